This design comes from an exercise in tuning for small area, a short achievable clock period and few clock cycles per item on the open sky130 flow, not from production work.
At most, simulation tests tie the RTL to the original design; equivalence was not proved.
Runs are listed by start time; runs that overlapped did not see each other's results, and the first one shown may already differ from the original design.
The series may have gaps, and a smaller design here may also do less where the tests do not look.
For run 2, only the layout was checked, not whether the RTL still works.
No activity file was given, so power comes from the tool's default toggle rates.

**config.mk**
```make
export PLATFORM = sky130hd
export DESIGN_NAME = exec_unit
export DESIGN_NICKNAME = exec_unit
export VERILOG_FILES = /design/flow/design.v
export SDC_FILE = /design/flow/constraint.sdc
export NUM_CORES = 4
export LEC_CHECK = 0
export CAP_MARGIN = 20
export CORE_MARGIN = 2
export CORE_UTILIZATION = 40
export SETUP_SLACK_MARGIN = 0.4
export SLEW_MARGIN = 20
```
**constraint.sdc**
```tcl
create_clock -name core_clock -period 7.0 [get_ports {clk}]
set_input_delay 1.4000 -clock core_clock [delete_from_list [all_inputs] [get_ports {clk}]]
set_output_delay 1.4000 -clock core_clock [all_outputs]
set_load 0.01 [all_outputs]
```
**design.v**
```verilog
package alu_pkg;
	typedef logic [32-1:0] word_t;
	typedef enum logic [3:0] {
		ALU_ADD  = 4'd0,
		ALU_SUB  = 4'd1,
		ALU_AND  = 4'd2,
		ALU_OR   = 4'd3,
		ALU_XOR  = 4'd4,
		ALU_SL   = 4'd5,
		ALU_SRL  = 4'd6,
		ALU_SRA  = 4'd7,
		ALU_SLT  = 4'd8,
		ALU_SLTU = 4'd9
	} alu_op_e;
endpackage
package exec_pkg;
	typedef logic [$clog2(16)-1:0] reg_idx_t;
	typedef struct packed {
		logic [3:0]        op;
		reg_idx_t         rs1;
		reg_idx_t         rs2;
		reg_idx_t         rd;
		logic             use_imm;
		logic [32-1:0] imm;
	} issue_t;
	localparam int ISSUE_W = 4 + 3*$clog2(16) + 1 + 32;
	typedef struct packed {
		reg_idx_t rd;
		logic [32-1:0] data;
	} result_t;
	localparam int RESULT_W = $clog2(16) + 32;
endpackage
module pipe_stage #(
	parameter int WIDTH = 1
) (
	input  logic     clk,
	input  logic     reset,
	input  logic     in_valid,
	output logic     in_ready,
	input  logic [WIDTH-1:0] in_data,
	output logic     out_valid,
	input  logic     out_ready,
	output logic [WIDTH-1:0] out_data
);
	logic load;
	assign in_ready = !out_valid || out_ready;
	assign load = in_valid && in_ready;
	always_ff @(posedge clk) begin
		if (reset) begin
			out_valid <= 1'b0;
		end else if (in_ready) begin
			out_valid <= in_valid;
		end
	end
	always_ff @(posedge clk) begin
		if (load) begin
			out_data <= in_data;
		end
	end
endmodule
module regfile (
	input  logic               clk,
	input  logic               reset,
	input  exec_pkg::reg_idx_t rd_idx_a,
	input  exec_pkg::reg_idx_t rd_idx_b,
	output alu_pkg::word_t     rd_data_a,
	output alu_pkg::word_t     rd_data_b,
	input  logic               wr_en,
	input  exec_pkg::reg_idx_t wr_idx,
	input  alu_pkg::word_t     wr_data
);
	alu_pkg::word_t regs [16];
	always_ff @(posedge clk) begin
		if (reset) begin
			for (int i = 0; i < 16; i++) begin
				regs[i] <= '0;
			end
		end else if (wr_en && (wr_idx != '0)) begin
			regs[wr_idx] <= wr_data;
		end
	end
	always_comb begin
		if (rd_idx_a == '0) begin
			rd_data_a = '0;
		end else begin
			rd_data_a = regs[rd_idx_a];
		end
		if (rd_idx_b == '0) begin
			rd_data_b = '0;
		end else begin
			rd_data_b = regs[rd_idx_b];
		end
	end
endmodule
module alu (
	input  logic               clk,
	input  logic               reset,
	input  logic               in_valid,
	output logic               in_ready,
	input  alu_pkg::alu_op_e   op,
	input  alu_pkg::word_t     rs1_data,
	input  alu_pkg::word_t     rs2_data,
	input  alu_pkg::word_t     imm,
	input  logic               use_imm,
	input  exec_pkg::reg_idx_t rd,
	output logic               wr_en,
	output exec_pkg::reg_idx_t wr_idx,
	output alu_pkg::word_t     wr_data,
	output logic               out_valid,
	input  logic               out_ready,
	output exec_pkg::result_t  out_data
);
	alu_pkg::word_t                  opnd_a;
	alu_pkg::word_t                  opnd_b;
	logic [5-1:0] shamt;
	alu_pkg::word_t                  result;
	logic                   load;
	assign opnd_a = rs1_data;
	assign opnd_b = use_imm ? imm : rs2_data;
	assign shamt = opnd_b[5-1:0];
	always_comb begin
		case (op)
			alu_pkg::ALU_ADD:  result = opnd_a + opnd_b;
			alu_pkg::ALU_SUB:  result = opnd_a - opnd_b;
			alu_pkg::ALU_AND:  result = opnd_a & opnd_b;
			alu_pkg::ALU_OR:   result = opnd_a | opnd_b;
			alu_pkg::ALU_XOR:  result = opnd_a ^ opnd_b;
			alu_pkg::ALU_SL:   result = opnd_a << shamt;
			alu_pkg::ALU_SRL:  result = opnd_a >> shamt;
			alu_pkg::ALU_SRA:  result = $signed(opnd_a) >>> shamt;
			alu_pkg::ALU_SLT:  result = alu_pkg::word_t'($signed(opnd_a) < $signed(opnd_b));
			alu_pkg::ALU_SLTU: result = alu_pkg::word_t'(opnd_a < opnd_b);
			default:  result = '0;
		endcase
	end
	assign in_ready = !out_valid || out_ready;
	assign load = in_valid && in_ready;
	assign wr_en = load;
	assign wr_idx = rd;
	assign wr_data = result;
	always_ff @(posedge clk) begin
		if (reset) begin
			out_valid <= 1'b0;
		end else if (in_ready) begin
			out_valid <= in_valid;
		end
	end
	always_ff @(posedge clk) begin
		if (load) begin
			out_data.rd   <= rd;
			out_data.data <= result;
		end
	end
endmodule
module exec_unit (
	input  logic               clk,
	input  logic               reset,
	input  logic               cmd_valid,
	output logic               cmd_ready,
	input  alu_pkg::alu_op_e   cmd_op,
	input  exec_pkg::reg_idx_t cmd_rs1,
	input  exec_pkg::reg_idx_t cmd_rs2,
	input  exec_pkg::reg_idx_t cmd_rd,
	input  logic               cmd_use_imm,
	input  alu_pkg::word_t     cmd_imm,
	output logic               res_valid,
	input  logic               res_ready,
	output exec_pkg::reg_idx_t res_rd,
	output alu_pkg::word_t     res_data
);
	exec_pkg::issue_t  cmd_issue;
	exec_pkg::issue_t  iss;
	logic    iss_valid;
	logic    iss_ready;
	alu_pkg::word_t   rs1_data;
	alu_pkg::word_t   rs2_data;
	logic    wr_en;
	exec_pkg::reg_idx_t wr_idx;
	alu_pkg::word_t   wr_data;
	logic    alu_valid;
	logic    alu_ready;
	exec_pkg::result_t alu_res;
	exec_pkg::result_t res;
	assign cmd_issue.op      = cmd_op;
	assign cmd_issue.rs1     = cmd_rs1;
	assign cmd_issue.rs2     = cmd_rs2;
	assign cmd_issue.rd      = cmd_rd;
	assign cmd_issue.use_imm = cmd_use_imm;
	assign cmd_issue.imm     = cmd_imm;
	pipe_stage #(.WIDTH(exec_pkg::ISSUE_W)) u_issue (
		.clk(clk), .reset(reset),
		.in_valid(cmd_valid), .in_ready(cmd_ready), .in_data(cmd_issue),
		.out_valid(iss_valid), .out_ready(iss_ready), .out_data(iss)
	);
	regfile u_regfile (
		.clk(clk), .reset(reset),
		.rd_idx_a(iss.rs1), .rd_idx_b(iss.rs2),
		.rd_data_a(rs1_data), .rd_data_b(rs2_data),
		.wr_en(wr_en), .wr_idx(wr_idx), .wr_data(wr_data)
	);
	alu u_alu (
		.clk(clk), .reset(reset),
		.in_valid(iss_valid), .in_ready(iss_ready),
		.op(iss.op), .rs1_data(rs1_data), .rs2_data(rs2_data),
		.imm(iss.imm), .use_imm(iss.use_imm), .rd(iss.rd),
		.wr_en(wr_en), .wr_idx(wr_idx), .wr_data(wr_data),
		.out_valid(alu_valid), .out_ready(alu_ready), .out_data(alu_res)
	);
	pipe_stage #(.WIDTH(exec_pkg::RESULT_W)) u_result (
		.clk(clk), .reset(reset),
		.in_valid(alu_valid), .in_ready(alu_ready), .in_data(alu_res),
		.out_valid(res_valid), .out_ready(res_ready), .out_data(res)
	);
	assign res_rd   = res.rd;
	assign res_data = res.data;
endmodule
```
**run.sh**
```bash
#!/bin/bash
# synth_recipe.tcl (not shown) runs the flow's synth.tcl, then flattens the netlist and writes it again
# the make line also repeats each setting of config.mk as NAME=value (left out here)
make -C /OpenROAD-flow-scripts/flow DESIGN_CONFIG=/design/flow/config.mk WORK_HOME=/design/flow/orfs CLKGATE_MAP_FILE= SYNTH_SCRIPT=/design/flow/synth_recipe.tcl finish
```
==> results of run 1 <==
[kinds of logic (layout without fill, tap and decap cells)]
logic type / count (synthesis) / after routing / synth area share
and+or+nand+nor: 1051 / 1051 / 0.116
AOI/OAI and AO/OA: 828 / 828 / 0.142
DFF: 644 / 644 / 0.472
buffers and inverters: 444 / 554 / 0.0519
muxes: 416 / 416 / 0.186
adders and majority gates: 100 / 100 / 0.0311
xor gates and xnor gates: 5 / 5 / 0.00107
other: 1 / 32 / 0.0000920
[state kept, by name, summed over array words and instances, names as in the netlist, named ones only]
register and count:
u_regfile.regs 512, u_issue.out_data 49, u_alu.out_data 36, u_result.out_data 36, u_alu.out_valid 1, u_issue.out_valid 1
u_result.out_valid 1
[layout make-up]
type                    instances  area [sq um]
repair buffers                280          2500
multi-input cells            2432         19700
flip-flops and latches        644         19200
clock buffers                  97          2030
fillers                      9116         55300
well taps                    1368          1710
inverters                     139           529
clock inverters                38           354
[synthesized netlist by cell type, types with 13 or more instances]
cell type    n  area (sq um)
a211oi_1    57           428
mux2_2      33           372
nand2_1    196           736
o21bai_1    13          97.6
nor2_1     581          2180
mux2i_1    111          1110
a22oi_1     13          97.6
o211ai_1    79           593
o2111ai_1   17           149
a22o_1      31           272
mux4_2     271          6100
o22a_1      13           114
buf_4       43           323
a221oi_1    25           219
nand3_1     67           335
buf_6       22           248
buf_1       18          67.6
a21o_1      19           143
inv_1      121           454
o221ai_1    20           175
a211o_1     13           114
nand4_1     19           119
o22ai_1     18           113
edfxtp_1   633         19000
nor3_1      40           200
nor2b_1     27           169
o21ai_0    130           651
nand2b_1    27           169
ha_1        98          1230
a21oi_1    217          1090
buf_2       83           415
a31oi_1     24           150
inv_2       14          52.6
clkbuf_1   138           518
[power by group]
part | switching (mW) | internal (mW) | leakage [nW]
registers | 0.156 | 4.46 | 6.52
clock network | 1.68 | 2.21 | 1.16
logic | 3.15 | 1.49 | 8.90
[repair_timing]
| action | 4_1_cts | 5_1_grt |
|---|---|---|
| setup buffers | 0 | 1 |
| hold endpoints to repair | 0 | 0 |
| resized for setup | 0 | 4 |
| endpoints found under the setup margin | 0 | 125 |
[layer usage]
metal / share of wire / wire [um]
met5: 0.00024 / 41
met4: 0.064 / 10800
met3: 0.13 / 22000
met2: 0.44 / 73500
met1: 0.37 / 62400
[how the worst min path moves through the flow]
stage / from / to / slack [ps] / cells past startpoint
global placement: u_alu.out_data[33]$_DFFE_PP_ / u_result.out_data[33]$_DFFE_PP_ / 400 / 0
floorplan: u_alu.out_data[0]$_DFFE_PP_ / u_result.out_data[0]$_DFFE_PP_ / 400 / 0
CTS: u_alu.out_data[24]$_DFFE_PP_ / u_result.out_data[24]$_DFFE_PP_ / 400 / 0
detailed placement: u_alu.out_data[17]$_DFFE_PP_ / u_result.out_data[17]$_DFFE_PP_ / 400 / 0
finish: u_alu.out_data[35]$_DFFE_PP_ / u_result.out_data[35]$_DFFE_PP_ / 410 / 0
global route: u_alu.out_data[35]$_DFFE_PP_ / u_result.out_data[35]$_DFFE_PP_ / 420 / 0
==> impl.org, run 1 <==
** Logic synthesis
- Share of synthesized registers carrying an async set or reset :: 0
- Synthesis produced a netlist whose cell count is 3489.
- The average instance in the mapped netlist occupies 11.7 sq um.
- Synthesis inferred 644 register bits.
- Sequential area share after synthesis :: 0.472
- Post-synthesis instance area :: 40800 sq um
- Number of enable flip-flop cells after synthesis :: 633
- Total number of yosys warnings :: 4
- Most used DFF post-synth :: edfxtp_1
- In this run, distinct cell masters in the synthesized netlist total 107.

** Detailed routing
- After detailed routing, the number of remaining DRC violations is 0.
- DR WL/cell :: 33.8 um
- The first detailed-routing pass took 6 iterations.
- For this block, the routed nets add up to 169 mm of wire.
- Post-detailed-route via-to-cell ratio :: 6.66
- Post-route ant nets :: 0
- The first routing iteration left 5484 violations.
- The routed layout has 33300 vias.

** Min path
- The tightest min-delay check is of the flip-flop to flip-flop type.

** Placed design
- Routability-driven placement finished with a final weighted congestion of 1.06.
- Area post-placement :: 43700 sq um
- Prior to clock tree synthesis, the placed netlist has a worst setup slack of 523 ps.
- The count of buffers added on input and output ports is 90.
- Once detailed placement completed, the half-perimeter wirelength came to 111 mm.
- # placed instances :: 4862

** Global route
- The global routing stage identified its most utilized layer as met2.
- The number of antenna violations at the first check in global routing is 4.
- Across every metal layer, demand over resource in global routing totals 0.320.
- Entering global routing, the biggest net connects 62 pins.
- Met2 Resource Use GR :: 0.480
- Met1 Usage GRT :: 0.426
- The first global-routing pass estimated 237 mm of wire.
- In the global route stage, met3 resource usage came out at 0.0819.
- Via count of the first global-routing pass :: 32000
- Summed over all layers, the global routing overflow is 0.

** STA
- Static timing analysis puts the maximum clock frequency at 153 MHz.
- The worst path meets setup with 451 ps of slack.
- Setup violations remaining at the end of the flow were counted as 0.
- Final worst clock skew :: 41.0 ps
- Sum Neg Setup Slack :: 0 ps
- RSZ-0062 raised after global routing :: yes
- The number of max-slew violations in the final report is 0.
- Slew headroom :: 0.204
- Hold WS :: 410 ps
- Of the available clock period, the critical path in the final layout requires 0.936.
- At the pin with the least slew margin, the transition time is 1180 ps.
- Fin crit period :: 6550 ps
- Number of hold violations in the final report :: 0

** CTS
- In this run the deepest clock path goes through 3 buffers.
- CTS built an H-tree with a depth of 3.
- Worst-skew pair later-pin latency :: 660 ps
- The root buffer cell chosen for the clock tree is clkbuf_16.
- Total clock sinks :: 644
- The number of hold buffers added after CTS was 0.
- Clock-pin slew of the registers on the worst-case setup and hold paths :: 70 ps
- Clock buffer count from CTS :: 74
- TritonCTS clock tree :: built

** Outcome
- The flow ran to the end and the layout has no timing, DRC or antenna violations.

** Worst setup path
- Together, buffers and inverters on the worst path number 3.
- Crit-path max cell delay :: 620 ps
- CP cell instances :: buf_12 > mux4_2 > mux4_2 > a22o_1 > ha_1 > nor4_1 > inv_1 > a211oi_1 > or3_1 > a221oi_1 > o31ai_2 > a21oi_1 > o221ai_1 > o2111a_1 > buf_4 > nor2_1
- Grouping stages by cell kind, the critical path spends the most delay in compound AO/OA/AOI/OAI gates.
- Endpoint required time on the critical path :: 7390 ps
- The critical path crosses 16 cells after its start point.
- STA classifies the critical path startpoint as a flip-flop.
- Worst Path Arrival :: 6940 ps
- Cell depth of the worst flop-to-flop path :: 16
- Destination of the critical timing path :: u_regfile.regs[10][0]$_SDFFCE_PN0P_
- For this design, the slowest cell found on the critical path is o221ai_1.
- The worst setup path is captured at a flip-flop.
- Crit-path max FO :: 21
- Cell seen most often among critical-path stages :: mux4_2
- Setup slack on the worst reg-to-reg path comes out at 450 ps.
- Worst R2R End :: u_regfile.regs[10][0]$_SDFFCE_PN0P_
- The setup path with the least slack is of type flip-flop to flip-flop.

** Pwr
- Power comes to 13.2 mW.
- Maximum resistive drop on vdd :: 0.176 mV
- Power density over the cells :: 285 nW/um^2
- Static leakage :: 16.6 nW

** Floorplanning
- Die Span Y :: 323 um
- The region available for standard cell placement spans 101000 sq um.
- Std cell rows :: 117
- Num ports :: 91
- Die Width :: 323 um
- Initial standard-cell utilization of the core :: 0.402
- The floorplan step defined a die boundary enclosing 104000 sq um.

** Finish
- Diode insertion count for antenna repair :: 0
- Finished Cell Area :: 46100 sq um
- For this run, the number of standard cells in the final layout without fillers is 4998.
- Compared with the post-synthesis result, the final layout area differs by 13.1%.
- In the layout the commonest cells are 633 x edfxtp_1, 580 x nor2_1, 271 x mux4_2, 217 x a21oi_1, 182 x nand2_1.
- Leaving out fill and tap cells, the most frequent cell in the layout is edfxtp_1.
- For this run, the post-layout net count is 3724.
- Share of layout cells above drive strength 1 :: 0.207
- Post-Route Utilization :: 0.455

** Run
- The tool flagged a number of max-cap violations equal to 0.
Testbench counts, summed over its fixed seeds: cycles 16,024, items 16,000.
==> run 2, diff against run 1 <==
==> design.v (replaced) <==
package alu_pkg;
	typedef logic [32-1:0] word_t;
	typedef enum logic [3:0] {
		ALU_ADD  = 4'd0,
		ALU_SUB  = 4'd1,
		ALU_AND  = 4'd2,
		ALU_OR   = 4'd3,
		ALU_XOR  = 4'd4,
		ALU_SL   = 4'd5,
		ALU_SRL  = 4'd6,
		ALU_SRA  = 4'd7,
		ALU_SLT  = 4'd8,
		ALU_SLTU = 4'd9
	} alu_op_e;
endpackage
package exec_pkg;
	typedef logic [$clog2(16)-1:0] reg_idx_t;
	typedef struct packed {
		logic [3:0]        op;
		reg_idx_t         rs1;
		reg_idx_t         rs2;
		reg_idx_t         rd;
		logic             use_imm;
		logic [32-1:0] imm;
	} issue_t;
	localparam int ISSUE_W = 4 + 3*$clog2(16) + 1 + 32;
	typedef struct packed {
		reg_idx_t rd;
		logic [32-1:0] data;
	} result_t;
	localparam int RESULT_W = $clog2(16) + 32;
endpackage
module regfile (
	input  logic                  clk,
	input  logic                  reset,
	input  exec_pkg::reg_idx_t    rd_idx_a,
	input  exec_pkg::reg_idx_t    rd_idx_b,
	output logic [32-1:0] rd_data_a,
	output logic [32-1:0] rd_data_b,
	input  logic                  wr_en,
	input  exec_pkg::reg_idx_t    wr_idx,
	input  logic [32-1:0] wr_data
);
	logic [32-1:0] regs [1:16-1];
	logic [16-1:0] written;
	always_ff @(posedge clk) begin
		for (int i = 1; i < 16; i++) begin
			if (wr_en && wr_idx == i) regs[i] <= wr_data;
		end
	end
	always_ff @(posedge clk) begin
		if (reset) begin
			written <= '0;
		end else if (wr_en) begin
			written[wr_idx] <= 1'b1;
		end
	end
	always_comb begin
		rd_data_a = '0;
		rd_data_b = '0;
		for (int i = 1; i < 16; i++) begin
			if (rd_idx_a == i && written[i]) rd_data_a = rd_data_a | regs[i];
			if (rd_idx_b == i && written[i]) rd_data_b = rd_data_b | regs[i];
		end
	end
endmodule
module alu (
	input  logic [3:0]             op,
	input  logic                   sub,
	input  logic                   sl,
	input  logic [32-1:0]  a,
	input  logic [32-1:0]  b_x,
	input  logic [5-1:0] shamt,
	output logic [32-1:0]  result
);
	localparam int W = 32;
	logic [W-1:0] gen, prop, sum;
	logic [W-1:0] gg [0:5];
	logic [W-1:0] pp [0:5];
	logic         cout;
	assign gen  = a & b_x;
	assign prop = a ^ b_x;
	always_comb begin
		gg[0] = gen;
		pp[0] = prop;
		gg[0][0] = gen[0] | (prop[0] & sub);
		for (int l = 0; l < 5; l++) begin
			for (int i = 0; i < W; i++) begin
				if (i >= (1 << l)) begin
					gg[l+1][i] = gg[l][i] | (pp[l][i] & gg[l][i - (1 << l)]);
					pp[l+1][i] = pp[l][i] & pp[l][i - (1 << l)];
				end else begin
					gg[l+1][i] = gg[l][i];
					pp[l+1][i] = pp[l][i];
				end
			end
		end
	end
	assign sum  = prop ^ {gg[5][W-2:0], sub};
	assign cout = gg[5][W-1];
	logic lt_u, lt_s;
	assign lt_u = !cout;
	assign lt_s = (a[W-1] ^ ~b_x[W-1]) ? a[W-1] : sum[W-1];
	logic [W-1:0] sh_in, sh_out, sh_rev;
	logic         fill;
	assign fill  = op[0] && op[1] && a[W-1];
	always_comb begin
		for (int i = 0; i < W; i++) sh_in[i] = sl ? a[W-1-i] : a[i];
	end
	always_comb begin
		logic [W-1:0] s;
		s = sh_in;
		for (int k = 0; k < 5; k++) begin
			if (shamt[k]) begin
				for (int i = 0; i < W; i++)
					s[i] = (i + (1 << k) < W) ? s[i + (1 << k)] : fill;
			end
		end
		sh_out = s;
	end
	always_comb begin
		for (int i = 0; i < W; i++) sh_rev[i] = sh_out[W-1-i];
	end
	always_comb begin
		if (op[3]) begin
			result = {{(W-1){1'b0}}, op[0] ? lt_u : lt_s};
		end else begin
			case (op[2:0])
				3'd0, 3'd1: result = sum;
				3'd2:       result = a & b_x;
				3'd3:       result = a | b_x;
				3'd4:       result = a ^ b_x;
				3'd5:       result = sh_rev;
				default:    result = sh_out;
			endcase
		end
	end
endmodule
module exec_unit (
	input  logic               clk,
	input  logic               reset,
	input  logic               cmd_valid,
	output logic               cmd_ready,
	input  alu_pkg::alu_op_e   cmd_op,
	input  exec_pkg::reg_idx_t cmd_rs1,
	input  exec_pkg::reg_idx_t cmd_rs2,
	input  exec_pkg::reg_idx_t cmd_rd,
	input  logic               cmd_use_imm,
	input  alu_pkg::word_t     cmd_imm,
	output logic               res_valid,
	input  logic               res_ready,
	output exec_pkg::reg_idx_t res_rd,
	output alu_pkg::word_t     res_data
);
	localparam int W = 32;
	logic               ex_valid;
	logic [3:0]         ex_op;
	logic               ex_sub;
	logic               ex_sl;
	exec_pkg::reg_idx_t ex_rd;
	logic [W-1:0]       ex_a;
	logic [W-1:0]       ex_b;    
	logic [4:0]         ex_sh;   
	logic [W-1:0]       ex_res;
	logic               rs_valid;
	exec_pkg::reg_idx_t rs_rd;
	logic [W-1:0]       rs_data;
	logic rs_free, ex_free, ex_adv, accept;
	assign rs_free = !rs_valid || res_ready;
	assign ex_free = !ex_valid || rs_free;
	assign ex_adv  = ex_valid && rs_free;
	assign cmd_ready = ex_free;
	assign accept  = cmd_valid && ex_free;
	logic [W-1:0] rf_a, rf_b;
	regfile u_regfile (
		.clk(clk), .reset(reset),
		.rd_idx_a(cmd_rs1), .rd_idx_b(cmd_rs2),
		.rd_data_a(rf_a), .rd_data_b(rf_b),
		.wr_en(ex_adv && ex_rd != '0), .wr_idx(ex_rd), .wr_data(ex_res)
	);
	logic ex_hit_a, ex_hit_b;
	assign ex_hit_a = ex_valid && ex_rd != '0 && ex_rd == cmd_rs1;
	assign ex_hit_b = ex_valid && ex_rd != '0 && ex_rd == cmd_rs2 && !cmd_use_imm;
	logic in_sub, in_sl;
	assign in_sub = cmd_op == alu_pkg::ALU_SUB || cmd_op == alu_pkg::ALU_SLT
		|| cmd_op == alu_pkg::ALU_SLTU;
	assign in_sl = cmd_op == alu_pkg::ALU_SL;
	logic [W-1:0] in_a, in_b;
	assign in_a = rf_a;
	assign in_b = cmd_use_imm ? cmd_imm : rf_b;
	alu u_alu (
		.op(ex_op), .sub(ex_sub), .sl(ex_sl),
		.a(ex_a), .b_x(ex_b), .shamt(ex_sh), .result(ex_res)
	);
	always_ff @(posedge clk) begin
		if (reset) begin
			ex_valid <= 1'b0;
			rs_valid <= 1'b0;
		end else begin
			ex_valid <= accept || (ex_valid && !rs_free);
			rs_valid <= ex_adv || (rs_valid && !res_ready);
		end
	end
	always_ff @(posedge clk) begin
		if (ex_free) begin
			ex_op  <= cmd_op;
			ex_sub <= in_sub;
			ex_sl  <= in_sl;
			ex_rd  <= cmd_rd;
			ex_a   <= ex_hit_a ? ex_res : in_a;
			ex_b   <= (ex_hit_b ? ex_res : in_b) ^ {W{in_sub}};
			ex_sh  <= ex_hit_b ? ex_res[4:0] : in_b[4:0];
		end
	end
	always_ff @(posedge clk) begin
		if (rs_free) begin
			rs_rd   <= ex_rd;
			rs_data <= ex_res;
		end
	end
	assign res_valid = rs_valid;
	assign res_rd    = rs_rd;
	assign res_data  = rs_data;
endmodule
--- a/config.mk
+++ b/config.mk
@@ -7,6 +7,6 @@
 export LEC_CHECK = 0
 export CAP_MARGIN = 20
 export CORE_MARGIN = 2
-export CORE_UTILIZATION = 40
-export SETUP_SLACK_MARGIN = 0.4
+export CORE_UTILIZATION = 55
+export SETUP_SLACK_MARGIN = 4.0
 export SLEW_MARGIN = 20
==> impl.org, run 2 <==
** Outcome
- Outcome :: timing/DRC/antenna clean

** Logic synthesis
- edfxtp_1 takes more of the synthesized area than any other cell.
- During synthesis, Yosys emitted a total of 6 warnings.
- After synthesis, the cell types taking the most area are edfxtp_1 55%, a22oi_1 9.0%, mux4_2 3.6%.
- In this run the cell area of the synthesized design comes to 32300 sq um.
- Most instantiated library cell after synthesis :: edfxtp_1
- Avg Inst Size Synth :: 11.8 sq um
- Most used DFF post-synth :: edfxtp_1
- Sequential area share after synthesis :: 0.563
- Synth cell count leaders :: 595 x edfxtp_1, 387 x a22oi_1, 191 x clkbuf_1, 174 x nand2_1
- Register bit count reported by yosys :: 612
- Share of synthesized registers carrying an async set or reset :: 0
- Share of the synthesized area in the top cell type :: 0.553
- The synthesized netlist contains 76 unique library cells.
- Number of instances in the synthesized netlist :: 2731
- Yosys mapped a number of flops with a built-in enable equal to 595.

** Global route
- The number of antenna violations at the first check in global routing is 12.
- Aggregate global routing overflow :: 0
- Global-route wire length before repair :: 207 mm
- Entering global routing, the biggest net connects 66 pins.
- In the global route stage, overall resource usage came out at 0.485.
- Via count of the first global-routing pass :: 28500

** Worst setup path
- The critical path is of the flip-flop to flip-flop type.
- Crit path buf inv count :: 0
- Endpoint required time on the critical path :: 7350 ps
- Cell depth of the worst flop-to-flop path :: 16
- Register-to-Register Setup Slack :: 2950 ps
- The endpoint identified for the worst register-to-register timing path is ex_b[31]$_DFFE_PN_.
- Data on the critical path arrives at its endpoint at 4400 ps.
- Crit-path max cell delay :: 500 ps
- FF-to-FF Start :: ex_b[5]$_DFFE_PN_
- The worst setup path is captured at a flip-flop.
- Of all nets on the critical path, the largest fanout is 4.
- The critical path goes through ha_1 > a211oi_2 > nor2_1 > nor2_2 > a21oi_4 > o21ai_2 > o21a_1 > nand2_4 > a21oi_2 > fa_1 > nor2_2 > a211oi_2 > a41o_1 > a221oi_4 > a21oi_2 > xnor2_1.
- Cell at the slowest stage of the critical path :: edfxtp_1
- STA classifies the critical path startpoint as a flip-flop.
- Cell family with most CP delay :: compound AO/OA/AOI/OAI gates

** Min path
- Class of the tightest hold or removal check :: flip-flop to flip-flop
- The path with the worst hold slack has its endpoint at u_regfile.written[10]$_SDFFE_PP0P_.
- The worst hold path passes through 2 cells.
- In this run the most critical hold path is launched from u_regfile.written[10]$_SDFFE_PP0P_.

** STA
- RSZ-0062 raised after global routing :: yes
- Fin crit period :: 4050 ps
- Total setup violations reported at the end of the flow :: 0
- Between clock sinks in the finished design, the worst skew comes to 16.4 ps.
- In the finished design, the share of the clock period the worst path needs comes to 0.579.
- The worst pin sits at a relative slew slack of 0.304.
- Max-slew violation count :: 0
- Setup total negative slack on the finished layout was measured at 0 ps.
- Post-route worst setup slack :: 2950 ps
- The number of hold-slack violations in the final timing report came to 0.
- Based on the critical path, the design can be clocked at up to 247 MHz.
- Transition time at the pin with the least slew margin :: 1040 ps

** Detailed routing
- DR WL/cell :: 39.1 um
- In the routed design, unresolved DRC markers number 0.
- In this run the remaining antenna-violating nets after routing total 0.
- The first detailed-routing pass ran for 10 iterations.
- For this block, the routed nets add up to 152 mm of wire.
- For this block, the via count after detailed routing is 30200.
- Starting DRC count in detailed routing :: 5882
- Post-detailed-route via-to-cell ratio :: 7.77

** Finish
- Share of layout cells above drive strength 1 :: 0.317
- The library cell used most frequently in the layout, excluding fill and tap cells, is edfxtp_1.
- Max reg flops :: 480
- After filler insertion, the fill cell instance count of the layout stands at 3815.
- Most frequent cells in the layout :: 595 x edfxtp_1, 324 x a22oi_1, 207 x buf_4, 154 x nand2_1, 119 x buf_6
- In the final design database the tool counted 3186 nets.
- Top reg by flops :: u_regfile.regs
- From synthesis to final layout, the design area changed by 31.2%.

** CTS
- The longest clock path from root to sink contains 3 buffers.
- Clock buffer count from CTS :: 60
- Total clock sinks :: 612
- After clock tree synthesis, the flow added hold-fix buffers numbering 0.
- CTS H-tree lvls :: 2
- The tree is rooted in a clkbuf_16.
- Clock-pin slew was measured on the worst setup and hold paths at 60 ps.
- TritonCTS built the clock tree.
- Clock latency on the worst-skew pair, taken at its later pin, is 640 ps.

** Floorplanning
- Total Die Area :: 60700 sq um
- Die Width :: 246 um
- Placeable core region :: 57900 sq um
- 91 I/O pins were placed.
- Std cell rows :: 88
- Die Span Y :: 246 um
- For this configuration, the core starts out at a cell density of 0.558.

** Placed design
- Worst slack after detailed placement :: 1980 ps
- The count of buffers added on input and output ports is 90.
- Routability-driven placement finished with a final weighted congestion of 1.09.
- Detail Placement HPWL :: 83.1 mm

** Pwr
- Summed over all cells, the static leakage comes to 14.7 nW.
- Across the VDD grid, the largest voltage drop is 0.306 mV.
- Power spread over the standard cell area amounts to 217 nW/um^2.

** Run
- The tool flagged a number of max-cap violations equal to 0.
==> run 2: cell count changes in the layout (fill, tap and decap cells not counted), moves of 82 or more <==
cell     previous run  this run
a22oi_1            13       324
mux2i_1           111        22
nor2_1            580       117
buf_6               0       119
o21ai_0           129        47
mux4_2            271        52
a21oi_1           217       112
==> run 2: worst reg2reg max path, stage by stage (launching register included) <==
cell      delay [ps]
edfxtp_1         500
ha_1             390
a211oi_2         330
nor2_1           130
nor2_2           220
a21oi_4          100
o21ai_2          130
o21a_1           210
nand2_4          100
a21oi_2          150
fa_1             430
nor2_2           110
a211oi_2          60
a41o_1           260
a221oi_4         400
a21oi_2          120
xnor2_1          140
==> run 2: final cells by class <==
cell class                      count  area [sq um]  area share
Timing Repair Buffer              485          5190       0.122
Antenna cell                        6          15.0    0.000354
Clock buffer                       72          1570      0.0370
Tap cell                          765           957      0.0226
Sequential cell                   612         18200       0.429
Multi-Input combinational cell   1800         15600       0.367
Clock inverter                     41           470      0.0111
Inverter                          100           403     0.00950
Timing Repair inverter              2          15.0    0.000354
==> run 2: timing repair <==
action | CTS | global route
setup buffers | 211 | 81
resized for setup | 455 | 196
cloned | 19 | 7
setup endpoints to repair | 810 | 910
pin swaps | 75 | 67
==> run 2: power by group <==
group          leakage, nW  internal (mW)  switching (mW)  total, mW
Clock                0.989           1.96            1.41       3.38
Sequential            5.70           4.17          0.0775       4.24
Combinational         7.97          0.642           0.952       1.59
Total                 14.7           6.77            2.44       9.21
==> run 2: worst max path at each step <==
stage | endpoint | slack [ps] | startpoint | depth (start not counted)
3_3_place_gp | ex_b[19]$_DFFE_PN_ | 1950 | cmd_rs2[1] | 10
4_1_cts | ex_b[31]$_DFFE_PN_ | 3080 | ex_a[4]$_DFFE_PN_ | 17
2_1_floorplan | ex_b[31]$_DFFE_PN_ | 3300 | ex_a[24]$_DFFE_PN_ | 18
6_report | ex_b[31]$_DFFE_PN_ | 2950 | ex_b[5]$_DFFE_PN_ | 16
3_5_place_dp | ex_b[19]$_DFFE_PN_ | 1980 | cmd_rs2[0] | 10
5_1_grt | ex_b[31]$_DFFE_PN_ | 2870 | ex_b[5]$_DFFE_PN_ | 16
==> run 2: cells by family (layout without fill, tap and decap cells) <==
kind of cell | count (synthesis) | count (layout) | synth area share
AND/OR/NAND/NOR | 633 | 642 | 0.0940
multiplexers | 127 | 127 | 0.0607
other | 0 | 6 | 0
adder cells (fa/ha/maj) | 72 | 72 | 0.0286
XOR/XNOR | 64 | 64 | 0.0173
buffers and inverters | 328 | 700 | 0.0402
AO/OA/AOI/OAI | 895 | 895 | 0.196
flip-flops | 612 | 612 | 0.563
==> run 2: layer usage <==
layer  global-route usage  vias to the layer above  wire (um)
met2                0.705                     3291      63900
met3                0.193                      962      25400
met4                0.349                       12      14300
li1                     -                    11600          -
met1                0.586                    14300      48000
met5              0.00408                        -         80
==> run 2: metrics by stage <==
step	utilization	hold WS (ps)	area, sq um	power, mW	instances
global route	0.732	546	42400	9.39	3877
CTS	0.703	514	40700	8.96	3789
finish	0.732	523	42400	9.21	3883
detailed placement	0.601	495	34800	5.34	3446
floorplan	-	442	33700	4.92	2731
global placement	0.601	483	34800	5.33	3446
==> run 3, diff against run 2 <==
==> design.v (replaced) <==
package alu_pkg;
	typedef logic [32-1:0] word_t;
	typedef enum logic [3:0] {
		ALU_ADD  = 4'd0,
		ALU_SUB  = 4'd1,
		ALU_AND  = 4'd2,
		ALU_OR   = 4'd3,
		ALU_XOR  = 4'd4,
		ALU_SL   = 4'd5,
		ALU_SRL  = 4'd6,
		ALU_SRA  = 4'd7,
		ALU_SLT  = 4'd8,
		ALU_SLTU = 4'd9
	} alu_op_e;
endpackage
package exec_pkg;
	typedef logic [$clog2(16)-1:0] reg_idx_t;
	typedef struct packed {
		logic [3:0]        op;
		reg_idx_t         rs1;
		reg_idx_t         rs2;
		reg_idx_t         rd;
		logic             use_imm;
		logic [32-1:0] imm;
	} issue_t;
	localparam int ISSUE_W = 4 + 3*$clog2(16) + 1 + 32;
	typedef struct packed {
		reg_idx_t rd;
		logic [32-1:0] data;
	} result_t;
	localparam int RESULT_W = $clog2(16) + 32;
	localparam int SEL_ARITH = 0;   
	localparam int SEL_P     = 1;   
	localparam int SEL_AND   = 2;
	localparam int SEL_OR    = 3;
	localparam int SEL_SR    = 4;   
	localparam int SEL_SRA   = 5;   
	localparam int SEL_SL    = 6;
	localparam int SEL_LTS   = 7;   
	localparam int SEL_LTU   = 8;   
	localparam int SEL_W     = 9;
endpackage
module regfile (
	input  logic                  clk,
	input  logic                  reset,
	input  exec_pkg::reg_idx_t    rd_idx_a,
	input  exec_pkg::reg_idx_t    rd_idx_b,
	output logic [32-1:0] rd_data_a,
	output logic [32-1:0] rd_data_b,
	input  logic                  wr_en,
	input  exec_pkg::reg_idx_t    wr_idx,
	input  logic [32-1:0] wr_data
);
	logic [32-1:0] regs [1:16-1];
	logic [16-1:0] written;
	always_ff @(posedge clk) begin
		for (int i = 1; i < 16; i++) begin
			if (wr_en && wr_idx == i) regs[i] <= wr_data;
		end
	end
	always_ff @(posedge clk) begin
		if (reset) begin
			written <= '0;
		end else if (wr_en) begin
			written[wr_idx] <= 1'b1;
		end
	end
	always_comb begin
		rd_data_a = '0;
		rd_data_b = '0;
		for (int i = 1; i < 16; i++) begin
			if (rd_idx_a == i && written[i]) rd_data_a = rd_data_a | regs[i];
			if (rd_idx_b == i && written[i]) rd_data_b = rd_data_b | regs[i];
		end
	end
endmodule
module alu (
	input  logic [exec_pkg::SEL_W-1:0] sel,
	input  logic                   sub,
	input  logic [32-1:0]  a,
	input  logic [32-1:0]  b_x,
	input  logic [3:0]             sh_lo,
	input  logic [3:0]             sh_mid,
	input  logic                   sh_hi,
	output logic [32-1:0]  result
);
	localparam int W = 32;
	logic [W-1:0] gen, prop;
	logic [W-1:0] gg [0:5];
	logic [W-1:0] pp [0:5];
	logic         cout;
	assign gen  = a & b_x;
	assign prop = a ^ b_x;
	always_comb begin
		gg[0] = gen;
		pp[0] = prop;
		gg[0][0] = gen[0] | (prop[0] & sub);
		for (int l = 0; l < 5; l++) begin
			for (int i = 0; i < W; i++) begin
				if (i >= (1 << l)) begin
					gg[l+1][i] = gg[l][i] | (pp[l][i] & gg[l][i - (1 << l)]);
					pp[l+1][i] = pp[l][i] & pp[l][i - (1 << l)];
				end else begin
					gg[l+1][i] = gg[l][i];
					pp[l+1][i] = pp[l][i];
				end
			end
		end
	end
	assign cout = gg[5][W-1];
	logic lt_flip, lt_en;
	assign lt_en   = sel[exec_pkg::SEL_LTS] | sel[exec_pkg::SEL_LTU];
	assign lt_flip = sel[exec_pkg::SEL_LTU] | prop[W-1];
	logic [W-1:0] sh_out, sh_rev;
	logic         fill;
	assign fill  = sel[exec_pkg::SEL_SRA] && a[W-1];
	logic [W-1:0] s1, s2;
	always_comb begin
		for (int i = 0; i < W; i++) begin
			s1[i] = 1'b0;
			for (int k = 0; k < 4; k++)
				s1[i] = s1[i] | (sh_lo[k] & ((i + k < W) ? a[i + k] : fill));
		end
		for (int i = 0; i < W; i++) begin
			s2[i] = 1'b0;
			for (int k = 0; k < 4; k++)
				s2[i] = s2[i] | (sh_mid[k] & ((i + 4*k < W) ? s1[i + 4*k] : fill));
		end
		for (int i = 0; i < W; i++)
			sh_out[i] = sh_hi ? ((i + 16 < W) ? s2[i + 16] : fill) : s2[i];
	end
	always_comb begin
		for (int i = 0; i < W; i++) sh_rev[i] = sh_out[W-1-i];
	end
	logic [W-1:0] pre_early, pre, carries;
	assign pre_early = ({W{sel[exec_pkg::SEL_P]}}   & prop)
	                 | ({W{sel[exec_pkg::SEL_AND]}} & gen)
	                 | ({W{sel[exec_pkg::SEL_OR]}}  & (prop | gen))
	                 | {{(W-1){1'b0}}, lt_en & lt_flip};
	assign pre = pre_early
	           | ({W{sel[exec_pkg::SEL_SR]}} & sh_out)
	           | ({W{sel[exec_pkg::SEL_SL]}} & sh_rev);
	assign carries = {gg[5][W-2:0] & {(W-1){sel[exec_pkg::SEL_ARITH]}},
		(sub & sel[exec_pkg::SEL_ARITH]) | (cout & lt_en)};
	assign result = pre ^ carries;
endmodule
module exec_unit (
	input  logic               clk,
	input  logic               reset,
	input  logic               cmd_valid,
	output logic               cmd_ready,
	input  alu_pkg::alu_op_e   cmd_op,
	input  exec_pkg::reg_idx_t cmd_rs1,
	input  exec_pkg::reg_idx_t cmd_rs2,
	input  exec_pkg::reg_idx_t cmd_rd,
	input  logic               cmd_use_imm,
	input  alu_pkg::word_t     cmd_imm,
	output logic               res_valid,
	input  logic               res_ready,
	output exec_pkg::reg_idx_t res_rd,
	output alu_pkg::word_t     res_data
);
	localparam int W = 32;
	logic               ex_valid;
	logic [exec_pkg::SEL_W-1:0] ex_sel;
	logic               ex_sub;
	exec_pkg::reg_idx_t ex_rd;
	logic [W-1:0]       ex_a;    
	logic [W-1:0]       ex_b;    
	logic [3:0]         ex_sh_lo;   
	logic [3:0]         ex_sh_mid;  
	logic               ex_sh_hi;   
	logic [W-1:0]       ex_res;
	logic               r0_valid, r1_valid, r2_valid;
	exec_pkg::reg_idx_t r0_rd, r1_rd, r2_rd;
	logic [W-1:0]       r0_data, r1_data, r2_data;
	logic take, push, accept;
	assign take      = r0_valid && res_ready;
	assign push      = ex_valid;
	assign cmd_ready = !r2_valid && !(r1_valid && ex_valid);
	assign accept    = cmd_valid && cmd_ready;
	logic [W-1:0] rf_a, rf_b;
	regfile u_regfile (
		.clk(clk), .reset(reset),
		.rd_idx_a(cmd_rs1), .rd_idx_b(cmd_rs2),
		.rd_data_a(rf_a), .rd_data_b(rf_b),
		.wr_en(ex_valid && ex_rd != '0), .wr_idx(ex_rd), .wr_data(ex_res)
	);
	logic ex_hit_a, ex_hit_b;
	assign ex_hit_a = ex_valid && ex_rd != '0 && ex_rd == cmd_rs1;
	assign ex_hit_b = ex_valid && ex_rd != '0 && ex_rd == cmd_rs2 && !cmd_use_imm;
	logic in_sub, in_sl;
	assign in_sub = cmd_op == alu_pkg::ALU_SUB || cmd_op == alu_pkg::ALU_SLT
		|| cmd_op == alu_pkg::ALU_SLTU;
	assign in_sl = cmd_op == alu_pkg::ALU_SL;
	logic [exec_pkg::SEL_W-1:0] in_sel;
	always_comb begin
		in_sel = '0;
		in_sel[exec_pkg::SEL_ARITH] = cmd_op == alu_pkg::ALU_ADD || cmd_op == alu_pkg::ALU_SUB;
		in_sel[exec_pkg::SEL_P]     = cmd_op == alu_pkg::ALU_ADD || cmd_op == alu_pkg::ALU_SUB
			|| cmd_op == alu_pkg::ALU_XOR;
		in_sel[exec_pkg::SEL_AND]   = cmd_op == alu_pkg::ALU_AND;
		in_sel[exec_pkg::SEL_OR]    = cmd_op == alu_pkg::ALU_OR;
		in_sel[exec_pkg::SEL_SR]    = cmd_op == alu_pkg::ALU_SRL || cmd_op == alu_pkg::ALU_SRA;
		in_sel[exec_pkg::SEL_SRA]   = cmd_op == alu_pkg::ALU_SRA;
		in_sel[exec_pkg::SEL_SL]    = in_sl;
		in_sel[exec_pkg::SEL_LTS]   = cmd_op == alu_pkg::ALU_SLT;
		in_sel[exec_pkg::SEL_LTU]   = cmd_op == alu_pkg::ALU_SLTU;
	end
	logic [W-1:0] in_a, in_b, in_a_rev;
	assign in_a = ex_hit_a ? ex_res : rf_a;
	assign in_b = ex_hit_b ? ex_res : (cmd_use_imm ? cmd_imm : rf_b);
	always_comb begin
		for (int i = 0; i < W; i++) in_a_rev[i] = in_a[W-1-i];
	end
	alu u_alu (
		.sel(ex_sel), .sub(ex_sub),
		.a(ex_a), .b_x(ex_b),
		.sh_lo(ex_sh_lo), .sh_mid(ex_sh_mid), .sh_hi(ex_sh_hi),
		.result(ex_res)
	);
	always_ff @(posedge clk) begin
		if (reset) begin
			ex_valid <= 1'b0;
			r0_valid <= 1'b0;
			r1_valid <= 1'b0;
			r2_valid <= 1'b0;
		end else begin
			ex_valid <= accept;
			if (take) begin
				r0_valid <= r1_valid || push;
				r1_valid <= r2_valid || (push && r1_valid);
				r2_valid <= push && r2_valid;
			end else begin
				r0_valid <= r0_valid || push;
				r1_valid <= r1_valid || (push && r0_valid);
				r2_valid <= r2_valid || (push && r1_valid);
			end
		end
	end
	always_ff @(posedge clk) begin
		ex_sel <= in_sel;
		ex_sub <= in_sub;
		ex_rd  <= cmd_rd;
		ex_a   <= in_sl ? in_a_rev : in_a;
		ex_b   <= in_b ^ {W{in_sub}};
		ex_sh_lo  <= 4'b0001 << in_b[1:0];
		ex_sh_mid <= 4'b0001 << in_b[3:2];
		ex_sh_hi  <= in_b[4];
	end
	always_ff @(posedge clk) begin
		if (take || !r0_valid) begin
			r0_rd   <= r1_valid ? r1_rd : ex_rd;
			r0_data <= r1_valid ? r1_data : ex_res;
		end
		if (take || !r1_valid) begin
			r1_rd   <= r2_valid ? r2_rd : ex_rd;
			r1_data <= r2_valid ? r2_data : ex_res;
		end
		if (take || !r2_valid) begin
			r2_rd   <= ex_rd;
			r2_data <= ex_res;
		end
	end
	assign res_valid = r0_valid;
	assign res_rd    = r0_rd;
	assign res_data  = r0_data;
endmodule
==> impl.org, run 3 <==
** CTS
- In this run the number of H-tree levels came out at 3.
- Cell at the root of the clock tree :: clkbuf_16
- The clock drives 694 sinks.
- The number of clock buffers added by TritonCTS is 71.
- Max Root-Sink Buffers :: 3
- Clock-pin slew of the registers on the worst-case setup and hold paths :: 60 ps
- Clock latency on the worst-skew pair, taken at its later pin, is 620 ps.
- Post-CTS Hold Fix Bufs :: 0
- TritonCTS built the clock tree.

** Detailed routing
- Post-detailed-route via-to-cell ratio :: 7.78
- Total number of vias :: 29900
- The detailed router finished its first iteration with 6485 violations.
- In this run the remaining antenna-violating nets after routing total 0.
- For this run, design rule violations remaining after detail routing come to 0.
- Detailed-router iteration count before antenna repair :: 15
- DR WL/cell :: 39.6 um
- Summed over all layers, the routed wires come to 152 mm.

** Placed design
- # placed instances :: 3481
- Port buffering added 90 buffers.
- GP Congestion :: 1.02
- Detail Placement HPWL :: 80.5 mm
- OpenSTA, run right after detailed placement, puts the worst setup slack at 2420 ps.

** Pwr
- The worst-case IR drop observed on VDD is 0.269 mV.
- Static leakage :: 14.9 nW
- Power density over the cells :: 234 nW/um^2

** Global route
- The number of antenna violations at the first check in global routing is 10.
- The number of global-route vias before repair was 27300.
- Global-route total usage across every layer :: 0.474
- Entering global routing, the biggest net connects 51 pins.
- Global-route wire length before repair :: 207 mm
- After global routing the overflow that remains totals 0.

** Logic synthesis
- Post-synthesis instance area :: 33200 sq um
- Of all flip-flops after synthesis, the portion carrying an async set or reset was 0.
- The synthesized design contains 588 enable-type register cells.
- Register bit count reported by yosys :: 694
- For this run, the register share of the synthesized area comes to 0.596.
- Ranked by instance count, the synthesized netlist is headed by 588 x edfxtp_1, 365 x a22oi_1, 183 x clkbuf_1, 161 x nand2_1, 125 x a21oi_1.
- Number of instances in the synthesized netlist :: 2743
- Most used DFF post-synth :: edfxtp_1
- The Yosys step of the flow raised 6 warnings.
- Leading cell types by total area after synthesis :: edfxtp_1 53%, a22oi_1 8.3%, dfxtp_1 6.4%
- Share of the synthesized area in the top cell type :: 0.532
- Synth unique cells :: 79
- Among all cell types in the netlist, the one instantiated most often is edfxtp_1.
- Each instance of the synthesized netlist takes up on average 12.1 sq um.
- The largest total area in the synthesized netlist belongs to edfxtp_1.

** STA
- Number of hold violations in the final report :: 0
- Final worst clock skew :: 24.2 ps
- Of the available clock period, the critical path in the final layout requires 0.451.
- Setup violations remaining at the end of the flow were counted as 0.
- In this run the tightest slew margin relative to its limit is 0.201.
- RSZ-0062 raised after global routing :: yes
- Max Fclk :: 317 MHz
- Sum Neg Setup Slack :: 0 ps
- Transition time at the pin with the least slew margin :: 1200 ps
- Max-slew violation count :: 0
- Post-route worst setup slack :: 3850 ps
- The worst path needs 3150 ps of the cycle, external delays included.

** Finish
- In the layout the commonest cells are 588 x edfxtp_1, 348 x a22oi_1, 208 x buf_4, 153 x nand2_1, 106 x inv_1.
- Max reg flops :: 480
- Area growth, synth to finish :: 27.2%
- Top reg by flops :: u_regfile.regs
- Share of layout cells above drive strength 1 :: 0.264
- Leading cell type in the layout, fill and taps excluded :: edfxtp_1
- The count of cells in the finished layout, fillers not included, comes to 3840.
- The final layout contains 3120 nets.

** Worst setup path
- CP cell instances :: buf_4 > clkbuf_16 > a22oi_1 > nand2_1 > a22oi_1 > a31oi_2 > a221oi_4 > xnor2_2 > buf_6 > clkinvlp_4 > buf_6 > o21ai_4 > mux2i_1
- In this design, the stage delay of the slowest critical-path cell is 390 ps.
- The worst setup path is launched from a flip-flop.
- Along the worst path, the maximum fanout reaches 16.
- Path type of the worst setup path :: flip-flop to flip-flop
- The slowest stage of the critical path is the a221oi_4 cell.
- Crit end category :: flip-flop
- Endpoint required time on the critical path :: 7460 ps
- Worst Path Arrival :: 3610 ps

** Floorplanning
- The core region is 60000 sq um.
- In this run the vertical extent of the chip is 250 um.
- Std cell rows :: 90
- Die Width :: 250 um
- Initial standard-cell utilization of the core :: 0.553
- Num ports :: 91
- The die covers 62300 sq um.

** Run
- Max-capacitance violation count :: 0

** Min path
- The tightest min-delay check is of the flip-flop to flip-flop type.

** Outcome
- The run finished with no timing, DRC or antenna violations.
==> run 3: path summary, 6_finish.rpt <==
| check | from | cells past startpoint | end | slack, ps |
|---|---|---|---|---|
| worst max-delay path | ex_sh_lo[2]$_SDFF_PN0_ | 13 | ex_a[8]$_DFF_P_ | 3850 |
| worst min-delay path | r2_data[21]$_DFFE_PP_ | 2 | r1_data[21]$_DFFE_PP_ | 510 |
| worst max register to register | ex_sh_lo[2]$_SDFF_PN0_ | 13 | ex_a[8]$_DFF_P_ | 3850 |
| worst min register to register | r2_data[21]$_DFFE_PP_ | 2 | r1_data[21]$_DFFE_PP_ | 510 |
==> run 3: kinds of logic after synthesis <==
group           count (synthesis)  share of synthesized area
compound gates                982                      0.216
xor+xnor                       72                     0.0206
fa+ha+maj                      69                     0.0260
buf+inv                       339                     0.0394
flops                         694                      0.596
mux                            75                     0.0239
simple gates                  512                     0.0779
==> run 3: routing by layer <==
layer | part of all wire | global-route usage
met1 | 0.32 | 0.578
met2 | 0.40 | 0.664
met3 | 0.17 | 0.210
met4 | 0.10 | 0.348
met5 | 0.0013 | 0.0139
==> run 3: worst max-delay path, delay by kind of cell (launching register included) <==
kind / cells / cell delay, ps
buf+inv: 5 / 710
flops: 1 / 350
mux: 1 / 170
compound gates: 5 / 1380
xor+xnor: 1 / 160
simple gates: 1 / 210
==> run 3: layout make-up <==
type | instances | area, sq um
Timing Repair Buffer | 377 | 3830
Fill cell | 4133 | 17800
Sequential cell | 694 | 19900
Antenna cell | 4 | 10.0
Inverter | 124 | 517
Clock buffer | 93 | 1960
Multi-Input combinational cell | 1730 | 14600
Tap cell | 782 | 978
Clock inverter | 36 | 410
==> run 3: where the power goes <==
part           total [mW]  switching [mW]  internal, mW
Sequential           4.76          0.0950          4.66
Combinational        1.20           0.747         0.448
Clock                3.91            1.63          2.28
Total                9.87            2.47          7.39
==> run 3: stage by stage <==
step                      hold slack (ps)   util  power, mW  instance area [sq um]
after detailed placement              472  0.584       5.65                  35100
after global routing                  538  0.703       10.0                  42200
after floorplan                       403      -       5.24                  33300
final                                 507  0.703       9.87                  42200
after global placement                471  0.583       5.63                  35000
after CTS                             509  0.676       9.67                  40600
==> run 3: timing repair <==
action,in CTS,in global routing
resized for setup,399,193
cloned,26,3
endpoints found under the setup margin,555,396
pin swaps,79,83
setup buffers,116,81
Testbench counts for the RTL of run 3, summed over its fixed seeds: cycles 16,016, items 16,000.
==> run 4, diff against run 3 <==
--- a/config.mk
+++ b/config.mk
@@ -8,5 +8,6 @@
 export CAP_MARGIN = 20
 export CORE_MARGIN = 2
 export CORE_UTILIZATION = 55
+export CTS_BUF_LIST = sky130_fd_sc_hd__clkbuf_8
 export SETUP_SLACK_MARGIN = 4.0
 export SLEW_MARGIN = 20
==> impl.org, run 4 <==
** Detailed routing
- After detailed routing, the total wire length is 149 mm.
- In the routed layout, each cell is associated on average with a via count of 7.65.
- For this run, the detailed router's first-pass iteration total came to 14.
- After detailed routing, the number of remaining DRC violations is 0.
- The detailed router placed 29600 vias in this run.
- DR WL/cell :: 38.5 um
- The detail route stage leaves a number of antenna-violating nets equal to 0.
- Starting DRC count in detailed routing :: 6547

** Pwr
- The completed layout was analyzed and its total power is 9.22 mW.
- The analysis attributes to net switching a power of 2.47 mW.
- Clock power frac :: 0.359
- Of the total power, registers draw 0.516.
- In this run the power density over the cells is 224 nW/um^2.
- Of the total power, the share spent switching nets is 0.268.
- The analysis attributes to cell leakage a power of 14.9 nW.
- Internal power consumption :: 6.75 mW
- The worst-case IR drop observed on VDD is 0.218 mV.
- Combinational cell fraction of total power :: 0.125

** Finish
- Finished Cell Area :: 41200 sq um
- The register with the most flip-flops in the layout has 480 of them.
- The net count of the finished layout is 3111.
- Compared with the post-synthesis result, the final layout area differs by 24.2%.
- In the layout the commonest cells are 588 x edfxtp_1, 347 x a22oi_1, 177 x buf_4, 153 x inv_1, 153 x nand2_1.
- Of the cells placed in the final design, the portion with a size suffix greater than 1 is 0.251.
- Top reg by flops :: u_regfile.regs
- The library cell used most frequently in the layout, excluding fill and tap cells, is edfxtp_1.
- Fill cells in the final layout number 4315.

** Outcome
- Outcome :: timing/DRC/antenna clean

** Floorplanning
- The total area inside the core boundary comes to 60000 sq um.
- Initial standard-cell utilization of the core :: 0.553
- Die Span Y :: 250 um
- Die Width :: 250 um
- Total Die Area :: 62300 sq um
- Num ports :: 91
- Std cell rows :: 90

** STA
- Setup violations remaining at the end of the flow were counted as 0.
- For this run, the top clock speed supported by timing is 310 MHz.
- Slew headroom :: 0.297
- Final clock period utilization by the worst path :: 0.461
- Final worst clock skew :: 68.6 ps
- Number of hold violations in the final report :: 0
- Setup repair after global routing could not meet its margin everywhere.
- The routed design could run at a clock period as short as 3230 ps.
- In the post-route analysis, the smallest setup slack over all paths is 3770 ps.
- The number of max-slew violations in the final report is 0.
- Summed over all failing endpoints, the final setup total negative slack is 0 ps.
- For the pin with the worst max-slew slack, the measured transition is 1050 ps.

** CTS
- TritonCTS clock tree :: built
- CTS H-tree lvls :: 3
- Cell at the root of the clock tree :: clkbuf_8
- TritonCTS created 108 clock buffers.
- Clock-pin slew of the registers on the worst-case setup and hold paths :: 70 ps
- Worst-skew pair later-pin latency :: 770 ps
- Max Root-Sink Buffers :: 3
- CTS saw 694 sinks.

** Logic synthesis
- Number of instances in the synthesized netlist :: 2743
- Most used DFF post-synth :: edfxtp_1
- Number of enable flip-flop cells after synthesis :: 588
- Sequential area share after synthesis :: 0.596
- Counting flops with an async set or reset pin after synthesis yields a share of 0.
- Most instantiated library cell after synthesis :: edfxtp_1
- Cell taking the most area after synthesis :: edfxtp_1
- Synth unique cells :: 79
- Synth cell count leaders :: 588 x edfxtp_1, 365 x a22oi_1, 183 x clkbuf_1, 161 x nand2_1, 125 x a21oi_1
- The mapped netlist covers 33200 sq um.
- Leading cell types by total area after synthesis :: edfxtp_1 53%, a22oi_1 8.3%, dfxtp_1 6.4%
- Of the post-synthesis cell area, the dominant cell type holds 0.532.
- Dividing the synthesized area by the synthesized cell count gives 12.1 sq um.
- Register bit count reported by yosys :: 694
- Total number of yosys warnings :: 6

** Placed design
- GP Congestion :: 1.02
- IO buf count :: 90
- Area post-placement :: 35100 sq um
- Detail Placement HPWL :: 80.5 mm
- Worst slack after detailed placement :: 2420 ps

** Worst setup path
- Crit path buf inv count :: 3
- At the worst endpoint, the arrival time is 3790 ps.
- Crit-path max cell delay :: 450 ps
- The critical path ends at ex_a[8]$_DFF_P_.
- Crit end category :: flip-flop
- FF-to-FF Start :: ex_a[22]$_DFF_P_
- Traced cell by cell, the critical path runs through inv_1 > ha_1 > nand2_2 > o21ai_0 > a41oi_2 > nand2_1 > o21ai_1 > xnor2_2 > buf_6 > clkinvlp_4 > o21ai_4 > mux2i_1.
- The worst setup path is launched from a flip-flop.
- The worst register-to-register path has a depth of 12.
- The endpoint identified for the worst register-to-register timing path is ex_a[8]$_DFF_P_.
- WP depth :: 12
- Register-to-Register Setup Slack :: 3770 ps
- The worst setup path is of the flip-flop to flip-flop kind.
- Endpoint required time on the critical path :: 7560 ps
- The largest individual stage delay along the critical path comes from the cell dfxtp_4.
- Cell family with most CP delay :: compound AO/OA/AOI/OAI gates
- Of all nets on the critical path, the largest fanout is 6.
- Critical Path Start :: ex_a[22]$_DFF_P_

** Global route
- Via count of the first global-routing pass :: 27200
- Entering global routing, the biggest net connects 51 pins.
- The total overflow left after global routing is 0.
- Across every metal layer, demand over resource in global routing totals 0.465.
- The first global-routing pass estimated 204 mm of wire.
- Initial antenna violation count :: 12

** Min path
- Class of the tightest hold or removal check :: flip-flop to flip-flop

** Run
- Max-capacitance violation count :: 0
run 4: power by group through the flow:
stage | logic, mW | clock network (mW) | registers, mW
2_1_floorplan | 0.428 | 0 | 4.81
3_3_place_gp | 0.790 | 0 | 4.84
3_5_place_dp | 0.806 | 0 | 4.84
4_1_cts | 0.999 | 3.30 | 4.75
5_1_grt | 1.18 | 3.49 | 4.77
6_report | 1.15 | 3.31 | 4.76
run 4: through the flow:
step,cells,hold slack (ps),util
floorplan,2743,403,-
global placement,3479,471,0.583
detailed placement,3481,472,0.584
CTS,3808,490,0.666
global route,3866,524,0.686
finish,3875,497,0.686
run 4: cell type report:
cell class                      count  area, sq um  share of cell area
Clock inverter                     86          488              0.0118
Clock buffer                      115         1580              0.0384
Sequential cell                   694        19900               0.483
Inverter                          124          512              0.0124
Timing Repair Buffer              331         3310              0.0803
Antenna cell                       13         32.5            0.000790
Multi-Input combinational cell   1730        14400               0.349
Tap cell                          782          978              0.0238
run 4: logic make-up (layout without fill, tap and decap cells):
| kind of cell | count (synthesis) | count (layout) | synth area share |
|---|---|---|---|
| AOI/OAI and AO/OA | 982 | 982 | 0.216 |
| DFF | 694 | 694 | 0.596 |
| and+or+nand+nor | 512 | 522 | 0.0779 |
| buffers and inverters | 339 | 656 | 0.0394 |
| muxes | 75 | 75 | 0.0239 |
| xor gates and xnor gates | 72 | 82 | 0.0206 |
| adders and majority gates | 69 | 69 | 0.0260 |
| other | 0 | 13 | 0 |
run 4: worst register-to-register path, stage by stage (launching register included):
cell	delay, ps
dfxtp_4	450
inv_1	70
ha_1	380
nand2_2	200
o21ai_0	230
a41oi_2	290
nand2_1	140
o21ai_1	220
xnor2_2	140
buf_6	150
clkinvlp_4	220
o21ai_4	380
mux2i_1	150
run 4: worst min path at each step:
stage | startpoint | endpoint | slack [ps] | depth (start not counted)
after floorplan | ex_rd[2]$_DFF_P_ | r2_rd[2]$_DFFE_PP_ | 400 | 0
final | u_regfile.written[15]$_SDFFE_PP0P_ | u_regfile.written[15]$_SDFFE_PP0P_ | 500 | 2
after global placement | u_regfile.written[7]$_SDFFE_PP0P_ | u_regfile.written[7]$_SDFFE_PP0P_ | 470 | 2
after detailed placement | u_regfile.written[15]$_SDFFE_PP0P_ | u_regfile.written[15]$_SDFFE_PP0P_ | 470 | 2
after CTS | u_regfile.written[15]$_SDFFE_PP0P_ | u_regfile.written[15]$_SDFFE_PP0P_ | 490 | 2
after global routing | r2_data[15]$_DFFE_PP_ | r1_data[15]$_DFFE_PP_ | 520 | 2
run 4: layer usage:
metal	up-vias	part of all wire	track usage	routed length, um
met1	13900	0.33	0.580	49300
met2	3223	0.40	0.645	60400
met4	6	0.093	0.330	13900
met3	927	0.17	0.205	25700
li1	11500	-	-	-
met5	-	0.00025	0.00463	37
run 4: what timing repair did:
action,in CTS,in global routing
gates cloned,23,3
hold buffers,0,0
pin swaps,83,52
setup endpoints to repair,587,452
setup buffers,103,51
resized for setup,392,175
==> run 5, diff against run 4 <==
--- a/design.v
+++ b/design.v
@@ -171,13 +171,13 @@
 	logic [3:0]         ex_sh_mid;  
 	logic               ex_sh_hi;   
 	logic [W-1:0]       ex_res;
-	logic               r0_valid, r1_valid, r2_valid;
-	exec_pkg::reg_idx_t r0_rd, r1_rd, r2_rd;
-	logic [W-1:0]       r0_data, r1_data, r2_data;
+	logic               r0_valid, r1_valid;
+	exec_pkg::reg_idx_t r0_rd, r1_rd;
+	logic [W-1:0]       r0_data, r1_data;
 	logic take, push, accept;
 	assign take      = r0_valid && res_ready;
 	assign push      = ex_valid;
-	assign cmd_ready = !r2_valid && !(r1_valid && ex_valid);
+	assign cmd_ready = take ? !(r1_valid && ex_valid) : !(r0_valid && (r1_valid || ex_valid));
 	assign accept    = cmd_valid && cmd_ready;
 	logic [W-1:0] rf_a, rf_b;
 	regfile u_regfile (
@@ -224,17 +224,14 @@
 			ex_valid <= 1'b0;
 			r0_valid <= 1'b0;
 			r1_valid <= 1'b0;
-			r2_valid <= 1'b0;
 		end else begin
 			ex_valid <= accept;
 			if (take) begin
 				r0_valid <= r1_valid || push;
-				r1_valid <= r2_valid || (push && r1_valid);
-				r2_valid <= push && r2_valid;
+				r1_valid <= push && r1_valid;
 			end else begin
 				r0_valid <= r0_valid || push;
 				r1_valid <= r1_valid || (push && r0_valid);
-				r2_valid <= r2_valid || (push && r1_valid);
 			end
 		end
 	end
@@ -254,12 +251,8 @@
 			r0_data <= r1_valid ? r1_data : ex_res;
 		end
 		if (take || !r1_valid) begin
-			r1_rd   <= r2_valid ? r2_rd : ex_rd;
-			r1_data <= r2_valid ? r2_data : ex_res;
-		end
-		if (take || !r2_valid) begin
-			r2_rd   <= ex_rd;
-			r2_data <= ex_res;
+			r1_rd   <= ex_rd;
+			r1_data <= ex_res;
 		end
 	end
 	assign res_valid = r0_valid;
==> impl.org, run 5 <==
** STA
- Transition time at the pin with the least slew margin :: 895 ps
- The number of hold-slack violations in the final timing report came to 0.
- Max-slew violation count :: 0
- Sum Neg Setup Slack :: 0 ps
- Max Fclk :: 302 MHz
- Hold WS :: 476 ps
- Final clock period utilization by the worst path :: 0.474
- Setup repair after global routing could not meet its margin everywhere.
- Clock skew on the completed layout was measured at 55.4 ps.
- Slew headroom :: 0.403
- Setup violations remaining at the end of the flow were counted as 0.
- Fin crit period :: 3320 ps

** Logic synthesis
- Most instantiated library cell after synthesis :: edfxtp_1
- Counting flops and latches in the post-synthesis netlist gives 657.
- Synth unique cells :: 97
- Share of the synthesized area in the top cell type :: 0.516
- Synth cell count leaders :: 552 x edfxtp_1, 340 x a22oi_1, 152 x clkbuf_1, 123 x inv_1, 112 x a21oi_1
- Number of instances in the synthesized netlist :: 2652
- For this run, the leading register cell type out of synthesis is edfxtp_1.
- Share of synthesized registers carrying an async set or reset :: 0
- Yosys mapped a number of flops with a built-in enable equal to 552.
- Leading cell types by total area after synthesis :: edfxtp_1 52%, a22oi_1 7.9%, dfxtp_1 6.5%
- Post-synthesis instance area :: 32100 sq um
- Sequential area share after synthesis :: 0.581
- Total number of yosys warnings :: 6
- The largest total area in the synthesized netlist belongs to edfxtp_1.
- Avg Inst Size Synth :: 12.1 sq um

** Min path
- Min-delay src :: ex_rd[0]$_DFF_P_
- Class of the tightest hold or removal check :: flip-flop to flip-flop

** Worst setup path
- Worst Path Arrival :: 1920 ps
- Cell at the slowest stage of the critical path :: buf_2
- Path type of the worst setup path :: input pin to output pin
- Crit start category :: input pin
- Critical Path Start :: res_ready
- Data on the critical path is required at its endpoint by 5600 ps.
- CP cell instances :: buf_8 > inv_8 > o21ai_2 > o21ai_1 > nand2_1 > buf_2
- Crit-path max FO :: 3
- Crit-path max cell delay :: 130 ps
- FF-to-FF Start :: ex_a[17]$_DFF_P_
- Crit end category :: output pin

** CTS
- After clock tree synthesis, the flow added hold-fix buffers numbering 0.
- Total clock sinks :: 657
- Clock buffer count from CTS :: 105
- The clock passes through at most 3 buffers.
- The H-tree generated during clock tree synthesis spans 3 levels.
- Clock latency on the worst-skew pair, taken at its later pin, is 750 ps.
- TritonCTS built the clock tree.
- The root buffer cell chosen for the clock tree is clkbuf_8.
- Clock-pin slew of the registers on the worst-case setup and hold paths :: 60 ps

** Pwr
- Maximum resistive drop on vdd :: 0.220 mV
- Final Total Pwr :: 8.92 mW
- Dividing total power by cell area gives a power density of 220 nW/um^2.
- Static leakage :: 14.8 nW

** Detailed routing
- Post-detailed-route via-to-cell ratio :: 7.66
- Dividing the detail-routed wire length by the instance count gives 38.1 um.
- The first routing iteration left 6618 violations.
- The first detailed-routing pass ran for 13 iterations.
- Once detail routing completed, the nets flagged for antenna violations numbered 0.
- Total number of vias :: 29400
- Post-Route WL :: 146 mm
- For this run, design rule violations remaining after detail routing come to 0.

** Global route
- In this run the most used layer during global routing was met2.
- The first global-routing pass estimated 197 mm of wire.
- The number of global-route vias before repair came to 27500.
- Met2 Resource Use GR :: 0.671
- Aggregate global routing overflow :: 0
- The number of antenna violations at the first check in global routing was 7.
- For this run, global-route usage on met1 was measured as 0.568.
- Pin count of the biggest net entering global routing :: 54
- M3 GR Usage :: 0.175
- Global-route total usage across every layer :: 0.461

** Run
- Max-capacitance violation count :: 0

** Finish
- # fillers :: 4046
- At the end of the flow, the number of nets in the layout was 3104.
- Finished Cell Area :: 40600 sq um
- Share of layout cells above drive strength 1 :: 0.288
- The register with the most flip-flops in the layout has 480 of them.
- Storage cell area :: 18800 sq um
- The library cell used most frequently in the layout, excluding fill and tap cells, is edfxtp_1.
- Number of cells in the finished layout apart from fillers :: 3840
- In the layout the commonest cells are 552 x edfxtp_1, 329 x a22oi_1, 235 x buf_4, 136 x inv_1, 112 x clkbuf_8.
- In the final layout, the multi-input gates occupy 14100 sq um.
- The area growth from synthesis to layout is 26.3%.
- Ranked by flip-flop count, first place goes to u_regfile.regs.

** Placed design
- Area post-placement :: 33900 sq um
- At the end of routability-driven placement, the weighted congestion stood at 1.02.
- After detailed placement, the design holds a cell count of 3383.
- Detail Placement HPWL :: 79.9 mm
- The count of buffers added on input and output ports is 90.

** Floorplanning
- The initialized floorplan defines 88 standard-cell rows.
- Initial standard-cell utilization of the core :: 0.557
- Measured along the x axis, the die boundary spans 246 um.
- Measured along the y axis, the die boundary spans 246 um.
- The die covers 60400 sq um.
- Num ports :: 91
- The floorplan step defined a core boundary enclosing 57700 sq um.

** Outcome
- Outcome :: timing/DRC/antenna clean
==> run 5: changes by cell type in the layout (fill, tap and decap cells not counted), sizes merged, moves of 14 or more <==
cell | previous run | this run
buf | 241 | 332
nand2 | 161 | 106
edfxtp | 588 | 552
a22oi | 365 | 346
xor2 | 33 | 19
==> run 5: path summary, 6_finish.rpt <==
check / slack [ps] / cells after the start / to
worst max-delay path: 3680 / 6 / cmd_ready
worst min-delay path: 480 / 0 / r1_rd[0]$_DFFE_PP_
worst max register to register: 3730 / 12 / r0_data[0]$_DFFE_PP_
worst min register to register: 480 / 0 / r1_rd[0]$_DFFE_PP_
==> run 5: metal layers <==
metal  share of wire  vias to the layer above
li1                -                    11400
met1            0.33                    13800
met2            0.41                     3228
met3            0.17                      948
met4           0.095                        8
met5         0.00066                        -
==> run 5: final cells by class <==
type                            count  share of cell area
Antenna cell                        5            0.000308
Clock buffer                      112              0.0380
Clock inverter                     83              0.0134
Inverter                          126              0.0133
Multi-Input combinational cell   1667               0.347
Sequential cell                   657               0.463
Tap cell                          765              0.0236
Timing Repair Buffer              424               0.101
Timing Repair inverter              1            0.000185
==> run 5: stage by stage <==
stage	util	worst slack, ps
2_1_floorplan	-	3890
3_3_place_gp	0.587	2250
3_5_place_dp	0.587	2240
4_1_cts	0.668	3700
5_1_grt	0.703	3670
6_report	0.703	3680
==> run 5: critical path, delay by kind of cell <==
kind | cells | cell delay (ps)
AO/OA/AOI/OAI | 2 | 170
AND/OR/NAND/NOR | 1 | 90
buffers and inverters | 3 | 250
==> run 5: kinds of logic after synthesis <==
logic type,count (synthesis),share of synthesized area
fa+ha+maj,69,0.0269
xor+xnor,69,0.0210
mux,68,0.0223
simple gates,477,0.0779
flops,657,0.581
compound gates,976,0.228
buf+inv,336,0.0427
==> run 5: report_power, final <==
group / internal, mW / leakage [nW] / total (mW) / switching [mW]
clock: 1.74 / 1.21 / 3.33 / 1.59
combinational: 0.440 / 7.54 / 1.12 / 0.676
sequential: 4.39 / 6.06 / 4.48 / 0.0856
==> run 5: what timing repair did <==
action / in CTS / in global routing
gates cloned: 11 / 13
setup buffers: 129 / 104
pin swaps: 82 / 95
gates resized for setup: 410 / 250
endpoints found under the setup margin: 685 / 457
Testbench counts for the RTL of run 5, summed over its fixed seeds: cycles 16,016, items 16,000.
==> run 6, diff against run 5 <==
--- a/design.v
+++ b/design.v
@@ -171,13 +171,13 @@
 	logic [3:0]         ex_sh_mid;  
 	logic               ex_sh_hi;   
 	logic [W-1:0]       ex_res;
-	logic               r0_valid, r1_valid;
-	exec_pkg::reg_idx_t r0_rd, r1_rd;
-	logic [W-1:0]       r0_data, r1_data;
+	logic               r0_valid, r1_valid, r2_valid;
+	exec_pkg::reg_idx_t r0_rd, r1_rd, r2_rd;
+	logic [W-1:0]       r0_data, r1_data, r2_data;
 	logic take, push, accept;
 	assign take      = r0_valid && res_ready;
 	assign push      = ex_valid;
-	assign cmd_ready = take ? !(r1_valid && ex_valid) : !(r0_valid && (r1_valid || ex_valid));
+	assign cmd_ready = !r2_valid && !(r1_valid && ex_valid);
 	assign accept    = cmd_valid && cmd_ready;
 	logic [W-1:0] rf_a, rf_b;
 	regfile u_regfile (
@@ -224,14 +224,17 @@
 			ex_valid <= 1'b0;
 			r0_valid <= 1'b0;
 			r1_valid <= 1'b0;
+			r2_valid <= 1'b0;
 		end else begin
 			ex_valid <= accept;
 			if (take) begin
 				r0_valid <= r1_valid || push;
-				r1_valid <= push && r1_valid;
+				r1_valid <= r2_valid || (push && r1_valid);
+				r2_valid <= push && r2_valid;
 			end else begin
 				r0_valid <= r0_valid || push;
 				r1_valid <= r1_valid || (push && r0_valid);
+				r2_valid <= r2_valid || (push && r1_valid);
 			end
 		end
 	end
@@ -251,8 +254,12 @@
 			r0_data <= r1_valid ? r1_data : ex_res;
 		end
 		if (take || !r1_valid) begin
-			r1_rd   <= ex_rd;
-			r1_data <= ex_res;
+			r1_rd   <= r2_valid ? r2_rd : ex_rd;
+			r1_data <= r2_valid ? r2_data : ex_res;
+		end
+		if (take || !r2_valid) begin
+			r2_rd   <= ex_rd;
+			r2_data <= ex_res;
 		end
 	end
 	assign res_valid = r0_valid;
--- a/config.mk
+++ b/config.mk
@@ -7,7 +7,9 @@
 export LEC_CHECK = 0
 export CAP_MARGIN = 20
 export CORE_MARGIN = 2
-export CORE_UTILIZATION = 55
+export CORE_UTILIZATION = 65
 export CTS_BUF_LIST = sky130_fd_sc_hd__clkbuf_8
+export CTS_CLUSTER_DIAMETER = 50
+export CTS_CLUSTER_SIZE = 14
 export SETUP_SLACK_MARGIN = 4.0
 export SLEW_MARGIN = 20
==> impl.org, run 6 <==
** Logic synthesis
- Yosys mapped a number of flops with a built-in enable equal to 588.
- Post-synthesis instance area :: 33200 sq um
- Most used DFF post-synth :: edfxtp_1
- Leading cell types by total area after synthesis :: edfxtp_1 53%, a22oi_1 8.3%, dfxtp_1 6.4%
- The number of different library cells used by synthesis comes to 79.
- Total number of yosys warnings :: 6
- Of the synthesized area, sequential elements account for 0.596.
- Most instantiated library cell after synthesis :: edfxtp_1
- Sorting the synthesized cells by how often they occur yields 588 x edfxtp_1, 365 x a22oi_1, 183 x clkbuf_1, 161 x nand2_1, 125 x a21oi_1.
- Of the post-synthesis cell area, the dominant cell type holds 0.532.
- Counting flops with an async set or reset pin after synthesis yields a share of 0.
- Cell taking the most area after synthesis :: edfxtp_1
- Avg Inst Size Synth :: 12.1 sq um
- Number of instances in the synthesized netlist :: 2743
- Register bit count reported by yosys :: 694

** Worst setup path
- Of all nets on the critical path, the largest fanout is 6.
- Traced cell by cell, the critical path runs through buf_4 > inv_1 > ha_4 > nand2_1 > nor2_1 > and3_1 > nand2_1 > o21ai_4 > o21ai_2 > xnor2_1 > buf_4 > clkinvlp_4 > o21ai_4 > buf_12 > mux2i_1.
- The cell family contributing the most delay on the critical path is buffers and inverters.
- Destination of the critical timing path :: ex_a[28]$_DFF_P_
- Critical Path Start :: ex_a[21]$_DFF_P_
- Endpoint required time on the critical path :: 7600 ps
- STA classifies the critical path endpoint as a flip-flop.
- WP depth :: 15
- STA classifies the critical path startpoint as a flip-flop.
- Counting cells, the worst reg-to-reg path comes to 15.
- The number of buffers and inverters on the critical path is 5.
- The slowest stage of the critical path is the dfxtp_1 cell.
- In this run the register-to-register setup slack is 3850 ps.
- Worst R2R End :: ex_a[28]$_DFF_P_
- FF-to-FF Start :: ex_a[21]$_DFF_P_
- By startpoint and endpoint, the worst setup path is classified as flip-flop to flip-flop.
- In this design, the stage delay of the slowest critical-path cell is 330 ps.
- Data on the critical path arrives at its endpoint at 3740 ps.

** CTS
- Counting every sink on the clock net gives 694.
- Clock tree synthesis inserted a total of 60 buffers.
- After clock tree synthesis, the clock-pin slew on the worst setup and hold paths is 100 ps.
- Worst-skew pair later-pin latency :: 750 ps
- TritonCTS clock tree :: built
- Post-CTS Hold Fix Bufs :: 0
- The tree is rooted in a clkbuf_8.
- The H-tree was split into 2 levels.
- The clock passes through at most 3 buffers.

** Floorplanning
- In this run the core area contains 82 standard-cell rows.
- Die Width :: 230 um
- Total Die Area :: 52800 sq um
- 91 I/O pins were placed.
- Die Span Y :: 230 um
- Initial standard-cell utilization of the core :: 0.660
- In this run the standard cell core region covers 50300 sq um.

** STA
- Final clock period utilization by the worst path :: 0.449
- The number of hold-slack violations in the final timing report came to 0.
- For the pin with the worst max-slew slack, the measured transition is 946 ps.
- RSZ-0062 raised after global routing :: yes
- Max Fclk :: 318 MHz
- Sum Neg Setup Slack :: 0 ps
- The worst path needs 3150 ps of the cycle, external delays included.
- Between clock sinks in the finished design, the worst skew comes to 64.8 ps.
- Max-slew violation count :: 0
- Setup violations remaining at the end of the flow were counted as 0.
- Measured against its own limit, the worst slew margin works out to 0.369.

** Detailed routing
- Post-Route WL :: 139 mm
- Before antenna repair, the detailed router went through 12 iterations.
- The first routing iteration left 7863 violations.
- Post-detailed-route via-to-cell ratio :: 8.19
- The detail route stage leaves a number of antenna-violating nets equal to 0.
- The detailed router placed 30100 vias in this run.
- DRC :: 0
- Dividing the detail-routed wire length by the instance count gives 37.9 um.

** Min path
- The min-delay analysis places its worst path in the category flip-flop to flip-flop.

** Pwr
- Switching power :: 2.22 mW
- IR analysis of the VDD net gives a maximum drop of 0.323 mV.
- Sw frac :: 0.268
- Combinational cell fraction of total power :: 0.136
- Clock power frac :: 0.288
- Internal power consumption :: 6.06 mW
- The share of total power dissipated in sequential elements is 0.576.
- For this design the ratio of total power to cell area is 206 nW/um^2.
- Summed over all cells, the static leakage comes to 14.5 nW.

** Finish
- Most frequent cells in the layout :: 588 x edfxtp_1, 357 x a22oi_1, 188 x buf_4, 148 x nand2_1, 135 x inv_1
- Share of layout cells above drive strength 1 :: 0.242
- Leading cell type in the layout, fill and taps excluded :: edfxtp_1
- Counting flops per register, the top entry is u_regfile.regs.
- The register with the most flip-flops in the layout has 480 of them.
- After filler insertion, the fill cell instance count of the layout stands at 2801.
- Compared with the post-synthesis result, the final layout area differs by 21.0%.
- The net count of the finished layout is 3069.
- For this run, the share of the core covered by cells in the final layout is 0.798.

** Outcome
- Outcome :: timing/DRC/antenna clean

** Placed design
- Buffers placed on the I/O ports in this run total 90.
- At the end of routability-driven placement, the weighted congestion stood at 1.05.
- Detailed placement finished with a half-perimeter wire length of 78.6 mm.

** Global route
- Initial antenna violation count :: 3
- Entering global routing, the biggest net connects 44 pins.
- The number of global-route vias before repair was 28100.
- Global-route total usage across every layer :: 0.505
- Aggregate global routing overflow :: 0
- The first global-routing pass estimated 192 mm of wire.

** Run
- Max-capacitance violation count :: 0
[run 6: metrics by stage]
step                std cells  cell area (sq um)  total power [mW]  worst slack [ps]  hold WS (ps)
finish                   3673              40100              8.27              3850           524
global route             3670              40100              8.42              3840           546
CTS                      3613              38800              8.05              3970           525
detailed placement       3384              34900              5.63              2440           497
global placement         3383              34900              5.61              2510           490
floorplan                2743              33300              5.24              3290           403
[run 6: cell families after synthesis]
group	synth area share
muxes	0.0239
DFF	0.596
adders and majority gates	0.0260
buffers and inverters	0.0394
xor gates and xnor gates	0.0206
and+or+nand+nor	0.0779
AOI/OAI and AO/OA	0.216
[run 6: final cells by class]
cell class	count	area [sq um]	area share
tap	672	841	0.0210
clock buffer	65	895	0.0223
sequential	694	19900	0.497
timing repair buffer	344	3360	0.0837
multi-input combinational	1723	14300	0.355
antenna	3	7.51	0.000187
clock inverter	48	307	0.00764
inverter	124	523	0.0130
[run 6: power groups by stage]
| stage | clock [mW] | combinational (mW) | sequential (mW) |
|---|---|---|---|
| floorplan | 0 | 0.428 | 4.81 |
| global placement | 0 | 0.759 | 4.85 |
| detailed placement | 0 | 0.776 | 4.85 |
| CTS | 2.34 | 0.957 | 4.76 |
| global route | 2.50 | 1.15 | 4.77 |
| finish | 2.38 | 1.12 | 4.77 |
[run 6: tightest hold or removal path: cells and delay by family (launching register included)]
family,cells,cell delay (ps)
simple gates,1,50
compound gates,1,50
flops,1,330
[run 6: layer usage]
metal	GRT usage	part of all wire	vias up
met5	0.0322	0.0030	-
met4	0.363	0.10	16
met3	0.229	0.19	1264
met2	0.705	0.40	3705
met1	0.618	0.31	13700
li1	-	-	11400
[run 6: worst min-delay path by stage]
stage	start	end	slack, ps	cells after the start
after detailed placement	r2_data[10]$_DFFE_PP_	r1_data[10]$_DFFE_PP_	500	2
after CTS	r2_data[10]$_DFFE_PP_	r1_data[10]$_DFFE_PP_	520	2
final	r2_rd[1]$_DFFE_PP_	r1_rd[1]$_DFFE_PP_	520	2
after global placement	r2_data[25]$_DFFE_PP_	r1_data[25]$_DFFE_PP_	490	2
after floorplan	ex_rd[2]$_DFF_P_	r2_rd[2]$_DFFE_PP_	400	0
after global routing	r2_data[8]$_DFFE_PP_	r1_data[8]$_DFFE_PP_	550	2
[run 6: timing repair]
action	CTS	global route
pin swaps	82	83
gates cloned	13	5
setup buffers	103	52
endpoints found under the setup margin	643	383
resized for setup	362	231
Testbench counts for the RTL of run 6, summed over its fixed seeds: cycles 16,016, items 16,000.
==> run 7, diff against run 6 <==
--- a/design.v
+++ b/design.v
@@ -171,13 +171,13 @@
 	logic [3:0]         ex_sh_mid;  
 	logic               ex_sh_hi;   
 	logic [W-1:0]       ex_res;
-	logic               r0_valid, r1_valid, r2_valid;
-	exec_pkg::reg_idx_t r0_rd, r1_rd, r2_rd;
-	logic [W-1:0]       r0_data, r1_data, r2_data;
+	logic               r0_valid, r1_valid;
+	exec_pkg::reg_idx_t r0_rd, r1_rd;
+	logic [W-1:0]       r0_data, r1_data;
 	logic take, push, accept;
 	assign take      = r0_valid && res_ready;
 	assign push      = ex_valid;
-	assign cmd_ready = !r2_valid && !(r1_valid && ex_valid);
+	assign cmd_ready = take ? !(r1_valid && ex_valid) : !(r0_valid && (r1_valid || ex_valid));
 	assign accept    = cmd_valid && cmd_ready;
 	logic [W-1:0] rf_a, rf_b;
 	regfile u_regfile (
@@ -224,17 +224,14 @@
 			ex_valid <= 1'b0;
 			r0_valid <= 1'b0;
 			r1_valid <= 1'b0;
-			r2_valid <= 1'b0;
 		end else begin
 			ex_valid <= accept;
 			if (take) begin
 				r0_valid <= r1_valid || push;
-				r1_valid <= r2_valid || (push && r1_valid);
-				r2_valid <= push && r2_valid;
+				r1_valid <= push && r1_valid;
 			end else begin
 				r0_valid <= r0_valid || push;
 				r1_valid <= r1_valid || (push && r0_valid);
-				r2_valid <= r2_valid || (push && r1_valid);
 			end
 		end
 	end
@@ -254,12 +251,8 @@
 			r0_data <= r1_valid ? r1_data : ex_res;
 		end
 		if (take || !r1_valid) begin
-			r1_rd   <= r2_valid ? r2_rd : ex_rd;
-			r1_data <= r2_valid ? r2_data : ex_res;
-		end
-		if (take || !r2_valid) begin
-			r2_rd   <= ex_rd;
-			r2_data <= ex_res;
+			r1_rd   <= ex_rd;
+			r1_data <= ex_res;
 		end
 	end
 	assign res_valid = r0_valid;
==> impl.org, run 7 <==
** Logic synthesis
- Synth unique cells :: 97
- Most used DFF post-synth :: edfxtp_1
- After synthesis, the cell types taking the most area are edfxtp_1 52%, a22oi_1 7.9%, dfxtp_1 6.5%.
- For this run, the register share of the synthesized area comes to 0.581.
- Of the post-synthesis cell area, the dominant cell type holds 0.516.
- After synthesis the cells add up to 32100 sq um.
- Number of enable flip-flop cells after synthesis :: 552
- In this run the mean area of a mapped cell was 12.1 sq um.
- Register bit count reported by yosys :: 657
- The synthesized design spends more area on one cell type than any other, namely edfxtp_1.
- Yosys printed 6 warnings.
- Most instantiated library cell after synthesis :: edfxtp_1
- Synth cell count leaders :: 552 x edfxtp_1, 340 x a22oi_1, 152 x clkbuf_1, 123 x inv_1, 112 x a21oi_1
- Number of instances in the synthesized netlist :: 2652
- After synthesis, the share of flip-flops with an asynchronous set or reset is 0.

** CTS
- CTS H-tree lvls :: 2
- Post-CTS Hold Fix Bufs :: 0
- Clock tree synthesis selected as its root buffer the cell clkbuf_8.
- Clock buffer count from CTS :: 59
- Max Root-Sink Buffers :: 3
- Clock-pin slew of the registers on the worst-case setup and hold paths :: 100 ps
- TritonCTS clock tree :: built
- The later pin in the worst-skew pair is clocked with a latency of 740 ps.
- Total clock sinks :: 657

** STA
- For the final database, setup skew stands at 63.2 ps.
- Headroom to the max-slew limit came out at 0.399.
- Max-slew violation count :: 0
- The number of hold-slack violations in the final timing report is 0.
- Setup repair after global routing could not meet its margin everywhere.
- Static timing analysis puts the maximum clock frequency at 294 MHz.
- Setup violations remaining at the end of the flow were counted as 0.
- Fin crit period :: 3400 ps
- After routing, the total negative slack on setup checks comes to 0 ps.
- Hold WS :: 523 ps
- For the pin with the worst max-slew slack, the measured transition is 899 ps.
- Of the available clock period, the critical path in the final layout requires 0.485.

** Worst setup path
- The worst register-to-register path begins at ex_b[17]$_DFF_P_.
- The critical path goes through inv_2 > ha_4 > buf_6 > nand4_1 > nor3b_2 > a211o_1 > inv_2 > a21oi_4 > o211ai_4 > o21ai_4 > xor2_4 > buf_12 > mux2_2.
- Cell at the slowest stage of the critical path :: dfxtp_4
- Cell seen most often among critical-path stages :: inv_2
- Crit end category :: flip-flop
- The worst register-to-register path ends at r0_data[27]$_DFFE_PP_.
- Data arrives at the worst endpoint at 3860 ps.
- Across all register-to-register paths, the minimum setup slack is 3600 ps.
- The worst setup path is launched from a flip-flop.
- Crit path buf inv count :: 4
- Crit-path max FO :: 4
- The critical path is of the flip-flop to flip-flop type.
- For this run, the slowest stage of the critical path takes 440 ps.
- Among cell families on the critical path, the largest total delay comes from compound AO/OA/AOI/OAI gates.
- Data on the critical path is required at its endpoint by 7470 ps.
- Cell depth of the worst flop-to-flop path :: 13

** Detailed routing
- The detail route stage leaves a number of antenna-violating nets equal to 0.
- After detailed routing, the number of remaining DRC violations is 0.
- Detailed-router iteration count before antenna repair :: 12
- Total number of vias :: 29300
- In this run, the number of DRC markers left after iteration 0 of detailed routing was 7524.
- The final layout contains routed wiring with a total length of 137 mm.
- Dividing the detail-routed via count by the number of cells gives 8.21.
- DR WL/cell :: 38.3 um

** Placed design
- Once detailed placement completed, the half-perimeter wirelength came to 72.9 mm.
- GP Congestion :: 1.05
- In this run the tool buffered the top-level ports with 90 buffer cells.

** Pwr
- VDD sags by at most 0.224 mV.
- Power density over the cells :: 204 nW/um^2
- Static leakage :: 13.8 nW

** Floorplanning
- Die Width :: 226 um
- The floorplan step defined a die boundary enclosing 51200 sq um.
- Initial standard-cell utilization of the core :: 0.658
- Num ports :: 91
- Std cell rows :: 81
- The floorplan step defined a core boundary enclosing 48800 sq um.
- Die Span Y :: 226 um

** Min path
- Hold Crit Endpoint :: r0_data[30]$_DFFE_PP_
- Min-delay src :: r1_data[30]$_DFFE_PP_
- The tightest min-delay check is of the flip-flop to flip-flop type.
- Hold path depth :: 2

** Global route
- Global-route wire length before repair :: 185 mm
- Pin count of the biggest net entering global routing :: 54
- The total overflow left after global routing is 0.
- Via count of the first global-routing pass :: 27400
- The number of antenna violations at the first check in global routing is 5.
- Global-route total usage across every layer :: 0.509

** Finish
- Leading cell type in the layout, fill and taps excluded :: edfxtp_1
- Combined area of the multi-input logic cells :: 13800 sq um
- # fillers :: 2883
- Of the cells placed in the final design, the portion with a size suffix greater than 1 is 0.246.
- The net count of the finished layout is 2978.
- In the layout the commonest cells are 552 x edfxtp_1, 337 x a22oi_1, 175 x buf_4, 128 x inv_1, 100 x nand2_1.
- Top reg by flops :: u_regfile.regs
- The register with the most flip-flops in the layout has 480 of them.
- Storage cell area :: 18800 sq um
- Relative to the synthesized area, the layout overhead comes to 20.5%.

** Outcome
- Outcome :: timing/DRC/antenna clean

** Run
- Max-capacitance violation count :: 0
==> run 7: area by class of cell <==
type,instances,area share
well taps,664,0.0215
flip-flops and latches,657,0.486
diodes,4,0.000259
repair buffers,349,0.0909
inverters,126,0.0138
clock inverters,49,0.00973
clock buffers,61,0.0217
multi-input cells,1663,0.356
==> run 7: stage by stage <==
stage	util	total power [mW]	instance area (sq um)	instances	setup slack [ps]
final	0.793	7.90	38700	3573	3600
after global routing	0.792	8.04	38700	3570	3570
after CTS	0.760	7.69	37100	3481	3690
after detailed placement	0.688	5.29	33600	3271	2350
after global placement	0.688	5.27	33600	3271	2420
after floorplan	-	4.96	32200	2652	3890
==> run 7: kinds of logic (layout without fill, tap and decap cells) <==
kind of cell | after synthesis | after routing | share of synthesized area
xor+xnor | 69 | 69 | 0.0210
buf+inv | 336 | 585 | 0.0427
flops | 657 | 657 | 0.581
compound gates | 976 | 976 | 0.228
simple gates | 477 | 481 | 0.0779
fa+ha+maj | 69 | 69 | 0.0269
other cells | 0 | 4 | 0
mux | 68 | 68 | 0.0223
==> run 7: where the power goes <==
group / internal [mW] / leakage [nW] / switching (mW)
sequential: 4.38 / 6.06 / 0.0952
combinational: 0.407 / 7.05 / 0.637
clock: 1.02 / 0.721 / 1.36
==> run 7: how the worst max path moves through the flow <==
| stage | from | to | slack (ps) | cells past startpoint |
|---|---|---|---|---|
| after floorplan | cmd_use_imm | ex_b[27]$_DFF_P_ | 3890 | 8 |
| after global placement | cmd_rs2[1] | ex_b[27]$_DFF_P_ | 2420 | 11 |
| after detailed placement | cmd_rs2[1] | ex_b[27]$_DFF_P_ | 2350 | 11 |
| after CTS | res_ready | cmd_ready | 3690 | 6 |
| after global routing | ex_b[17]$_DFF_P_ | r0_data[27]$_DFFE_PP_ | 3570 | 13 |
| final | ex_b[17]$_DFF_P_ | r0_data[27]$_DFFE_PP_ | 3600 | 13 |
==> run 7: worst reg2reg max path, cell delays in order, from the launching register on <==
cell and delay, ps:
dfxtp_4 440, inv_2 70, ha_4 290, buf_6 100, nand4_1 180, nor3b_2 250
a211o_1 420, inv_2 130, a21oi_4 250, o211ai_4 200, o21ai_4 290, xor2_4 110
buf_12 160, mux2_2 260
==> run 7: layer usage <==
layer	up-vias	routed length, um	GRT usage
li1	11100	-	-
met1	13600	42900	0.646
met2	3528	54000	0.716
met3	1076	26300	0.207
met4	2	13500	0.344
met5	-	26	0.00978
==> run 7: timing repair <==
item	4_1_cts	5_1_grt
cloned	5	8
pin swaps	61	68
setup buffers	95	80
setup endpoints to repair	708	285
gates resized for setup	386	211
Testbench counts for the RTL of run 7, summed over its fixed seeds: cycles 16,016, items 16,000.

-- what the ideal ports hide --
The results above use ideal ports. As a check the final layouts listed here were re-extracted and re-timed, cells and wires unchanged.
Step 1, drivers: a clkbuf_16 drives clk and a buf_2 each remaining input, both assumed.
Step 2 adds t to the input delays and takes it off the output delays; t is the mean of the earliest and latest rising clock arrival at the registers after step 1. Input paths then give back, and output paths get back, about the clock's delay inside the block.
Slacks: no drivers / after step 1 / after step 2; pairs: no drivers / after step 1.
run	t, ns	setup slack, ns	worst setup path at the end	clock arrival spread, ns	pins driven straight from the clock port
run 1	0.720	0.451 / 0.451 / 0.451	register to register	0.042 / 0.043	1
run 2	0.691	2.946 / 2.946 / 2.772	input to register	0.016 / 0.016	1
run 3	0.682	3.846 / 3.846 / 3.204	input to register	0.026 / 0.025	1
run 4	0.805	3.775 / 3.775 / 3.172	input to register	0.069 / 0.069	1
run 5	0.780	3.684 / 3.627 / 3.166	input to register	0.057 / 0.057	1
run 6	0.781	3.854 / 3.854 / 3.100	input to register	0.067 / 0.067	1
run 7	0.775	3.603 / 3.603 / 3.141	input to register	0.064 / 0.064	1
After both steps setup and hold are still met in every run listed. The setup slack of run 6, which loses most, moves by 0.000 ns with the drivers and by -0.754 ns with both steps.
